Context: an optimization exercise on an open-source flow, tuned for small area. The choices shown serve that exercise and are no tape-out recipe. RTL that was checked went through simulation tests only; none was proved equivalent to the original. The runs stand in the order in which they began. Some may have run side by side, so a run need not build on the results above it, and the first need not be the original design. Some runs may be left out. An edit can pass the tests and still lose a function that they never use. No functional check of the RTL was part of runs 1 to 4. Power is estimated from default activity; no workload was simulated.

==> design/flow/design.v <==
package hwsw_pkg;
   localparam int COORD_W = 10;
   localparam logic [1:0] IDLE_P = 2'd0;
   localparam logic [1:0] X_P    = 2'd1;
   localparam logic [1:0] Y_P    = 2'd2;
   localparam logic [1:0] ST_P   = 2'd3;
   localparam logic [1:0] S_IDLE    = 2'd0;
   localparam logic [1:0] S_CAPTURE = 2'd1;
   localparam logic [1:0] S_ACK     = 2'd2;
   localparam int REC_W = 2*COORD_W + 6;
endpackage
module hwsw_obj_slot #(
   parameter int SLOT_IDX = 0,
   parameter int SCREEN_H = 480
) (
   input  logic                         clk,
   input  logic                         reset,
   input  logic [1:0]                   wr_phase,    
   input  logic [31:0]                  wr_data,
   input  logic                         commit,
   output logic [hwsw_pkg::COORD_W-1:0] active_x,
   output logic [hwsw_pkg::COORD_W-1:0] active_y,
   output logic [2:0]                   active_state,
   output logic [2:0]                   active_typ
);
   localparam int CW = hwsw_pkg::COORD_W;
   localparam bit YFLIP = 1'b0;
   localparam logic [CW-1:0] SCREEN_H_C = CW'(SCREEN_H);
   logic [CW-1:0] sh_x_q, sh_x_d, sh_y_q, sh_y_d;
   logic [2:0]    sh_st_q, sh_st_d, sh_ty_q, sh_ty_d;
   logic [CW-1:0] ac_x_q, ac_x_d, ac_y_q, ac_y_d;
   logic [2:0]    ac_st_q, ac_st_d, ac_ty_q, ac_ty_d;
   logic [CW-1:0] y_in;
   always_comb begin
      y_in    = wr_data[CW-1:0];
      sh_x_d  = sh_x_q;
      sh_y_d  = sh_y_q;
      sh_st_d = sh_st_q;
      sh_ty_d = sh_ty_q;
      ac_x_d  = ac_x_q;
      ac_y_d  = ac_y_q;
      ac_st_d = ac_st_q;
      ac_ty_d = ac_ty_q;
      if (YFLIP && (SLOT_IDX != 0)) begin
         y_in = SCREEN_H_C - wr_data[CW-1:0];
      end
      case (wr_phase)
         hwsw_pkg::X_P:  sh_x_d = wr_data[CW-1:0];
         hwsw_pkg::Y_P:  sh_y_d = y_in;
         hwsw_pkg::ST_P: begin
            sh_st_d = wr_data[2:0];
            sh_ty_d = wr_data[5:3];
         end
         default: ;
      endcase
      if (commit) begin
         ac_x_d  = sh_x_q;
         ac_y_d  = sh_y_q;
         ac_st_d = sh_st_q;
         ac_ty_d = sh_ty_q;
      end
   end
   always_ff @(posedge clk or posedge reset) begin
      if (reset) begin
         sh_x_q  <= '0;
         sh_y_q  <= '0;
         sh_st_q <= '0;
         sh_ty_q <= '0;
         ac_x_q  <= '0;
         ac_y_q  <= '0;
         ac_st_q <= '0;
         ac_ty_q <= '0;
      end else begin
         sh_x_q  <= sh_x_d;
         sh_y_q  <= sh_y_d;
         sh_st_q <= sh_st_d;
         sh_ty_q <= sh_ty_d;
         ac_x_q  <= ac_x_d;
         ac_y_q  <= ac_y_d;
         ac_st_q <= ac_st_d;
         ac_ty_q <= ac_ty_d;
      end
   end
   assign active_x     = ac_x_q;
   assign active_y     = ac_y_q;
   assign active_state = ac_st_q;
   assign active_typ   = ac_ty_q;
endmodule
module hwsw_frame_commit #(
   parameter int NUM_OBJ  = 16,
   parameter int SCREEN_H = 480
) (
   input  logic                                 clk,
   input  logic                                 reset,
   input  logic [1:0]                           to_hw_sig,
   input  logic [NUM_OBJ*32-1:0]                to_hw_data,
   input  logic                                 frame_start,
   output logic [1:0]                           to_sw_sig,
   output logic [NUM_OBJ*hwsw_pkg::COORD_W-1:0] obj_x,
   output logic [NUM_OBJ*hwsw_pkg::COORD_W-1:0] obj_y,
   output logic [NUM_OBJ*3-1:0]                 obj_state,
   output logic [NUM_OBJ*3-1:0]                 obj_type,
   output logic                                 frame_committed,
   output logic                                 proto_err
);
   localparam int CW = hwsw_pkg::COORD_W;
   logic [1:0]  state_q, state_d;
   logic [1:0]  cur_phase_q, cur_phase_d;
   logic [1:0]  to_sw_sig_q, to_sw_sig_d;
   logic [2:0]  seen_mask_q, seen_mask_d;
   logic        frame_committed_q, frame_committed_d;
   logic        proto_err_q, proto_err_d;
   logic        commit;
   logic [1:0]  wr_phase;
   logic [2:0]  cur_bit;
   always_comb begin
      case (cur_phase_q)
         hwsw_pkg::X_P:  cur_bit = 3'b010;
         hwsw_pkg::Y_P:  cur_bit = 3'b100;
         hwsw_pkg::ST_P: cur_bit = 3'b001;
         default:        cur_bit = 3'b000;
      endcase
   end
   always_comb begin
      state_d           = state_q;
      cur_phase_d       = cur_phase_q;
      to_sw_sig_d       = to_sw_sig_q;
      proto_err_d       = proto_err_q;
      commit            = frame_start && (seen_mask_q == 3'b111);
      frame_committed_d = commit;
      wr_phase          = (state_q == hwsw_pkg::S_CAPTURE) ? cur_phase_q : hwsw_pkg::IDLE_P;
      seen_mask_d       = commit ? 3'b000 : seen_mask_q;
      case (state_q)
         hwsw_pkg::S_IDLE: begin
            to_sw_sig_d = 2'd0;
            if (to_hw_sig != 2'd0) begin
               cur_phase_d = to_hw_sig;
               state_d     = hwsw_pkg::S_CAPTURE;
            end
         end
         hwsw_pkg::S_CAPTURE: begin
            seen_mask_d = seen_mask_d | cur_bit;
            to_sw_sig_d = cur_phase_q;
            state_d     = hwsw_pkg::S_ACK;
         end
         hwsw_pkg::S_ACK: begin
            if (to_hw_sig == 2'd0) begin
               to_sw_sig_d = 2'd0;
               state_d     = hwsw_pkg::S_IDLE;
            end else if (to_hw_sig != cur_phase_q) begin
               proto_err_d = 1'b1;
            end
         end
         default: begin
            to_sw_sig_d = 2'd0;
            state_d     = hwsw_pkg::S_IDLE;
         end
      endcase
   end
   always_ff @(posedge clk or posedge reset) begin
      if (reset) begin
         state_q           <= hwsw_pkg::S_IDLE;
         cur_phase_q       <= hwsw_pkg::IDLE_P;
         to_sw_sig_q       <= 2'd0;
         seen_mask_q       <= 3'b000;
         frame_committed_q <= 1'b0;
         proto_err_q       <= 1'b0;
      end else begin
         state_q           <= state_d;
         cur_phase_q       <= cur_phase_d;
         to_sw_sig_q       <= to_sw_sig_d;
         seen_mask_q       <= seen_mask_d;
         frame_committed_q <= frame_committed_d;
         proto_err_q       <= proto_err_d;
      end
   end
   assign to_sw_sig       = to_sw_sig_q;
   assign frame_committed = frame_committed_q;
   assign proto_err       = proto_err_q;
   for (genvar i = 0; i < NUM_OBJ; i++) begin : g_slot
      hwsw_obj_slot #(
         .SLOT_IDX (i),
         .SCREEN_H (SCREEN_H)
      ) u_slot (
         .clk          (clk),
         .reset        (reset),
         .wr_phase     (wr_phase),
         .wr_data      (to_hw_data[32*i +: 32]),
         .commit       (commit),
         .active_x     (obj_x[CW*i +: CW]),
         .active_y     (obj_y[CW*i +: CW]),
         .active_state (obj_state[3*i +: 3]),
         .active_typ   (obj_type[3*i +: 3])
      );
   end
endmodule
==> design/flow/run.sh <==
#!/bin/bash
# synth_recipe.tcl (not shown) runs the flow's synth.tcl, then flattens the netlist and writes it again
# the make line also repeats each setting of config.mk as NAME=value (left out here)
make -C /OpenROAD-flow-scripts/flow DESIGN_CONFIG=/design/flow/config.mk WORK_HOME=/design/flow/orfs CLKGATE_MAP_FILE= SYNTH_SCRIPT=/design/flow/synth_recipe.tcl finish
==> design/flow/config.mk <==
export PLATFORM = sky130hd
export DESIGN_NAME = hwsw_frame_commit
export DESIGN_NICKNAME = hwsw_frame_commit
export VERILOG_FILES = /design/flow/design.v
export SDC_FILE = /design/flow/constraint.sdc
export NUM_CORES = 4
export LEC_CHECK = 0
export CAP_MARGIN = 20
export CORE_MARGIN = 2
export CORE_UTILIZATION = 40
export SLEW_MARGIN = 20
==> design/flow/constraint.sdc <==
create_clock -name core_clock -period 5.0 [get_ports {clk}]
set_input_delay 1.0000 -clock core_clock [delete_from_list [all_inputs] [get_ports {clk}]]
set_output_delay 1.0000 -clock core_clock [all_outputs]
set_load 0.01 [all_outputs]
==> impl_metrics.toml, run 1 <==
[synthesis]
synth_top_area_cell = "dfrtp_1"
netlist_top_cells_area = "dfrtp_1, nand2_1, mux2_2"
synth_top_area_frac = 0.6719
syn_inst = 2671
synth_nets = 3188
synthFlopType = "dfrtp_1"
yosysWarnings = 17
synth_edf_count = 0
yosysSeqAreaShare = 0.6719
yosysMostFrequentCell = "nand2_1"
synth.avg_cell_area_um2 = 11.75
async_flop_share = 1.000
yosys-top-cells-count = "nand2_1, dfrtp_1, mux2_2"
synth.ff_latch_count = 843
synth.distinct_cells = 25
synth_area_um2 = 31400

[layout]
multi_input_area_um2 = 9653
seq_area_um2 = 21100
final_core_util = 0.5348
nets = 3764
num-fill-cells = 6796
layout.cells.non_filler = 4366
drive_above_1_share = 0.1792
syn_to_final_growth_pct = 32.18

[clock_network]
clock_path_buffers = 3
cts_tree = "built"
ctsHoldBuffers = 0
cts.sinks = 843
cts_buffers = 89
insertion_delay_ns = 0.65
cts_root_buf = "clkbuf_16"
cts_resized = 0
cts.clk_slew.worst_paths_ns = 0.06
ctsHtreeMaxLevel = 3
post_cts_buffers = 0

[drt]
ant_nets = 0
dr.pass1.iters = 5
routed_via_density = 4.817
dr_total_vias = 21030
wire_per_inst_um = 19.59
drc = 0
drt-initial-drc-count = 1145
postRouteWirelength_um = 85550

[sta]
final.setup.tns_ns = 0
hold_viol_final = 0
worst_pin_slew_ns = 1.003
rsz0062_at_grt = "no"
finalClockSkew_ns = 0.02715
relSlewSlack = 0.3315
maxSlewViolCount = 0
setup_viol = 0
final.period_utilization = 0.5492
fin_crit_ns = 2.746
max_freq_mhz = 364.2

[global_route]
grt_pass1_vias = 22100
grt_usage = 0.2121
grt_overflow_total = 0
grt_antenna_before_repair = 36
grt_max_degree = 213
grt_pass1_wl_um = 133100

[worst_setup_path]
startpoint_type = "input pin"
crit_path_end_kind = "flip-flop"
path_class = "input pin to flip-flop"
arrival_ns = 3.31
worstPathMaxFanout = 132
cp.required_ns = 5.56

[die]
initial_core_util = 0.4046
ios = 937
die_w_um = 284.2
dieArea_um2 = 80750
die_y_um = 284.2
rows = 102
core_um2 = 77590

[power]
ir_worst_vdd_mv = 0.3171
p_total_mw = 28.62
leakage_nw = 19.74
power_density_nw_per_um2 = 689.6

[hold_path]
hold_path.class = "flip-flop to flip-flop"

[placement]
port_buffers = 584
place.gp.congestion = 0.8234
dpl.hpwl_um = 56870
dp.cells = 4195

[job]
maxCapViolations = 0

[outcome]
status = "finished clean"
[power by group]
group          total [mW]  leakage (nW)  internal, mW  switching [mW]
clock network        6.70          1.49          3.94            2.76
logic                9.80          7.84          5.40            4.39
registers            12.1          10.4          10.3            1.87
[stage by stage]
stage / worst slack [ns] / cell area [um^2] / hold slack [ns]
finish: 2.254 / 41500 / 0.4486
global route: 2.149 / 41480 / 0.4759
CTS: 2.256 / 41440 / 0.4508
detailed placement: 1.744 / 38430 / 0.4470
global placement: 1.808 / 38430 / 0.4417
floorplan: -7.582 / 31400 / 0.4315
[worst paths after layout]
| kind | slack, ns | to | cells past startpoint | from |
|---|---|---|---|---|
| hold reg to reg | 0.45 | g_slot[1].u_slot.ac_x_q[4] | 2 | g_slot[1].u_slot.sh_x_q[4] |
| max in group asynchronous | 2.93 | g_slot[4].u_slot.ac_y_q[1] | 3 | reset |
| setup / recovery | 2.25 | g_slot[8].u_slot.ac_y_q[1] | 7 | frame_start |
| min in group asynchronous | 1.38 | g_slot[13].u_slot.ac_x_q[0] | 3 | reset |
| setup reg to reg | 2.55 | g_slot[9].u_slot.sh_st_q[2] | 4 | state_q[0] |
| hold / removal | 0.45 | g_slot[1].u_slot.ac_x_q[4] | 2 | g_slot[1].u_slot.sh_x_q[4] |
[routing by layer]
layer	part of all wire	vias up	GRT usage
met2	0.47	551	0.3400
met4	0.026	32	0.06921
met3	0.092	154	0.07970
li1	-	9663	-
met5	0.0024	-	0
met1	0.41	10630	0.2655
[placed cells by master, fill, tap and decap left out, drive strengths merged]
cell type / synthesis / final
a21o: 3 / 3
a311o: 1 / 1
a32o: 1 / 1
buf: 69 / 39
bufinv: 0 / 5
clkbuf: 69 / 129
clkdlybuf4s50: 0 / 584
clkinv: 0 / 19
clkinvlp: 0 / 3
dfrtp: 843 / 843
diode: 0 / 12
inv: 4 / 6
mux2: 418 / 418
nand2: 1251 / 1251
nand4: 1 / 1
nor2: 1 / 1
nor2b: 2 / 2
nor3: 3 / 3
nor4b: 1 / 1
o211a: 1 / 1
o21ai: 1 / 1
o2bb2ai: 1 / 1
or3: 1 / 1
[logic make-up after synthesis]
| group | Yosys count | synth area share |
|---|---|---|
| flops | 843 | 0.6719 |
| compound gates | 8 | 0.002112 |
| simple gates | 1260 | 0.1514 |
| mux | 418 | 0.1534 |
| buf+inv | 142 | 0.02120 |
[worst max-delay path: stages]
cell             delay, ns
clkdlybuf4s50_1       0.42
nand4_1               0.22
buf_4                 0.40
buf_12                0.38
buf_16                0.39
nand2_1               0.13
nand2_1               0.09
[sequential cells by signal, summed over array words and instances, names as in the netlist]
register / flops
g_slot.u_slot.ac_x_q: 160
g_slot.u_slot.ac_ty_q: 48
g_slot.u_slot.ac_st_q: 48
g_slot.u_slot.sh_y_q: 160
proto_err_q: 1
g_slot.u_slot.sh_x_q: 160
to_sw_sig_q: 2
cur_phase_q: 2
g_slot.u_slot.sh_ty_q: 48
seen_mask_q: 3
g_slot.u_slot.ac_y_q: 160
g_slot.u_slot.sh_st_q: 48
state_q: 2
frame_committed_q: 1
[layout make-up]
cell class,instances,share of cell area
Sequential cell,843,0.5083
Multi-Input combinational cell,1686,0.2326
Timing Repair Buffer,623,0.1538
Clock buffer,129,0.06359
Tap cell,1040,0.03136
Clock inverter,29,0.008925
Antenna cell,12,0.0007236
Inverter,4,0.0006332
==> inputs of run 2 (changes only) <==
--- a/design/flow/design.v
+++ b/design/flow/design.v
@@ -17,3 +17,5 @@
    input  logic                         reset,
-   input  logic [1:0]                   wr_phase,    
+   input  logic                         wr_x,        
+   input  logic                         wr_y,        
+   input  logic                         wr_st,       
    input  logic [31:0]                  wr_data,
@@ -28,34 +30,15 @@
    localparam logic [CW-1:0] SCREEN_H_C = CW'(SCREEN_H);
-   logic [CW-1:0] sh_x_q, sh_x_d, sh_y_q, sh_y_d;
-   logic [2:0]    sh_st_q, sh_st_d, sh_ty_q, sh_ty_d;
-   logic [CW-1:0] ac_x_q, ac_x_d, ac_y_q, ac_y_d;
-   logic [2:0]    ac_st_q, ac_st_d, ac_ty_q, ac_ty_d;
+   logic [CW-1:0] sh_x_q, sh_y_q;
+   logic [2:0]    sh_st_q, sh_ty_q;
+   logic [CW-1:0] ac_x_q, ac_y_q;
+   logic [2:0]    ac_st_q, ac_ty_q;
    logic [CW-1:0] y_in;
-   always_comb begin
-      y_in    = wr_data[CW-1:0];
-      sh_x_d  = sh_x_q;
-      sh_y_d  = sh_y_q;
-      sh_st_d = sh_st_q;
-      sh_ty_d = sh_ty_q;
-      ac_x_d  = ac_x_q;
-      ac_y_d  = ac_y_q;
-      ac_st_d = ac_st_q;
-      ac_ty_d = ac_ty_q;
-      if (YFLIP && (SLOT_IDX != 0)) begin
-         y_in = SCREEN_H_C - wr_data[CW-1:0];
-      end
-      case (wr_phase)
-         hwsw_pkg::X_P:  sh_x_d = wr_data[CW-1:0];
-         hwsw_pkg::Y_P:  sh_y_d = y_in;
-         hwsw_pkg::ST_P: begin
-            sh_st_d = wr_data[2:0];
-            sh_ty_d = wr_data[5:3];
-         end
-         default: ;
-      endcase
-      if (commit) begin
-         ac_x_d  = sh_x_q;
-         ac_y_d  = sh_y_q;
-         ac_st_d = sh_st_q;
-         ac_ty_d = sh_ty_q;
+   assign y_in = (YFLIP && (SLOT_IDX != 0)) ? SCREEN_H_C - wr_data[CW-1:0]
+                                            : wr_data[CW-1:0];
+   always_ff @(posedge clk) begin
+      if (wr_x)  sh_x_q  <= wr_data[CW-1:0];
+      if (wr_y)  sh_y_q  <= y_in;
+      if (wr_st) begin
+         sh_st_q <= wr_data[2:0];
+         sh_ty_q <= wr_data[5:3];
       end
@@ -64,6 +47,2 @@
       if (reset) begin
-         sh_x_q  <= '0;
-         sh_y_q  <= '0;
-         sh_st_q <= '0;
-         sh_ty_q <= '0;
          ac_x_q  <= '0;
@@ -72,11 +51,7 @@
          ac_ty_q <= '0;
-      end else begin
-         sh_x_q  <= sh_x_d;
-         sh_y_q  <= sh_y_d;
-         sh_st_q <= sh_st_d;
-         sh_ty_q <= sh_ty_d;
-         ac_x_q  <= ac_x_d;
-         ac_y_q  <= ac_y_d;
-         ac_st_q <= ac_st_d;
-         ac_ty_q <= ac_ty_d;
+      end else if (commit) begin
+         ac_x_q  <= sh_x_q;
+         ac_y_q  <= sh_y_q;
+         ac_st_q <= sh_st_q;
+         ac_ty_q <= sh_ty_q;
       end
@@ -186,3 +161,5 @@
          .reset        (reset),
-         .wr_phase     (wr_phase),
+         .wr_x         (wr_phase == hwsw_pkg::X_P),
+         .wr_y         (wr_phase == hwsw_pkg::Y_P),
+         .wr_st        (wr_phase == hwsw_pkg::ST_P),
          .wr_data      (to_hw_data[32*i +: 32]),
--- a/design/flow/config.mk
+++ b/design/flow/config.mk
@@ -7,5 +7,6 @@
 export LEC_CHECK = 0
+export ABC_AREA = 1
 export CAP_MARGIN = 20
 export CORE_MARGIN = 2
-export CORE_UTILIZATION = 40
+export CORE_UTILIZATION = 60
 export SLEW_MARGIN = 20
==> impl_metrics.toml, run 2 <==
[die]
initial_core_util = 0.6097
die_y_um = 224.7
die_w_um = 224.7
rows = 80

[synthesis]
synth_edf_count = 416
synth.ff_latch_count = 843
yosys-top-cells-count = "nand2_1, dfrtp_1, o21ai_0"
async_flop_share = 0.5065
synth.distinct_cells = 15
synth.avg_cell_area_um2 = 12.85
synth_top_area_frac = 0.4273
synthFlopType = "dfrtp_1"
yosysMostFrequentCell = "nand2_1"
synth_area_um2 = 29230
syn_inst = 2275
synth_nets = 2792
synth_top_area_cell = "edfxtp_1"
netlist_top_cells_area = "edfxtp_1, dfrtp_1, nand2_1"
yosysSeqAreaShare = 0.7928
yosysWarnings = 17

[outcome]
status = "did not finish"
error_message = "[ERROR PPL-0024] Number of IO pins (937) exceeds maximum number of available positions (806). Increase the die perimeter from 898.92um to 1274.32um."
haltStage = "I/O pin placement (3_2_place_iop)"
## run 2: cell count changes after synthesis, sizes merged, moves of 399 or more
cell and delta:
mux2 -418, o21ai +422, edfxtp +416, nand2 -399
dfrtp -416
## run 2: cells by family after synthesis
family                 share of synthesized area
DFF                                       0.7928
AOI/OAI and AO/OA                        0.07263
and+or+nand+nor                           0.1110
buffers and inverters                    0.02354
==> inputs of run 3 (changes only) <==
--- a/design/flow/config.mk
+++ b/design/flow/config.mk
@@ -7,6 +7,5 @@
 export LEC_CHECK = 0
-export ABC_AREA = 1
 export CAP_MARGIN = 20
 export CORE_MARGIN = 2
-export CORE_UTILIZATION = 60
+export CORE_UTILIZATION = 40
 export SLEW_MARGIN = 20
==> impl_metrics.toml, run 3 <==
[outcome]
status = "finished clean"

[drt]
postRouteWirelength_um = 73920
dr_total_vias = 17810
routed_via_density = 4.638
ant_nets = 0
drt-initial-drc-count = 1240
wire_per_inst_um = 19.25
drc = 0
dr.pass1.iters = 6

[clock_network]
cts_resized = 0
cts.sinks = 843
cts.clk_slew.worst_paths_ns = 0.06
insertion_delay_ns = 0.63
ctsHtreeMaxLevel = 3
post_cts_buffers = 0
clock_path_buffers = 3
cts_tree = "built"
cts_buffers = 88
ctsHoldBuffers = 0
cts_root_buf = "clkbuf_16"

[worst_setup_path]
rr_startpoint = "seen_mask_q[1]"
arrival_ns = 3.33
crit_path_end_kind = "flip-flop"
worstPathMaxFanout = 183
reg2reg_setup_slack_ns = 2.66
r2r-end = "g_slot[4].u_slot.ac_ty_q[2]"
reg2reg_depth = 5
cp.required_ns = 5.56
startpoint_type = "input pin"
path_class = "input pin to flip-flop"
startpoint = "frame_start"

[synthesis]
synth_top_area_frac = 0.4386
synth.avg_cell_area_um2 = 12.88
yosysMostFrequentCell = "nand2_1"
syn_inst = 2211
yosys-top-cells-count = "nand2_1, dfrtp_1, edfxtp_1"
synth_area_um2 = 28480
synth_nets = 2728
async_flop_share = 0.5065
synth.ff_latch_count = 843
netlist_top_cells_area = "edfxtp_1, dfrtp_1, nand2_1"
yosysSeqAreaShare = 0.8137
synth_edf_count = 416
yosysWarnings = 17
synth.distinct_cells = 21
synthFlopType = "dfrtp_1"
synth_top_area_cell = "edfxtp_1"

[power]
power_density_nw_per_um2 = 621.5
ir_worst_vdd_mv = 0.3191
p_total_mw = 23.92
leakage_nw = 16.62

[placement]
placedInstanceArea_um2 = 35520
dpl.hpwl_um = 47660
port_buffers = 584
place.gp.congestion = 0.8175

[layout]
fin_area_um2 = 38490
final_cell_mix = "nand2_1, clkdlybuf4s50_1, dfrtp_1, edfxtp_1, clkbuf_16"
final_core_util = 0.5478
drive_above_1_share = 0.05901
layout_commonest_cell = "nand2_1"
nets = 3339
syn_to_final_growth_pct = 35.15

[hold_path]
hold_path.class = "flip-flop to flip-flop"
whs_endpoint = "g_slot[3].u_slot.ac_y_q[7]"
min_from = "g_slot[3].u_slot.sh_y_q[7]"
min_delay_path_depth = 2

[die]
ios = 937
rows = 97
core_um2 = 70270
die_w_um = 270.9
die_y_um = 270.9
initial_core_util = 0.4053
dieArea_um2 = 73360

[global_route]
grt_antenna_before_repair = 7
grt_max_degree = 191
grt_overflow_total = 0
grt_usage = 0.2007
grt_pass1_wl_um = 112400
grt_pass1_vias = 18140

[sta]
holdWs_ns = 0.4321
finalClockSkew_ns = 0.01492
final.period_utilization = 0.5525
setup_viol = 0
rsz0062_at_grt = "no"
fin_crit_ns = 2.763
max_freq_mhz = 362.0
worst_pin_slew_ns = 1.068
relSlewSlack = 0.2878
maxSlewViolCount = 0
hold_viol_final = 0

[job]
maxCapViolations = 0
-- run 3: cell families after synthesis --
group,Yosys count,share of synthesized area
AND/OR/NAND/NOR,1263,0.1671
flip-flops,843,0.8137
buffers and inverters,95,0.01630
AO/OA/AOI/OAI,8,0.002109
multiplexers,2,0.0007906
-- run 3: worst max-delay path by stage --
stage / to / slack (ns) / depth (start not counted)
global route: g_slot[4].u_slot.ac_y_q[6] / 2.16 / 6
global placement: g_slot[6].u_slot.ac_y_q[8] / 1.76 / 6
detailed placement: g_slot[6].u_slot.ac_y_q[9] / 1.66 / 6
CTS: obj_x[12] / 2.30 / 1
floorplan: cur_phase_q[0] / -1.76 / 1
finish: g_slot[4].u_slot.ac_ty_q[2] / 2.24 / 6
-- run 3: per-layer routing --
metal / share of wire / GRT usage / vias up / routed length, um
li1: - / - / 8358 / -
met1: 0.41 / 0.2547 / 8835 / 30290
met2: 0.48 / 0.3216 / 487 / 35440
met3: 0.082 / 0.07198 / 121 / 6076
met4: 0.028 / 0.06484 / 8 / 2069
met5: 0.00064 / 0 / - / 47
-- run 3: final cells by class --
type | instances | area, um^2
well taps | 940 | 1176
diodes | 2 | 5.005
repair buffers | 613 | 6284
multi-input cells | 1273 | 4862
clock inverters | 36 | 425.4
clock buffers | 130 | 2542
inverters | 3 | 22.52
fillers | 5836 | 31780
flip-flops and latches | 843 | 23180
-- run 3: critical path: stages --
cell	delay (ns)
clkdlybuf4s50_1	0.42
nand4_1	0.22
buf_4	0.53
buf_12	0.53
nand2_1	0.15
nand2_1	0.10
-- run 3: power breakdown --
group	switching [mW]	internal [mW]	total, mW	leakage [nW]
sequential	0.955	9.41	10.4	9.17
clock	2.70	3.91	6.61	1.45
combinational	3.62	3.33	6.95	6.01
total	7.27	16.7	23.9	16.6
-- run 3: metrics by stage --
stage                     setup WS [ns]  instances  TNS (ns)
after floorplan                  -1.763       2211   -752.98
after global placement            1.762       3671         0
after detailed placement          1.660       3672         0
after CTS                         2.304       3838         0
after global routing              2.158       3839         0
final                             2.237       3840         0
==> inputs of run 4 (changes only) <==
--- a/design/flow/config.mk
+++ b/design/flow/config.mk
@@ -7,2 +7,3 @@
 export LEC_CHECK = 0
+export ABC_AREA = 1
 export CAP_MARGIN = 20
==> impl_metrics.toml, run 4 <==
[worst_setup_path]
cp.required_ns = 5.55
startpoint_type = "input pin"
r2r-end = "g_slot[0].u_slot.sh_st_q[0]"
arrival_ns = 3.53
crit_path_end_kind = "flip-flop"
cp_common_cell = "nand2_1"
slowest_stage = "nor2_4"
slowest_delay_ns = 0.92
worstPathMaxFanout = 101
reg2reg_depth = 4
reg2reg_setup_slack_ns = 2.55
rr_startpoint = "state_q[1]"
cp_cell_sequence = "clkdlybuf4s50_1, nand2_8, nor2_4, buf_4, nand2_1, nand2_1"
path_class = "input pin to flip-flop"

[clock_network]
ctsHoldBuffers = 0
cts.clk_slew.worst_paths_ns = 0.06
cts_root_buf = "clkbuf_16"
cts_tree = "built"
ctsHtreeMaxLevel = 3
cts.sinks = 843
post_cts_buffers = 0
clock_path_buffers = 3
cts_resized = 0
insertion_delay_ns = 0.62
cts_buffers = 86

[hold_path]
hold_path.class = "flip-flop to flip-flop"
min_delay_path_depth = 2
whs_endpoint = "g_slot[10].u_slot.ac_st_q[0]"
min_from = "g_slot[10].u_slot.sh_st_q[0]"

[global_route]
grt_antenna_before_repair = 38
grt_pass1_vias = 19300
grt_pass1_wl_um = 118600
grt_max_degree = 253
grt_overflow_total = 0
grt_usage = 0.2090

[job]
maxCapViolations = 0

[drt]
dr.pass1.iters = 5
dr_total_vias = 19040
postRouteWirelength_um = 79450
drt-initial-drc-count = 1192
drc = 0
routed_via_density = 4.895
wire_per_inst_um = 20.43
ant_nets = 0

[synthesis]
synth_top_area_frac = 0.4273
synth.ff_latch_count = 843
async_flop_share = 0.5065
synth_edf_count = 416
yosysMostFrequentCell = "nand2_1"
synth_top_area_cell = "edfxtp_1"
syn_inst = 2275
synthFlopType = "dfrtp_1"
synth_nets = 2792
yosys-top-cells-count = "nand2_1, dfrtp_1, o21ai_0"
synth.distinct_cells = 15
synth.avg_cell_area_um2 = 12.85
netlist_top_cells_area = "edfxtp_1, dfrtp_1, nand2_1"
synth_area_um2 = 29230
yosysWarnings = 17
yosysSeqAreaShare = 0.7928

[die]
rows = 99
die_y_um = 274.3
initial_core_util = 0.4020
dieArea_um2 = 75260
die_w_um = 274.3
ios = 937
core_um2 = 72710

[placement]
dp.cells = 3707
dpl.hpwl_um = 51350
port_buffers = 584
place.gp.congestion = 0.8283
placedInstanceArea_um2 = 36090

[sta]
hold_viol_final = 0
rsz0062_at_grt = "no"
final.setup.tns_ns = 0
fin_crit_ns = 2.974
holdWs_ns = 0.4320
worst_pin_slew_ns = 1.180
final.period_utilization = 0.5948
relSlewSlack = 0.2131
setup_viol = 0
maxSlewViolCount = 0
max_freq_mhz = 336.3
finalClockSkew_ns = 0.01852

[layout]
final_cell_mix = "nand2_1, clkdlybuf4s50_1, dfrtp_1, o21ai_0, edfxtp_1"
syn_to_final_growth_pct = 33.84
layout.cells.non_filler = 3890
drive_above_1_share = 0.05810
seq_area_um2 = 23180
fin_area_um2 = 39130
multi_input_area_um2 = 5411
layout_commonest_cell = "nand2_1"
nets = 3353
num-fill-cells = 6018

[outcome]
status = "finished clean"

[power]
leakage_nw = 15.85
power_density_nw_per_um2 = 636.6
ir_worst_vdd_mv = 0.3904
[run 4: logic make-up (layout without fill, tap and decap cells)]
family                 after synthesis  in the layout  synth area share
AOI/OAI and AO/OA                  424            424           0.07263
buffers and inverters              147            781           0.02354
DFF                                843            843            0.7928
other                                0             22                 0
and+or+nand+nor                    861            861            0.1110
[run 4: report_power, final]
part / internal [mW] / switching [mW] / leakage [nW] / total (mW)
Sequential: 9.52 / 0.984 / 9.12 / 10.5
Combinational: 3.62 / 4.09 / 5.26 / 7.71
Clock: 4.01 / 2.69 / 1.47 / 6.69
[run 4: critical path, delay by kind of cell]
kind / cells / cell delay, ns
and+or+nand+nor: 4 / 1.45
buffers and inverters: 2 / 1.03
[run 4: stage by stage]
step	utilization	worst slack, ns	power, mW
floorplan	-	-1.763	13.44
global placement	0.4963	1.370	18.23
detailed placement	0.4963	1.331	18.42
CTS	0.5373	2.013	25.20
global route	0.5376	1.876	26.26
finish	0.5381	2.026	24.91
[run 4: cell type report]
type / count / area share
Sequential cell: 843 / 0.5924
Clock buffer: 107 / 0.05961
Clock inverter: 54 / 0.01663
Inverter: 9 / 0.0009594
Tap cell: 959 / 0.03067
Antenna cell: 22 / 0.001407
Timing Repair Buffer: 611 / 0.1600
Multi-Input combinational cell: 1285 / 0.1383
[run 4: per-layer routing]
layer,routed length (um),track usage,share of wire,vias up
met4,3531,0.1003,0.044,22
met1,31190,0.2537,0.39,9405
met2,36140,0.3192,0.45,586
li1,-,-,-,8853
met3,8447,0.09274,0.11,176
met5,148,0,0.0019,-
[run 4: worst max-delay path by stage]
stage | from | end | slack [ns]
2_1_floorplan | reset | cur_phase_q[0] | -1.76
3_3_place_gp | frame_start | g_slot[13].u_slot.ac_y_q[7] | 1.37
3_5_place_dp | frame_start | g_slot[7].u_slot.ac_st_q[2] | 1.33
4_1_cts | frame_start | g_slot[7].u_slot.ac_st_q[2] | 2.01
5_1_grt | frame_start | g_slot[13].u_slot.ac_y_q[7] | 1.88
6_report | frame_start | g_slot[12].u_slot.ac_st_q[0] | 2.03
==> inputs of run 5 (changes only) <==
--- a/design/flow/design.v
+++ b/design/flow/design.v
@@ -18,6 +18,10 @@
    input  logic                         wr_x,        
+   input  logic                         wr_x_n,
    input  logic                         wr_y,        
+   input  logic                         wr_y_n,
    input  logic                         wr_st,       
+   input  logic                         wr_st_n,
    input  logic [31:0]                  wr_data,
    input  logic                         commit,
+   input  logic                         commit_n,
    output logic [hwsw_pkg::COORD_W-1:0] active_x,
@@ -38,8 +42,6 @@
    always_ff @(posedge clk) begin
-      if (wr_x)  sh_x_q  <= wr_data[CW-1:0];
-      if (wr_y)  sh_y_q  <= y_in;
-      if (wr_st) begin
-         sh_st_q <= wr_data[2:0];
-         sh_ty_q <= wr_data[5:3];
-      end
+      sh_x_q  <= ({CW{wr_x}}  & wr_data[CW-1:0]) | ({CW{wr_x_n}}  & sh_x_q);
+      sh_y_q  <= ({CW{wr_y}}  & y_in)            | ({CW{wr_y_n}}  & sh_y_q);
+      sh_st_q <= ({3{wr_st}}  & wr_data[2:0])    | ({3{wr_st_n}}  & sh_st_q);
+      sh_ty_q <= ({3{wr_st}}  & wr_data[5:3])    | ({3{wr_st_n}}  & sh_ty_q);
    end
@@ -51,7 +53,7 @@
          ac_ty_q <= '0;
-      end else if (commit) begin
-         ac_x_q  <= sh_x_q;
-         ac_y_q  <= sh_y_q;
-         ac_st_q <= sh_st_q;
-         ac_ty_q <= sh_ty_q;
+      end else begin
+         ac_x_q  <= ({CW{commit}} & sh_x_q)  | ({CW{commit_n}} & ac_x_q);
+         ac_y_q  <= ({CW{commit}} & sh_y_q)  | ({CW{commit_n}} & ac_y_q);
+         ac_st_q <= ({3{commit}}  & sh_st_q) | ({3{commit_n}}  & ac_st_q);
+         ac_ty_q <= ({3{commit}}  & sh_ty_q) | ({3{commit_n}}  & ac_ty_q);
       end
@@ -90,2 +92,3 @@
    logic [2:0]  cur_bit;
+   logic        wr_x, wr_y, wr_st;
    always_comb begin
@@ -151,2 +154,5 @@
    end
+   assign wr_x            = (wr_phase == hwsw_pkg::X_P);
+   assign wr_y            = (wr_phase == hwsw_pkg::Y_P);
+   assign wr_st           = (wr_phase == hwsw_pkg::ST_P);
    assign to_sw_sig       = to_sw_sig_q;
@@ -161,7 +167,11 @@
          .reset        (reset),
-         .wr_x         (wr_phase == hwsw_pkg::X_P),
-         .wr_y         (wr_phase == hwsw_pkg::Y_P),
-         .wr_st        (wr_phase == hwsw_pkg::ST_P),
+         .wr_x         (wr_x),
+         .wr_x_n       (~wr_x),
+         .wr_y         (wr_y),
+         .wr_y_n       (~wr_y),
+         .wr_st        (wr_st),
+         .wr_st_n      (~wr_st),
          .wr_data      (to_hw_data[32*i +: 32]),
          .commit       (commit),
+         .commit_n     (~commit),
          .active_x     (obj_x[CW*i +: CW]),
--- a/design/flow/config.mk
+++ b/design/flow/config.mk
@@ -7,3 +7,2 @@
 export LEC_CHECK = 0
-export ABC_AREA = 1
 export CAP_MARGIN = 20
@@ -12 +11,3 @@
 export SLEW_MARGIN = 20
+export SYNTH_HIERARCHICAL = 1
+export SYNTH_MINIMUM_KEEP_SIZE = 0
==> impl_metrics.toml, run 5 <==
[outcome]
status = "finished clean"

[layout]
final_core_util = 0.5334
layout_commonest_cell = "a22o_1"
final_cell_mix = "a22o_1, clkdlybuf4s50_1, dfrtp_1, dfxtp_1, a22o_2"
syn_to_final_growth_pct = 32.44
layout.cells.non_filler = 3456
drive_above_1_share = 0.1155
nets = 2944

[synthesis]
synth_nets = 2404
synthXorXnorAreaFrac = 0
netlist_top_cells_area = "dfrtp_1, dfxtp_1, a22o_1"
async_flop_share = 0.5065
synth_compound_area_frac = 0.2656
yosysWarnings = 23
synth_top_area_cell = "dfrtp_1"
yosysMostFrequentCell = "a22o_1"
synth_area_um2 = 28100
synth-adder-area-share = 0
yosys-top-cells-count = "a22o_1, dfrtp_1, dfxtp_1"
synth.avg_cell_area_um2 = 14.89
synth_comb_area_leader = "compound AO/OA/AOI/OAI gates"
yosysSeqAreaShare = 0.6766
synthMuxAreaShare = 0.0008014
synthFlopType = "dfrtp_1"
synth.ff_latch_count = 843
synth_top_area_frac = 0.3802
synth.distinct_cells = 24
synth_simple_gate_area_frac = 0.003873
syn_inst = 1887
synth_edf_count = 0

[die]
core_um2 = 69790
die_w_um = 269.1
rows = 97
die_y_um = 269.1
initial_core_util = 0.4027
dieArea_um2 = 72390
ios = 937

[global_route]
grt_antenna_before_repair = 30
grt_pass1_wl_um = 130000
grt_overflow_total = 0
grt_pass1_vias = 19900
grt_max_degree = 219
grt_usage = 0.2347

[job]
maxCapViolations = 0

[worst_setup_path]
critical_path.top_delay_family = "buffers and inverters"
cp.required_ns = 5.56
startpoint_type = "input pin"
slowest_stage = "inv_8"
cp_cell_sequence = "clkdlybuf4s50_1, nand4_1, inv_8, buf_4, a22o_1"
arrival_ns = 3.42
slowest_delay_ns = 0.77
rr_startpoint = "state_q[0]"
path_class = "input pin to flip-flop"
crit_path_end_kind = "flip-flop"
startpoint = "frame_start"
crit_buf_inv = 3
worstPathMaxFanout = 134

[drt]
drt-initial-drc-count = 1155
dr.pass1.iters = 5
routed_via_density = 5.606
wire_per_inst_um = 25.25
ant_nets = 0
drc = 0
dr_total_vias = 19380
postRouteWirelength_um = 87270

[placement]
dpl.hpwl_um = 53060
dp.cells = 3276
port_buffers = 584
place.gp.congestion = 0.8134

[clock_network]
ctsHtreeMaxLevel = 3
cts_buffers = 88
cts_root_buf = "clkbuf_16"
cts_resized = 0
cts.clk_slew.worst_paths_ns = 0.06
ctsHoldBuffers = 0
cts.sinks = 843
cts_tree = "built"
clock_path_buffers = 3
post_cts_buffers = 0
insertion_delay_ns = 0.63

[power]
leakage_nw = 16.74
ir_worst_vdd_mv = 0.3935
power_density_nw_per_um2 = 736.1
p_total_mw = 27.40

[sta]
worst_pin_slew_ns = 1.230
final.setup.tns_ns = 0
max_freq_mhz = 349.6
final.period_utilization = 0.5721
setup_viol = 0
maxSlewViolCount = 0
relSlewSlack = 0.1803
hold_viol_final = 0
holdWs_ns = 0.4731
fin_crit_ns = 2.860
finalClockSkew_ns = 0.01663
rsz0062_at_grt = "no"

[hold_path]
min_from = "g_slot[9].u_slot.sh_st_q[2]"
hold_path.class = "flip-flop to flip-flop"
## run 5: changes by cell type in the layout (fill, tap and decap cells not counted), sizes merged, moves of 3 or more
cell / change
inv: +13
dfxtp: +416
clkbuf: +23
a22o: +832
clkinv: -15
diode: -8
nand2: -843
edfxtp: -416
nor2b: +3
o21ai: -420
nor2: -6
## run 5: where the power goes
group	switching [mW]	internal [mW]	total (mW)
Sequential	1.77	9.83	11.6
Clock	2.74	4.22	6.96
Combinational	3.82	5.02	8.84
## run 5: worst register-to-register path, cell delays in order (launching register included)
cell	delay, ns
dfrtp_1	0.60
nand2_1	0.14
nor3_2	0.41
buf_4	0.53
buf_4	0.68
a22o_1	0.34
## run 5: cells by family after synthesis
group	count (synthesis)
mux	2
compound gates	840
buf+inv	184
flops	843
simple gates	18
## run 5: per-stage QoR
stage	instance area (um^2)	worst slack, ns
after CTS	37170	2.170
final	37220	2.140
after global routing	37200	2.040
after floorplan	28100	0.1775
after global placement	34050	1.546
after detailed placement	34050	1.489
## run 5: layout make-up
| class | instances | area [um^2] |
|---|---|---|
| Timing Repair Buffer | 611 | 6156 |
| Sequential cell | 843 | 19010 |
| Antenna cell | 14 | 35.03 |
| Inverter | 23 | 106.4 |
| Clock inverter | 35 | 536.8 |
| Clock buffer | 130 | 2581 |
| Tap cell | 940 | 1176 |
| Multi-Input combinational cell | 860 | 7616 |
| Fill cell | 5772 | 32570 |
## run 5: routing by layer
metal | share of wire | track usage | vias to the layer above
met4 | 0.033 | 0.08243 | 28
met2 | 0.45 | 0.3555 | 662
met3 | 0.094 | 0.08877 | 170
li1 | - | - | 8431
met5 | 0.0021 | 0 | -
met1 | 0.42 | 0.3079 | 10090
## run 5: worst paths after layout
check                                              endpoint  slack, ns  depth (start not counted)
worst max register to register  g_slot[11].u_slot.sh_x_q[9]       2.24                          5
worst min-delay path            g_slot[9].u_slot.sh_st_q[2]       0.47                          1
max in group asynchronous       g_slot[6].u_slot.ac_ty_q[0]       3.38                          4
worst min register to register  g_slot[9].u_slot.sh_st_q[2]       0.47                          1
min in group asynchronous        g_slot[6].u_slot.ac_x_q[0]       1.00                          3
worst max-delay path             g_slot[2].u_slot.ac_x_q[3]       2.14                          5
==> inputs of run 6 (changes only) <==
==> design/flow/flow/run.sh (new file) <==
#!/bin/bash
# Own layout flow: the standard ORFS flow, with smaller port buffers and
# a lighter clock tree. Everything else (synthesis, floorplan, power grid,
# tap cells, placement, routing) is the standard flow unchanged.
set -euo pipefail
cd "$(dirname "$0")/.."

# Every input and output port still gets its own buffer; it is buf_1 rather
# than the flow's default pick, as the ports only drive/see light loads.
export BUFFER_PORTS_ARGS="-buffer_cell sky130_fd_sc_hd__buf_1"

# Clock tree without the dummy loads CTS adds for balancing.
export CTS_ARGS="-sink_clustering_enable -repair_clock_nets -dont_use_dummy_load -buf_list {${CTS_BUFS:-sky130_fd_sc_hd__clkbuf_8}} -sink_clustering_size ${CTS_SIZE:-18} -sink_clustering_max_diameter ${CTS_DIAM:-50}"

bash standard.sh > standard_flow.log 2>&1
==> design/flow/standard.sh (new file) <==
#!/bin/bash
# synth_recipe.tcl (not shown) runs the flow's synth.tcl, then flattens the netlist and writes it again
# the make line also repeats each setting of config.mk as NAME=value (left out here)
make -C /OpenROAD-flow-scripts/flow DESIGN_CONFIG=/design/flow/config.mk WORK_HOME=/design/flow/orfs CLKGATE_MAP_FILE= SYNTH_SCRIPT=/design/flow/synth_recipe.tcl "${@:-finish}"
--- a/design/flow/config.mk
+++ b/design/flow/config.mk
@@ -7,2 +7,3 @@
 export LEC_CHECK = 0
+export ABC_AREA = 1
 export CAP_MARGIN = 20
removed: design/flow/run.sh
==> impl_metrics.toml, run 6 <==
[die]
die_w_um = 278.2
core_um2 = 74450
rows = 100
ios = 937
initial_core_util = 0.4041
dieArea_um2 = 77420
die_y_um = 278.2

[worst_setup_path]
cp.required_ns = 5.56
crit_buf_inv = 2
arrival_ns = 3.31
crit_path_end_kind = "flip-flop"
slowest_delay_ns = 0.75
startpoint_type = "flip-flop"
path_class = "flip-flop to flip-flop"
critical_path.top_delay_family = "buffers and inverters"
worstPathMaxFanout = 200
cp_cell_sequence = "nand4_1, buf_4, buf_12, nand2_1, nand2_1"
cp_common_cell = "nand2_1"
slowest_stage = "buf_4"

[drt]
dr_total_vias = 23390
drt-initial-drc-count = 1362
routed_via_density = 4.591
drc = 0
ant_nets = 0
postRouteWirelength_um = 88470
wire_per_inst_um = 17.36
dr.pass1.iters = 5

[layout]
num-fill-cells = 7676
drive_above_1_share = 0.03557
layout_commonest_cell = "nand2_1"
final_cell_mix = "nand2_1, buf_1, dfrtp_1, dfxtp_1, clkbuf_8"
syn_to_final_growth_pct = 12.15
nets = 4624

[synthesis]
synth_nets = 4080
yosys-top-cells-count = "nand2_1, dfrtp_1, dfxtp_1"
synth_comb_area_leader = "simple AND/OR/NAND/NOR gates"
synthXorXnorAreaFrac = 0
synth_top_area_frac = 0.3552
synth_compound_area_frac = 0.0004991
async_flop_share = 0.5065
synth.avg_cell_area_um2 = 8.443
synth_area_um2 = 30080
synthFlopType = "dfrtp_1"
synth.ff_latch_count = 843
synth_top_area_cell = "dfrtp_1"
synth_edf_count = 0
syn_inst = 3563
synth_simple_gate_area_frac = 0.3174
netlist_top_cells_area = "dfrtp_1, nand2_1, dfxtp_1"
yosysWarnings = 23
synth.distinct_cells = 16
yosysMostFrequentCell = "nand2_1"
synthMuxAreaShare = 0
yosysSeqAreaShare = 0.6320
synth-adder-area-share = 0

[clock_network]
clock_path_buffers = 3
cts.sinks = 843
cts_buffers = 95
ctsHoldBuffers = 0
cts.clk_slew.worst_paths_ns = 0.11
cts_root_buf = "clkbuf_8"
insertion_delay_ns = 0.73
cts_resized = 0
post_cts_buffers = 0
ctsHtreeMaxLevel = 3
cts_tree = "built"

[sta]
hold_viol_final = 0
finalClockSkew_ns = 0.09196
final.setup.tns_ns = 0
max_freq_mhz = 364.3
holdWs_ns = 0.3583
relSlewSlack = 0.1257
setup_viol = 0
fin_crit_ns = 2.745
rsz0062_at_grt = "no"
maxSlewViolCount = 0
worst_pin_slew_ns = 1.311
final.period_utilization = 0.5489

[power]
ir_worst_vdd_mv = 0.3546
leakage_nw = 17.24
power_density_nw_per_um2 = 692.9
p_total_mw = 23.38

[global_route]
grt_pass1_wl_um = 134100
grt_usage = 0.2258
grt_max_degree = 201
grt_pass1_vias = 22040
grt_overflow_total = 0
grt_antenna_before_repair = 37

[placement]
dpl.hpwl_um = 57120
place.gp.congestion = 0.8191
port_buffers = 584

[outcome]
status = "finished clean"

[job]
maxCapViolations = 0

[hold_path]
hold_path.class = "flip-flop to flip-flop"
## run 6: area by class of cell
cell class / instances / area (um^2) / share of cell area
diodes: 22 / 55.05 / 0.001632
repair buffers: 607 / 2461 / 0.07295
multi-input cells: 2532 / 9563 / 0.2835
clock buffers: 95 / 1308 / 0.03876
flip-flops and latches: 843 / 19010 / 0.5636
inverters: 28 / 125.1 / 0.003709
well taps: 969 / 1212 / 0.03594
## run 6: cell families (layout without fill, tap and decap cells)
family	count (synthesis)	after routing
simple gates	2529	2529
flops	843	843
buf+inv	188	730
compound gates	3	3
other cells	0	22
## run 6: worst reg2reg max path, cell delays in order, from the launching register on
cell and delay [ns]:
dfrtp_1 0.40, nand4_1 0.23, buf_4 0.75, buf_12 0.51
nand2_1 0.65, nand2_1 0.10
## run 6: worst paths after layout
path	cells past startpoint	end	slack [ns]	start
max in group asynchronous	3	g_slot[13].u_slot.ac_x_q[6]	3.07	reset
min	2	g_slot[11].u_slot.ac_ty_q[0]	0.36	g_slot[11].u_slot.sh_ty_q[0]
max	5	g_slot[7].u_slot.ac_st_q[2]	2.26	seen_mask_q[2]
min reg2reg	2	g_slot[11].u_slot.ac_ty_q[0]	0.36	g_slot[11].u_slot.sh_ty_q[0]
min in group asynchronous	3	g_slot[5].u_slot.ac_x_q[8]	0.94	reset
max reg2reg	5	g_slot[7].u_slot.ac_st_q[2]	2.26	seen_mask_q[2]
## run 6: power by group
| part | internal [mW] | switching, mW | total, mW |
|---|---|---|---|
| sequential | 10.4 | 1.90 | 12.3 |
| combinational | 2.28 | 4.88 | 7.17 |
| clock | 1.68 | 2.24 | 3.92 |
## run 6: metrics by stage
step | instances | instance area (um^2) | setup slack (ns) | util
2_1_floorplan | 3563 | 30080 | 1.916 | -
3_3_place_gp | 4978 | 32360 | 1.751 | 0.4347
3_5_place_dp | 4979 | 32370 | 1.734 | 0.4349
4_1_cts | 5074 | 33680 | 2.364 | 0.4524
5_1_grt | 5080 | 33700 | 2.157 | 0.4526
6_report | 5096 | 33740 | 2.255 | 0.4532
## run 6: metal layers
| metal | vias up | routed length (um) | part of all wire | global-route usage |
|---|---|---|---|---|
| met5 | - | 150 | 0.0017 | 0 |
| met4 | 22 | 2339 | 0.026 | 0.06985 |
| met3 | 147 | 8949 | 0.10 | 0.09427 |
| met2 | 604 | 38830 | 0.44 | 0.3412 |
| met1 | 10900 | 38200 | 0.43 | 0.2945 |
| li1 | 11720 | - | - | - |
==> inputs of run 7 (changes only) <==
--- a/design/flow/config.mk
+++ b/design/flow/config.mk
@@ -7,3 +7,2 @@
 export LEC_CHECK = 0
-export ABC_AREA = 1
 export CAP_MARGIN = 20
==> impl_metrics.toml, run 7 <==
[drt]
routed_via_density = 5.658
postRouteWirelength_um = 82090
dr.pass1.iters = 5
ant_nets = 0
drc = 0
wire_per_inst_um = 24.38
dr_total_vias = 19050
drt-initial-drc-count = 1340

[global_route]
grt_overflow_total = 0
grt_antenna_before_repair = 30
grt_use_met2 = 0.3176
grt_max_degree = 200
grt_pass1_wl_um = 122200
grtUsageMet1 = 0.2931
busiest_layer = "met2"
grt_pass1_vias = 19230
grt_usage = 0.2188
use_met3 = 0.07836

[clock_network]
insertion_delay_ns = 0.68
post_cts_buffers = 0
cts.sinks = 843
ctsHoldBuffers = 0
cts_resized = 0
cts_buffers = 83
ctsHtreeMaxLevel = 3
cts_tree = "built"
cts_root_buf = "clkbuf_8"
clock_path_buffers = 3
cts.clk_slew.worst_paths_ns = 0.11

[sta]
worst_pin_slew_ns = 1.206
fin_crit_ns = 3.014
finalClockSkew_ns = 0.07366
maxSlewViolCount = 0
hold_viol_final = 0
setup_viol = 0
final.period_utilization = 0.6027
holdWs_ns = 0.4289
relSlewSlack = 0.1960
max_freq_mhz = 331.8
final.setup.tns_ns = 0
rsz0062_at_grt = "no"

[layout]
drive_above_1_share = 0.09208
fin_area_um2 = 31530
seq_area_um2 = 19010
layout_commonest_cell = "a22o_1"
final_cell_mix = "a22o_1, buf_1, dfrtp_1, dfxtp_1, a22o_2"
multi_input_area_um2 = 7616
num-fill-cells = 6363
nets = 2930
layout.cells.non_filler = 3367
final_core_util = 0.4518
syn_to_final_growth_pct = 12.19

[die]
dieArea_um2 = 72390
die_w_um = 269.1
rows = 97
die_y_um = 269.1
initial_core_util = 0.4027
core_um2 = 69790
ios = 937

[synthesis]
async_flop_share = 0.5065
synth.avg_cell_area_um2 = 14.89
syn_inst = 1887
synth_top_area_frac = 0.3802
synth_area_um2 = 28100
yosysSeqAreaShare = 0.6766
synth.distinct_cells = 24
synth_edf_count = 0
yosysWarnings = 23
netlist_top_cells_area = "dfrtp_1, dfxtp_1, a22o_1"
synth_nets = 2404
yosysMostFrequentCell = "a22o_1"
synthFlopType = "dfrtp_1"
synth_top_area_cell = "dfrtp_1"
synth.ff_latch_count = 843
yosys-top-cells-count = "a22o_1, dfrtp_1, dfxtp_1"

[power]
power_frac_seq = 0.525
power_switching_mw = 7.600
power_density_nw_per_um2 = 698.9
intPower_mw = 14.44
leakage_nw = 14.28
p_clk_frac = 0.165
combPwrFrac = 0.310
swShare = 0.3449
ir_worst_vdd_mv = 0.3092

[worst_setup_path]
startpoint_type = "flip-flop"
path_class = "flip-flop to flip-flop"
reg2reg_setup_slack_ns = 1.99
worstPathMaxFanout = 89
crit_path_end_kind = "flip-flop"
arrival_ns = 3.52
cp.required_ns = 5.51
rr_startpoint = "state_q[0]"
reg2reg_depth = 4
r2r-end = "g_slot[12].u_slot.sh_y_q[5]"

[hold_path]
whs_endpoint = "g_slot[12].u_slot.ac_x_q[6]"
hold_path.class = "flip-flop to flip-flop"
min_from = "g_slot[12].u_slot.sh_x_q[6]"
min_delay_path_depth = 1

[placement]
dp.cells = 3268
port_buffers = 584
dpl.hpwl_um = 49940
place.gp.congestion = 0.8060
placedInstanceArea_um2 = 30350

[outcome]
status = "finished clean"

[job]
maxCapViolations = 0
[run 7: changes by cell type in the layout (fill, tap and decap cells not counted), moves of 6 or more]
| cell | previous run | this run |
|---|---|---|
| a22o_1 | 0 | 736 |
| inv_1 | 10 | 4 |
| buf_4 | 15 | 9 |
| nand2_1 | 2515 | 9 |
| a22o_2 | 0 | 96 |
| clkbuf_8 | 95 | 83 |
| diode_2 | 22 | 16 |
[run 7: worst max path at each step]
| stage | end | cells after the start | start | slack (ns) |
|---|---|---|---|---|
| 6_report | g_slot[12].u_slot.sh_y_q[5] | 4 | state_q[0] | 1.99 |
| 5_1_grt | g_slot[12].u_slot.sh_y_q[6] | 4 | state_q[0] | 1.85 |
| 4_1_cts | g_slot[11].u_slot.sh_y_q[5] | 4 | state_q[0] | 1.92 |
| 3_5_place_dp | g_slot[14].u_slot.ac_ty_q[0] | 5 | frame_start | 1.82 |
| 3_3_place_gp | g_slot[6].u_slot.ac_st_q[2] | 5 | frame_start | 1.88 |
| 2_1_floorplan | g_slot[0].u_slot.sh_st_q[2] | 4 | state_q[1] | 0.18 |
[run 7: layer usage]
layer	share of wire	vias to the layer above
li1	-	8318
met1	0.43	9826
met2	0.44	717
met3	0.096	162
met4	0.033	26
met5	0.0022	-
[run 7: cells by family after synthesis]
kind of cell           after synthesis  share of synthesized area
AO/OA/AOI/OAI                      840                     0.2656
buffers and inverters              184                    0.05320
flip-flops                         843                     0.6766
multiplexers                         2                  0.0008013
AND/OR/NAND/NOR                     18                   0.003873
[run 7: layout make-up]
| type | count | share of cell area |
|---|---|---|
| antenna | 16 | 0.001270 |
| clock buffer | 83 | 0.03623 |
| multi-input combinational | 860 | 0.2415 |
| sequential | 843 | 0.6030 |
| inverter | 23 | 0.003373 |
| tap | 940 | 0.03730 |
| timing repair buffer | 602 | 0.07726 |
[run 7: critical path: stages (launching register included)]
cell	delay (ns)
dfrtp_1	0.64
and4bb_4	0.96
inv_6	0.50
buf_12	0.44
a22o_1	0.29
[run 7: per-stage QoR]
stage               setup WS [ns]  total power [mW]
floorplan                  0.1775             15.96
global placement            1.879             18.25
detailed placement          1.822             18.51
CTS                         1.919             22.18
global route                1.846             23.35
finish                      1.986             22.04
[run 7: power groups by stage]
stage	clock network [mW]	logic (mW)	registers, mW
2_1_floorplan	0	4.03	11.9
3_3_place_gp	0	6.74	11.5
3_5_place_dp	0	6.89	11.6
4_1_cts	3.73	6.91	11.5
5_1_grt	4.01	7.41	11.9
6_report	3.63	6.83	11.6
==> inputs of run 8 (changes only) <==
==> design/flow/flow/run.sh (replaced) <==
#!/bin/bash
# Own layout flow: the standard ORFS flow (standard.sh, synthesis
# unchanged), with smaller port buffers, a lighter clock tree and synthesis's
# speed-sized gates brought back to their smallest drive strength.
# Power grid, tap cells, placement and routing are the standard flow's.
set -euo pipefail
cd "$(dirname "$0")/.."
HERE="$(pwd)"

# Every input and output port still gets its own buffer; it is buf_1 rather
# than the flow's default pick, as the ports only drive/see light loads.
export BUFFER_PORTS_ARGS="-buffer_cell sky130_fd_sc_hd__buf_1"

# After floorplan: smallest drive strength for each logic gate; placement's
# repair_design and the later timing repairs size up where needed.
export POST_FLOORPLAN_TCL="$HERE/flow/downsize.tcl"

# Clock tree of clkbuf_8 clusters, without the dummy loads CTS adds for
# balancing.
export CTS_ARGS="-sink_clustering_enable -repair_clock_nets -dont_use_dummy_load -buf_list {sky130_fd_sc_hd__clkbuf_8} -sink_clustering_size 22 -sink_clustering_max_diameter 45"

bash standard.sh > standard_flow.log 2>&1
==> design/flow/flow/downsize.tcl (new file) <==
# Swap every combinational logic cell to the smallest drive strength of the
# same cell (same function and pins). Synthesis sizes some cells up for speed
# that this design does not need; later repair steps size up again wherever
# slew, capacitance or timing call for it.
set db [ord::get_db]
set block [[$db getChip] getBlock]
set dont_use [list]
if { [info exists ::env(DONT_USE_CELLS)] } { set dont_use $::env(DONT_USE_CELLS) }
set masters [dict create]
foreach lib [$db getLibs] {
  foreach m [$lib getMasters] {
    set n [$m getName]
    if { [regexp {^(sky130_fd_sc_hd__[a-z0-9]+)_([0-9]+)$} $n -> base drv] } {
      if { [lsearch -exact $dont_use $n] >= 0 } { continue }
      dict lappend masters $base $m
    }
  }
}
set swapped 0
foreach inst [$block getInsts] {
  set m [$inst getMaster]
  set n [$m getName]
  if { ![regexp {^(sky130_fd_sc_hd__[a-z0-9]+)_([0-9]+)$} $n -> base drv] } { continue }
  set short [string range $base 16 end]
  if { [regexp {^(df|dl|sdf|edf|sedf|tap|fill|decap|conb|clk|buf|inv|bufinv|dly|diode|probe|lpflow|macro)} $short] } { continue }
  if { ![dict exists $masters $base] } { continue }
  set best $m
  set best_area [expr { [$m getWidth] * [$m getHeight] }]
  foreach c [dict get $masters $base] {
    set a [expr { [$c getWidth] * [$c getHeight] }]
    if { $a < $best_area } { set best $c; set best_area $a }
  }
  if { $best ne $m } {
    $inst swapMaster $best
    incr swapped
  }
}
puts "downsize: swapped $swapped cells to smaller drive strengths"
==> impl_metrics.toml, run 8 <==
[outcome]
status = "finished clean"

[drt]
dr_total_vias = 19210
ant_nets = 0
drt-initial-drc-count = 1435
routed_via_density = 5.681
postRouteWirelength_um = 82910
dr.pass1.iters = 5
drc = 0
wire_per_inst_um = 24.52

[power]
leakage_nw = 14.34
power_density_nw_per_um2 = 703.9
ir_worst_vdd_mv = 0.3202

[clock_network]
insertion_delay_ns = 0.71
cts_tree = "built"
cts_root_buf = "clkbuf_8"
ctsHtreeMaxLevel = 3
cts_buffers = 96
cts_resized = 0
ctsHoldBuffers = 0
clock_path_buffers = 3
cts.sinks = 843
cts.clk_slew.worst_paths_ns = 0.09
post_cts_buffers = 0

[sta]
relSlewSlack = 0.2016
fin_crit_ns = 3.408
maxSlewViolCount = 0
finalClockSkew_ns = 0.1017
hold_viol_final = 0
final.period_utilization = 0.6817
worst_pin_slew_ns = 1.198
rsz0062_at_grt = "no"
final.setup.tns_ns = 0
setup_viol = 0
max_freq_mhz = 293.4
holdWs_ns = 0.4351

[global_route]
grt_overflow_total = 0
grt_pass1_wl_um = 123300
grt_antenna_before_repair = 24
grt_pass1_vias = 19350
grt_max_degree = 211
grt_usage = 0.2205

[synthesis]
synth_top_area_frac = 0.3802
synth-adder-area-share = 0
synth_comb_area_leader = "compound AO/OA/AOI/OAI gates"
netlist_top_cells_area = "dfrtp_1, dfxtp_1, a22o_1"
synth_nets = 2404
yosysWarnings = 23
synthMuxAreaShare = 0.0008014
synth_simple_gate_area_frac = 0.003873
synth_top_area_cell = "dfrtp_1"
async_flop_share = 0.5065
yosysMostFrequentCell = "a22o_1"
synth.distinct_cells = 24
synth_compound_area_frac = 0.2656
syn_inst = 1887
synth.ff_latch_count = 843
synthFlopType = "dfrtp_1"
yosysSeqAreaShare = 0.6766
yosys-top-cells-count = "a22o_1, dfrtp_1, dfxtp_1"
synth_edf_count = 0
synth.avg_cell_area_um2 = 14.89
synthXorXnorAreaFrac = 0
synth_area_um2 = 28100

[worst_setup_path]
worstPathMaxFanout = 94
arrival_ns = 3.95
startpoint_type = "flip-flop"
path_class = "flip-flop to flip-flop"
reg2reg_setup_slack_ns = 1.59
crit_path_end_kind = "flip-flop"
cp.required_ns = 5.54

[layout]
drive_above_1_share = 0.05723
final_core_util = 0.4524
nets = 2948
syn_to_final_growth_pct = 12.35
final_cell_mix = "a22o_1, buf_1, dfrtp_1, dfxtp_1, clkbuf_8"
layout_commonest_cell = "a22o_1"
fin_area_um2 = 31570

[die]
initial_core_util = 0.4027
die_w_um = 269.1
die_y_um = 269.1
rows = 97
dieArea_um2 = 72390
ios = 937
core_um2 = 69790

[placement]
dpl.hpwl_um = 50620
placedInstanceArea_um2 = 30220
port_buffers = 584
place.gp.congestion = 0.8022

[job]
maxCapViolations = 0

[hold_path]
hold_path.class = "flip-flop to flip-flop"
## run 8: final timing paths
path                                             from                      endpoint  cells after the start
max in group asynchronous                       reset    g_slot[6].u_slot.ac_x_q[1]                      3
max                                        state_q[0]   g_slot[12].u_slot.sh_x_q[3]                      6
max reg2reg                                state_q[0]   g_slot[12].u_slot.sh_x_q[3]                      6
min in group asynchronous                       reset  g_slot[15].u_slot.ac_st_q[0]                      2
min reg2reg                g_slot[3].u_slot.sh_y_q[0]    g_slot[3].u_slot.ac_y_q[0]                      1
min                        g_slot[3].u_slot.sh_y_q[0]    g_slot[3].u_slot.ac_y_q[0]                      1
## run 8: stage by stage
step           total power, mW  setup slack (ns)  std cells
2_1_floorplan            15.96            0.1775       1887
3_3_place_gp             18.16             1.719       3272
3_5_place_dp             18.42             1.660       3273
4_1_cts                  22.39             1.889       3369
5_1_grt                  23.52             1.585       3372
6_report                 22.22             1.592       3381
## run 8: routing by layer
metal / GRT usage / routed length (um) / vias to the layer above
met5: 0 / 114 / -
met4: 0.08228 / 2464 / 18
met3: 0.06986 / 7331 / 160
met2: 0.3274 / 37120 / 733
met1: 0.3017 / 35880 / 9947
li1: - / - / 8351
## run 8: worst max-delay path, cell delays in order, from the launching register on
cell	delay, ns
dfrtp_1	0.50
nand2_1	0.14
nor3_2	0.06
buf_12	0.20
inv_6	0.82
buf_4	0.88
a22o_1	0.23
## run 8: layout make-up
class / instances / area (um^2)
inverter: 23 / 106.4
antenna: 12 / 30.03
sequential: 843 / 19010
clock buffer: 96 / 1321
timing repair buffer: 607 / 2449
fill: 6382 / 38210
tap: 940 / 1176
multi-input combinational: 860 / 7477
## run 8: power by group
| group | switching (mW) | internal [mW] |
|---|---|---|
| Clock | 2.20 | 1.70 |
| Sequential | 1.77 | 9.82 |
| Combinational | 3.67 | 3.06 |
| Total | 7.64 | 14.6 |
## run 8: cell families after synthesis
logic type	after synthesis
flops	843
compound gates	840
buf+inv	184
simple gates	18
mux	2
==> inputs of run 9 (changes only) <==
--- a/design/flow/flow/run.sh
+++ b/design/flow/flow/run.sh
@@ -19,3 +19,3 @@
 # balancing.
-export CTS_ARGS="-sink_clustering_enable -repair_clock_nets -dont_use_dummy_load -buf_list {sky130_fd_sc_hd__clkbuf_8} -sink_clustering_size 22 -sink_clustering_max_diameter 45"
+export CTS_ARGS="-sink_clustering_enable -repair_clock_nets -dont_use_dummy_load -buf_list {sky130_fd_sc_hd__clkbuf_8} -sink_clustering_size 25 -sink_clustering_max_diameter 40"
 
==> impl_metrics.toml, run 9 <==
[synthesis]
synth.ff_latch_count = 843
yosysMostFrequentCell = "a22o_1"
async_flop_share = 0.5065
synthFlopType = "dfrtp_1"
synth_top_area_cell = "dfrtp_1"
yosysWarnings = 23
synth.distinct_cells = 24
synth_area_um2 = 28100
netlist_top_cells_area = "dfrtp_1, dfxtp_1, a22o_1"
yosysSeqAreaShare = 0.6766
synth_edf_count = 0
synth.avg_cell_area_um2 = 14.89
yosys-top-cells-count = "a22o_1, dfrtp_1, dfxtp_1"
syn_inst = 1887
synth_nets = 2404
synth_top_area_frac = 0.3802

[worst_setup_path]
crit_buf_inv = 3
startpoint = "state_q[0]"
startpoint_type = "flip-flop"
path_class = "flip-flop to flip-flop"
slowest_delay_ns = 0.88
r2r-end = "g_slot[12].u_slot.sh_x_q[7]"
reg2reg_setup_slack_ns = 1.72
cp.depth = 6
worstPathMaxFanout = 94
arrival_ns = 3.83
cp_cell_sequence = "nand2_1, nor3_2, buf_12, inv_6, buf_4, a22o_1"
rr_startpoint = "state_q[0]"
critical_path.top_delay_family = "buffers and inverters"
slowest_stage = "buf_4"
crit_path_end_kind = "flip-flop"
cp.required_ns = 5.55
critPathCapture = "g_slot[12].u_slot.sh_x_q[7]"
reg2reg_depth = 6

[drt]
drc = 0
wire_per_inst_um = 24.53
ant_nets = 0
routed_via_density = 5.673
dr.pass1.iters = 8
postRouteWirelength_um = 83190
dr_total_vias = 19240
drt-initial-drc-count = 1458

[sta]
final.period_utilization = 0.6556
maxSlewViolCount = 0
worst_pin_slew_ns = 1.201
max_freq_mhz = 305.1
relSlewSlack = 0.1994
rsz0062_at_grt = "no"
fin_crit_ns = 3.278
setup_slack_ns = 1.722
finalClockSkew_ns = 0.1012
hold_viol_final = 0
setup_viol = 0
final.setup.tns_ns = 0

[hold_path]
hold_path.class = "flip-flop to flip-flop"
min_from = "g_slot[15].u_slot.sh_y_q[5]"

[global_route]
grt_antenna_before_repair = 24
grt_pass1_wl_um = 123500
grt_pass1_vias = 19500
grt_overflow_total = 0
grt_max_degree = 211
grt_usage = 0.2211

[clock_network]
cts_root_buf = "clkbuf_8"
cts_tree = "built"
cts_resized = 0
cts.clk_slew.worst_paths_ns = 0.10
cts_buffers = 106
insertion_delay_ns = 0.74
post_cts_buffers = 0
cts.sinks = 843
ctsHtreeMaxLevel = 3
ctsHoldBuffers = 0
clock_path_buffers = 3

[layout]
nets = 2958
final_cell_mix = "a22o_1, buf_1, dfrtp_1, dfxtp_1, clkbuf_8"
multi_input_area_um2 = 7477
final_core_util = 0.4544
syn_to_final_growth_pct = 12.84
seq_area_um2 = 19010
fin_area_um2 = 31710
num-fill-cells = 6361
drive_above_1_share = 0.06109
layout_commonest_cell = "a22o_1"

[placement]
place.gp.congestion = 0.8022
placedInstanceArea_um2 = 30220
dpl.hpwl_um = 50620
dpl_worst_slack_ns = 1.660
port_buffers = 584

[job]
maxCapViolations = 0

[die]
ios = 937
dieArea_um2 = 72390
rows = 97
core_um2 = 69790
die_w_um = 269.1
die_y_um = 269.1
initial_core_util = 0.4027

[power]
combPwrFrac = 0.301
swShare = 0.3427
leakage_nw = 14.41
power_frac_seq = 0.517
ir_worst_vdd_mv = 0.3385
p_clk_frac = 0.183
intPower_mw = 14.75
power_density_nw_per_um2 = 707.6
power_switching_mw = 7.691

[outcome]
status = "finished clean"
run 9: how the worst min path moves through the flow:
stage	end	cells after the start
after floorplan	g_slot[0].u_slot.sh_st_q[2]	1
after global placement	g_slot[2].u_slot.sh_y_q[9]	1
after detailed placement	g_slot[10].u_slot.sh_x_q[6]	1
after CTS	g_slot[11].u_slot.ac_y_q[4]	1
after global routing	g_slot[11].u_slot.ac_y_q[4]	1
final	g_slot[15].u_slot.ac_y_q[5]	1
run 9: per-layer routing:
metal	track usage	vias up	part of all wire
li1	-	8368	-
met1	0.3033	9969	0.43
met2	0.3308	723	0.45
met3	0.06858	165	0.085
met4	0.07718	18	0.030
met5	0	-	0.0013
run 9: power groups by stage:
stage | Combinational (mW) | Sequential (mW) | Clock (mW)
after CTS | 6.81 | 11.6 | 4.22
after detailed placement | 6.79 | 11.6 | 0
after floorplan | 4.03 | 11.9 | 0
after global placement | 6.64 | 11.5 | 0
after global routing | 7.31 | 11.9 | 4.49
final | 6.74 | 11.6 | 4.10
run 9: logic make-up (layout without fill, tap and decap cells):
| family | after synthesis | count (layout) | share of synthesized area |
|---|---|---|---|
| multiplexers | 2 | 2 | 0.0008013 |
| flip-flops | 843 | 843 | 0.6766 |
| AND/OR/NAND/NOR | 18 | 18 | 0.003873 |
| buffers and inverters | 184 | 736 | 0.05320 |
| AO/OA/AOI/OAI | 840 | 840 | 0.2656 |
| other | 0 | 13 | 0 |
run 9: final cells by class:
cell class / count / area share
repair buffers: 607 / 0.07721
inverters: 23 / 0.003354
flip-flops and latches: 843 / 0.5995
diodes: 13 / 0.001026
multi-input cells: 860 / 0.2358
clock buffers: 106 / 0.04600
well taps: 940 / 0.03709
run 9: metrics by stage:
step                      total power, mW  hold slack, ns  cells
after floorplan                     15.96          0.4404   1887
after global placement              18.16          0.4529   3272
after detailed placement            18.42          0.4554   3273
after CTS                           22.60          0.4233   3379
after global routing                23.74          0.4352   3381
final                               22.44          0.4111   3392
==> inputs of run 10 (changes only) <==
--- a/design/flow/flow/run.sh
+++ b/design/flow/flow/run.sh
@@ -19,3 +19,3 @@
 # balancing.
-export CTS_ARGS="-sink_clustering_enable -repair_clock_nets -dont_use_dummy_load -buf_list {sky130_fd_sc_hd__clkbuf_8} -sink_clustering_size 25 -sink_clustering_max_diameter 40"
+export CTS_ARGS="-sink_clustering_enable -repair_clock_nets -dont_use_dummy_load -buf_list {sky130_fd_sc_hd__clkbuf_8} -sink_clustering_size 30 -sink_clustering_max_diameter 40"
 
--- a/design/flow/config.mk
+++ b/design/flow/config.mk
@@ -10,2 +10,3 @@
 export CORE_UTILIZATION = 40
+export PLACE_DENSITY = 0.85
 export SLEW_MARGIN = 20
==> impl_metrics.toml, run 10 <==
[drt]
ant_nets = 0
postRouteWirelength_um = 76450
dr_total_vias = 19330
drc = 0
dr.pass1.iters = 7
drt-initial-drc-count = 1552
wire_per_inst_um = 22.67
routed_via_density = 5.734

[placement]
placedInstanceArea_um2 = 30250
port_buffers = 584
dpl.hpwl_um = 48300
place.gp.congestion = 0.7965

[worst_setup_path]
startpoint = "state_q[0]"
startpoint_type = "flip-flop"
reg2reg_depth = 4
cp_cell_sequence = "and4bb_4, inv_6, buf_4, a22o_1"
slowest_stage = "buf_4"
slowest_delay_ns = 0.95
crit_buf_inv = 2
reg2reg_setup_slack_ns = 1.99
path_class = "flip-flop to flip-flop"
crit_path_end_kind = "flip-flop"
worstPathMaxFanout = 83
critical_path.top_delay_family = "buffers and inverters"
arrival_ns = 3.59
critPathCapture = "g_slot[2].u_slot.sh_y_q[5]"
rr_startpoint = "state_q[0]"
cp.depth = 4
r2r-end = "g_slot[2].u_slot.sh_y_q[5]"
cp.required_ns = 5.58

[job]
maxCapViolations = 0

[sta]
finalClockSkew_ns = 0.1052
maxSlewViolCount = 0
worst_pin_slew_ns = 1.194
setup_viol = 0
final.setup.tns_ns = 0
relSlewSlack = 0.2039
rsz0062_at_grt = "no"
final.period_utilization = 0.6025
max_freq_mhz = 332.0
holdWs_ns = 0.4287
fin_crit_ns = 3.012
hold_viol_final = 0

[layout]
layout_commonest_cell = "a22o_1"
nets = 2942
final_cell_mix = "a22o_1, buf_1, dfrtp_1, dfxtp_1, clkbuf_8"
fin_area_um2 = 31500
final_core_util = 0.4514
drive_above_1_share = 0.05489
syn_to_final_growth_pct = 12.09

[die]
die_y_um = 269.1
ios = 937
die_w_um = 269.1
dieArea_um2 = 72390
rows = 97
core_um2 = 69790
initial_core_util = 0.4027

[clock_network]
clock_path_buffers = 3
post_cts_buffers = 0
ctsHtreeMaxLevel = 3
cts.clk_slew.worst_paths_ns = 0.07
cts_tree = "built"
cts.sinks = 843
ctsHoldBuffers = 0
insertion_delay_ns = 0.69
cts_root_buf = "clkbuf_8"
cts_resized = 0
cts_buffers = 89

[power]
p_total_mw = 21.97
p_clk_frac = 0.168
intPower_mw = 14.47
power_frac_seq = 0.529
combPwrFrac = 0.303
power_switching_mw = 7.499
swShare = 0.3414
ir_worst_vdd_mv = 0.5167
power_density_nw_per_um2 = 697.3
leakage_nw = 14.30

[global_route]
grt_usage = 0.2004
grt_max_degree = 210
grt_antenna_before_repair = 19
grt_pass1_vias = 19200
grt_overflow_total = 0
grt_pass1_wl_um = 113700

[hold_path]
hold_path.class = "flip-flop to flip-flop"

[synthesis]
netlist_top_cells_area = "dfrtp_1, dfxtp_1, a22o_1"
synth_top_area_frac = 0.3802
synth_edf_count = 0
synth.avg_cell_area_um2 = 14.89
synthFlopType = "dfrtp_1"
yosys-top-cells-count = "a22o_1, dfrtp_1, dfxtp_1"
yosysSeqAreaShare = 0.6766
synth_top_area_cell = "dfrtp_1"
yosysWarnings = 23
synth.distinct_cells = 24
async_flop_share = 0.5065
yosysMostFrequentCell = "a22o_1"
syn_inst = 1887
synth.ff_latch_count = 843
synth_nets = 2404
synth_area_um2 = 28100

[outcome]
status = "finished clean"
run 10: cell types whose count changed in the layout (fill, tap and decap cells not counted), sizes merged:
| cell | previous run | this run |
|---|---|---|
| buf | 606 | 607 |
| inv | 22 | 21 |
| clkinv | 1 | 2 |
| diode | 13 | 9 |
| clkbuf | 107 | 90 |
run 10: cells by family after synthesis:
logic type             count (synthesis)  share of synthesized area
and+or+nand+nor                       18                   0.003873
buffers and inverters                184                    0.05320
muxes                                  2                  0.0008013
DFF                                  843                     0.6766
AOI/OAI and AO/OA                    840                     0.2656
run 10: per-layer routing:
layer	up-vias	wire length [um]	GRT usage
met4	18	3347	0.1026
met5	-	113	0
met1	9734	30840	0.2598
met3	221	7619	0.06384
met2	1012	34530	0.3012
li1	8349	-	-
run 10: worst min path at each step:
stage                                        endpoint  slack (ns)  depth (start not counted)                        start
after floorplan           g_slot[0].u_slot.sh_st_q[2]        0.44                          1  g_slot[0].u_slot.sh_st_q[2]
after global placement    g_slot[12].u_slot.sh_y_q[9]        0.45                          1  g_slot[12].u_slot.sh_y_q[9]
after detailed placement   g_slot[5].u_slot.sh_x_q[9]        0.46                          1   g_slot[5].u_slot.sh_x_q[9]
after CTS                 g_slot[11].u_slot.ac_x_q[5]        0.43                          1  g_slot[11].u_slot.sh_x_q[5]
after global routing      g_slot[12].u_slot.ac_x_q[6]        0.44                          1  g_slot[12].u_slot.sh_x_q[6]
final                     g_slot[11].u_slot.ac_y_q[9]        0.43                          1  g_slot[11].u_slot.sh_y_q[9]
run 10: power by group through the flow:
stage                     clock (mW)  combinational (mW)  sequential, mW
after floorplan                    0                4.03            11.9
after global placement             0                6.41            11.5
after detailed placement           0                6.65            11.6
after CTS                       3.78                6.67            11.6
after global routing            4.04                7.18            11.9
final                           3.70                6.65            11.6
run 10: area by class of cell:
| type | count | area, um^2 |
|---|---|---|
| multi-input cells | 860 | 7477 |
| fillers | 6095 | 38280 |
| diodes | 9 | 22.52 |
| inverters | 23 | 106.4 |
| well taps | 940 | 1176 |
| repair buffers | 608 | 2481 |
| clock buffers | 89 | 1225 |
| flip-flops and latches | 843 | 19010 |
run 10: metrics by stage:
stage               setup slack, ns  instances
floorplan                    0.1775       1887
global placement              1.938       3273
detailed placement            1.905       3274
CTS                           1.973       3363
global route                  1.798       3365
finish                        1.988       3372
==> inputs of run 11 (changes only) <==
--- a/design/flow/flow/run.sh
+++ b/design/flow/flow/run.sh
@@ -19,3 +19,3 @@
 # balancing.
-export CTS_ARGS="-sink_clustering_enable -repair_clock_nets -dont_use_dummy_load -buf_list {sky130_fd_sc_hd__clkbuf_8} -sink_clustering_size 30 -sink_clustering_max_diameter 40"
+export CTS_ARGS="-sink_clustering_enable -repair_clock_nets -dont_use_dummy_load -buf_list {sky130_fd_sc_hd__clkbuf_16} -sink_clustering_size 40 -sink_clustering_max_diameter 60"
 
--- a/design/flow/config.mk
+++ b/design/flow/config.mk
@@ -10,3 +10,2 @@
 export CORE_UTILIZATION = 40
-export PLACE_DENSITY = 0.85
 export SLEW_MARGIN = 20
==> impl_metrics.toml, run 11 <==
[drt]
wire_per_inst_um = 24.73
dr_total_vias = 19050
drt-initial-drc-count = 1510
dr.pass1.iters = 5
drc = 0
ant_nets = 0
postRouteWirelength_um = 82540
routed_via_density = 5.708

[die]
dieArea_um2 = 72390
initial_core_util = 0.4027
core_um2 = 69790
die_w_um = 269.1
ios = 937
rows = 97
die_y_um = 269.1

[clock_network]
cts_buffers = 53
ctsHtreeMaxLevel = 2
cts_resized = 0
cts_root_buf = "clkbuf_16"
cts.sinks = 843
insertion_delay_ns = 0.61
clock_path_buffers = 3
cts_tree = "built"
ctsHoldBuffers = 0
post_cts_buffers = 0
cts.clk_slew.worst_paths_ns = 0.10

[worst_setup_path]
crit_path_end_kind = "flip-flop"
worstPathMaxFanout = 94
slowest_stage = "buf_4"
cp_cell_sequence = "nand2_1, nor3_2, buf_12, inv_6, buf_4, a22o_1"
path_class = "flip-flop to flip-flop"
slowest_delay_ns = 0.87
arrival_ns = 3.87
rr_startpoint = "state_q[0]"
startpoint_type = "flip-flop"
r2r-end = "g_slot[12].u_slot.sh_x_q[3]"
reg2reg_depth = 6
reg2reg_setup_slack_ns = 1.66
cp.required_ns = 5.53

[synthesis]
async_flop_share = 0.5065
synth_edf_count = 0
synth_top_area_frac = 0.3802
synth_area_um2 = 28100
yosysWarnings = 23
synth.ff_latch_count = 843
yosysSeqAreaShare = 0.6766
synth.distinct_cells = 24
synth_nets = 2404
synth.avg_cell_area_um2 = 14.89
yosys-top-cells-count = "a22o_1, dfrtp_1, dfxtp_1"
yosysMostFrequentCell = "a22o_1"
synthFlopType = "dfrtp_1"
synth_top_area_cell = "dfrtp_1"
syn_inst = 1887
netlist_top_cells_area = "dfrtp_1, dfxtp_1, a22o_1"

[layout]
multi_input_area_um2 = 7477
final_cell_mix = "a22o_1, buf_1, dfrtp_1, dfxtp_1, clkbuf_16"
layout_commonest_cell = "a22o_1"
syn_to_final_growth_pct = 12.35
nets = 2905
seq_area_um2 = 19010
num-fill-cells = 6316
drive_above_1_share = 0.04023

[hold_path]
min_from = "g_slot[9].u_slot.sh_x_q[5]"
min_delay_path_depth = 1
hold_path.class = "flip-flop to flip-flop"
whs_endpoint = "g_slot[9].u_slot.ac_x_q[5]"

[global_route]
grt_overflow_total = 0
grt_pass1_wl_um = 122700
grt_pass1_vias = 18980
grt_usage = 0.2184
grt_antenna_before_repair = 23
grt_max_degree = 211

[placement]
place.gp.congestion = 0.8022
dpl_worst_slack_ns = 1.660
dpl.hpwl_um = 50620
port_buffers = 584

[outcome]
status = "finished clean"

[sta]
setup_viol = 0
final.period_utilization = 0.6672
relSlewSlack = 0.1775
finalClockSkew_ns = 0.05105
setup_slack_ns = 1.664
hold_viol_final = 0
maxSlewViolCount = 0
fin_crit_ns = 3.336
rsz0062_at_grt = "no"
worst_pin_slew_ns = 1.234
max_freq_mhz = 299.8
final.setup.tns_ns = 0

[power]
leakage_nw = 14.30
power_density_nw_per_um2 = 708.0
ir_worst_vdd_mv = 0.3995

[job]
maxCapViolations = 0
## run 11: cell counts after synthesis
No cell type changed its count.
## run 11: cell families after synthesis
group / synth area share
and+or+nand+nor: 0.003873
muxes: 0.0008013
buffers and inverters: 0.05320
AOI/OAI and AO/OA: 0.2656
DFF: 0.6766
## run 11: critical path: cells and delay by family (launching register included)
kind / cells / cell delay (ns)
AOI/OAI and AO/OA: 1 / 0.25
and+or+nand+nor: 2 / 0.21
DFF: 1 / 0.51
buffers and inverters: 3 / 1.89
## run 11: worst max-delay path by stage
stage / slack (ns) / depth (start not counted) / to / start
5_1_grt: 1.65 / 6 / g_slot[12].u_slot.sh_x_q[3] / state_q[0]
6_report: 1.66 / 6 / g_slot[12].u_slot.sh_x_q[3] / state_q[0]
3_3_place_gp: 1.72 / 5 / g_slot[15].u_slot.ac_x_q[0] / frame_start
4_1_cts: 1.89 / 6 / g_slot[12].u_slot.sh_x_q[3] / state_q[0]
2_1_floorplan: 0.18 / 4 / g_slot[0].u_slot.sh_st_q[2] / state_q[1]
3_5_place_dp: 1.66 / 5 / g_slot[15].u_slot.ac_y_q[5] / frame_start
## run 11: final cells by class
cell class,instances,area share
Clock buffer,53,0.04200
Inverter,23,0.003368
Timing Repair Buffer,607,0.07755
Antenna cell,11,0.0008718
Multi-Input combinational cell,860,0.2368
Sequential cell,843,0.6022
Tap cell,940,0.03725
## run 11: metal layers
layer  wire (um)  track usage  vias to the layer above
li1            -            -                     8267
met4        2110      0.06291                       18
met2       37370       0.3292                      694
met3        6914      0.06594                      135
met5         114            0                        -
met1       36030       0.3039                     9932
## run 11: power breakdown
part | leakage, nW | internal, mW | switching, mW
Combinational | 4.62 | 3.06 | 3.68
Clock | 0.653 | 1.87 | 2.16
Sequential | 9.03 | 9.81 | 1.77
Total | 14.3 | 14.7 | 7.61
## run 11: stage by stage
stage / instances / utilization / power (mW) / hold WS [ns] / instance area [um^2]
2_1_floorplan: 1887 / - / 15.96 / 0.4404 / 28100
3_3_place_gp: 3272 / 0.4327 / 18.16 / 0.4529 / 30190
3_5_place_dp: 3273 / 0.4331 / 18.42 / 0.4554 / 30220
4_1_cts: 3326 / 0.4521 / 22.50 / 0.4548 / 31550
5_1_grt: 3328 / 0.4521 / 23.61 / 0.4738 / 31550
6_report: 3337 / 0.4525 / 22.35 / 0.4578 / 31580
==> inputs of run 12 (changes only) <==
--- a/design/flow/flow/run.sh
+++ b/design/flow/flow/run.sh
@@ -19,3 +19,3 @@
 # balancing.
-export CTS_ARGS="-sink_clustering_enable -repair_clock_nets -dont_use_dummy_load -buf_list {sky130_fd_sc_hd__clkbuf_16} -sink_clustering_size 40 -sink_clustering_max_diameter 60"
+export CTS_ARGS="-sink_clustering_enable -repair_clock_nets -dont_use_dummy_load -buf_list {sky130_fd_sc_hd__clkbuf_8 sky130_fd_sc_hd__clkbuf_16} -sink_clustering_size 20 -sink_clustering_max_diameter 80"
 
==> impl_metrics.toml, run 12 <==
[power]
leakage_nw = 14.25
ir_worst_vdd_mv = 0.3927
power_density_nw_per_um2 = 704.2

[worst_setup_path]
rr_startpoint = "state_q[0]"
cp_cell_sequence = "nand2_1, nor3_2, buf_12, inv_6, buf_4, a22o_1"
critical_path.top_delay_family = "buffers and inverters"
cp.required_ns = 5.53
cp.depth = 6
path_class = "flip-flop to flip-flop"
slowest_stage = "buf_4"
arrival_ns = 3.91
startpoint_type = "flip-flop"
crit_buf_inv = 3
crit_path_end_kind = "flip-flop"
slowest_delay_ns = 0.88
worstPathMaxFanout = 94
startpoint = "state_q[0]"
reg2reg_depth = 6

[hold_path]
hold_path.class = "flip-flop to flip-flop"
min_from = "g_slot[10].u_slot.sh_st_q[1]"
min_delay_path_depth = 1

[synthesis]
netlist_top_cells_area = "dfrtp_1, dfxtp_1, a22o_1"
synth.ff_latch_count = 843
synth.avg_cell_area_um2 = 14.89
synth_area_um2 = 28100
synthFlopType = "dfrtp_1"
synth.distinct_cells = 24
async_flop_share = 0.5065
syn_inst = 1887
synth_top_area_cell = "dfrtp_1"
synth_top_area_frac = 0.3802
synth_nets = 2404
yosysMostFrequentCell = "a22o_1"
yosysSeqAreaShare = 0.6766
yosysWarnings = 23
synth_edf_count = 0
yosys-top-cells-count = "a22o_1, dfrtp_1, dfxtp_1"

[die]
dieArea_um2 = 72390
ios = 937
rows = 97
die_y_um = 269.1
initial_core_util = 0.4027
die_w_um = 269.1
core_um2 = 69790

[clock_network]
ctsHoldBuffers = 0
cts_resized = 0
ctsHtreeMaxLevel = 2
clock_path_buffers = 3
cts.sinks = 843
cts_buffers = 49
cts_tree = "built"
cts_root_buf = "clkbuf_16"
cts.clk_slew.worst_paths_ns = 0.08
insertion_delay_ns = 0.59
post_cts_buffers = 0

[global_route]
grt_usage = 0.2180
grt_pass1_wl_um = 122400
grt_antenna_before_repair = 23
grt_overflow_total = 0
grt_max_degree = 211
grt_pass1_vias = 18930

[sta]
relSlewSlack = 0.1824
setup_viol = 0
worst_pin_slew_ns = 1.226
final.period_utilization = 0.6770
maxSlewViolCount = 0
rsz0062_at_grt = "no"
final.setup.tns_ns = 0
hold_viol_final = 0
finalClockSkew_ns = 0.02592
fin_crit_ns = 3.385
max_freq_mhz = 295.4

[drt]
dr_total_vias = 19010
drt-initial-drc-count = 1457
dr.pass1.iters = 6
drc = 0
routed_via_density = 5.702
wire_per_inst_um = 24.66
ant_nets = 0
postRouteWirelength_um = 82200

[layout]
final_cell_mix = "a22o_1, buf_1, dfrtp_1, dfxtp_1, clkbuf_16"
layout_commonest_cell = "a22o_1"
final_core_util = 0.4511
drive_above_1_share = 0.03862
nets = 2901
syn_to_final_growth_pct = 12.01

[placement]
place.gp.congestion = 0.8022
dpl.hpwl_um = 50620
port_buffers = 584

[job]
maxCapViolations = 0

[outcome]
status = "finished clean"
run 12: final timing paths:
| kind | to | slack, ns |
|---|---|---|
| setup reg to reg | g_slot[9].u_slot.sh_x_q[9] | 1.62 |
| max in group asynchronous | g_slot[6].u_slot.ac_x_q[2] | 3.18 |
| hold reg to reg | g_slot[10].u_slot.ac_st_q[1] | 0.47 |
| min in group asynchronous | frame_committed_q | 1.06 |
| setup / recovery | g_slot[9].u_slot.sh_x_q[9] | 1.62 |
| hold / removal | g_slot[10].u_slot.ac_st_q[1] | 0.47 |
run 12: logic make-up (layout without fill, tap and decap cells):
family | Yosys count | count (layout) | share of synthesized area
DFF | 843 | 843 | 0.6766
AOI/OAI and AO/OA | 840 | 840 | 0.2656
buffers and inverters | 184 | 679 | 0.05320
and+or+nand+nor | 18 | 18 | 0.003873
muxes | 2 | 2 | 0.0008013
other | 0 | 12 | 0
run 12: layer usage:
| layer | up-vias | global-route usage | wire, um |
|---|---|---|---|
| li1 | 8262 | - | - |
| met3 | 139 | 0.06338 | 6702 |
| met4 | 20 | 0.07057 | 2207 |
| met1 | 9953 | 0.3051 | 35910 |
| met2 | 635 | 0.3250 | 37260 |
| met5 | - | 0 | 126 |
run 12: area by class of cell:
cell class	instances	area, um^2
diodes	12	30.03
clock buffers	49	1226
fillers	6322	38310
inverters	23	106.4
multi-input cells	860	7477
flip-flops and latches	843	19010
well taps	940	1176
repair buffers	607	2449
run 12: where the power goes:
group | internal, mW | leakage, nW | switching (mW)
clock | 1.74 | 0.604 | 2.11
combinational | 3.06 | 4.62 | 3.67
sequential | 9.81 | 9.03 | 1.77
total | 14.6 | 14.3 | 7.56
run 12: stage by stage:
| step | std cells | area [um^2] | hold WS, ns | total power, mW | setup WS [ns] |
|---|---|---|---|---|---|
| 2_1_floorplan | 1887 | 28100 | 0.4404 | 15.96 | 0.1775 |
| 3_3_place_gp | 3272 | 30190 | 0.4529 | 18.16 | 1.719 |
| 3_5_place_dp | 3273 | 30220 | 0.4554 | 18.42 | 1.660 |
| 4_1_cts | 3322 | 31450 | 0.4686 | 22.34 | 1.929 |
| 5_1_grt | 3325 | 31460 | 0.4848 | 23.44 | 1.701 |
| 6_report | 3334 | 31480 | 0.4653 | 22.17 | 1.615 |
==> inputs of run 13 (changes only) <==
--- a/design/flow/flow/run.sh
+++ b/design/flow/flow/run.sh
@@ -19,3 +19,3 @@
 # balancing.
-export CTS_ARGS="-sink_clustering_enable -repair_clock_nets -dont_use_dummy_load -buf_list {sky130_fd_sc_hd__clkbuf_8 sky130_fd_sc_hd__clkbuf_16} -sink_clustering_size 20 -sink_clustering_max_diameter 80"
+export CTS_ARGS="-sink_clustering_enable -repair_clock_nets -dont_use_dummy_load -buf_list {sky130_fd_sc_hd__clkbuf_8} -sink_clustering_size 18 -sink_clustering_max_diameter 80"
 
==> impl_metrics.toml, run 13 <==
[outcome]
status = "finished clean"

[sta]
final.period_utilization = 0.6840
setup_slack_ns = 1.580
finalClockSkew_ns = 0.04599
final.setup.tns_ns = 0
worst_pin_slew_ns = 1.232
setup_viol = 0
holdWs_ns = 0.4726
hold_viol_final = 0
fin_crit_ns = 3.420
relSlewSlack = 0.1787
max_freq_mhz = 292.4
rsz0062_at_grt = "no"
maxSlewViolCount = 0

[drt]
wire_per_inst_um = 24.64
drc = 0
postRouteWirelength_um = 82290
routed_via_density = 5.689
dr.pass1.iters = 5
ant_nets = 0
drt-initial-drc-count = 1471
dr_total_vias = 19000

[die]
die_w_um = 269.1
ios = 937
initial_core_util = 0.4027
die_y_um = 269.1
rows = 97
core_um2 = 69790
dieArea_um2 = 72390

[synthesis]
synthFlopType = "dfrtp_1"
synth_edf_count = 0
synth_nets = 2404
synth.distinct_cells = 24
synth_top_area_frac = 0.3802
yosys-top-cells-count = "a22o_1, dfrtp_1, dfxtp_1"
synth_top_area_cell = "dfrtp_1"
async_flop_share = 0.5065
synth.avg_cell_area_um2 = 14.89
yosysMostFrequentCell = "a22o_1"
synth.ff_latch_count = 843
netlist_top_cells_area = "dfrtp_1, dfxtp_1, a22o_1"
yosysWarnings = 23
yosysSeqAreaShare = 0.6766
synth_area_um2 = 28100
syn_inst = 1887

[clock_network]
cts_root_buf = "clkbuf_8"
cts_resized = 0
ctsHtreeMaxLevel = 2
cts.clk_slew.worst_paths_ns = 0.11
cts_buffers = 53
post_cts_buffers = 0
insertion_delay_ns = 0.70
cts.sinks = 843
clock_path_buffers = 3
cts_tree = "built"
ctsHoldBuffers = 0

[global_route]
grt_overflow_total = 0
grt_antenna_before_repair = 24
use_met3 = 0.06493
grt_pass1_vias = 18930
busiest_layer = "met2"
grt_pass1_wl_um = 122100
grtUsageMet1 = 0.3019
grt_max_degree = 211
grt_usage = 0.2172
grt_use_met2 = 0.3275

[worst_setup_path]
startpoint_type = "flip-flop"
crit_path_end_kind = "flip-flop"
cp_cell_sequence = "nand2_1, nor3_2, buf_12, inv_6, buf_4, a22o_1"
path_class = "flip-flop to flip-flop"
crit_buf_inv = 3
arrival_ns = 4.04
slowest_stage = "buf_4"
slowest_delay_ns = 0.88
critical_path.top_delay_family = "buffers and inverters"
cp.required_ns = 5.62
worstPathMaxFanout = 94

[layout]
final_core_util = 0.4440
layout_commonest_cell = "a22o_1"
fin_area_um2 = 30990
num-fill-cells = 6398
drive_above_1_share = 0.04023
final_cell_mix = "a22o_1, buf_1, dfrtp_1, dfxtp_1, clkbuf_8"
syn_to_final_growth_pct = 10.26
nets = 2905
layout.cells.non_filler = 3340

[power]
power_density_nw_per_um2 = 686.9
leakage_nw = 14.03
p_total_mw = 21.28
ir_worst_vdd_mv = 0.3492

[placement]
dp.cells = 3273
dpl.hpwl_um = 50620
port_buffers = 584
placedInstanceArea_um2 = 30220
dpl_worst_slack_ns = 1.660
place.gp.congestion = 0.8022

[hold_path]
hold_path.class = "flip-flop to flip-flop"

[job]
maxCapViolations = 0
[run 13: changes by cell type in the layout (fill, tap and decap cells not counted)]
cell,before,now
clkbuf_16,49,0
diode_2,12,14
clkbuf_8,0,53
[run 13: final timing paths]
kind	startpoint	end	slack [ns]	depth (start not counted)
min in group asynchronous	reset	frame_committed_q	0.93	2
worst max register to register	state_q[0]	g_slot[9].u_slot.sh_x_q[9]	1.58	6
worst max-delay path	state_q[0]	g_slot[9].u_slot.sh_x_q[9]	1.58	6
max in group asynchronous	reset	g_slot[6].u_slot.ac_st_q[1]	3.33	3
worst min-delay path	g_slot[10].u_slot.sh_x_q[6]	g_slot[10].u_slot.ac_x_q[6]	0.47	1
worst min register to register	g_slot[10].u_slot.sh_x_q[6]	g_slot[10].u_slot.ac_x_q[6]	0.47	1
[run 13: layer usage]
metal  routed length, um  part of all wire  up-vias
met5                 109            0.0013        -
met4                2272             0.028       18
met3                7147             0.087      145
met2               37200              0.45      692
met1               35560              0.43     9889
li1                    -                 -     8258
[run 13: area by class of cell]
class                      count  area [um^2]  share of cell area
antenna                       14        35.03            0.001131
sequential                   843        19010              0.6136
tap                          940         1176             0.03796
timing repair buffer         607         2449             0.07902
clock buffer                  53        729.5             0.02354
inverter                      23        106.4            0.003432
multi-input combinational    860         7477              0.2413
[run 13: worst reg2reg max path, cell delays in order (launching register included)]
cell and delay [ns]:
dfrtp_1 0.51, nand2_1 0.15, nor3_2 0.06, buf_12 0.20, inv_6 1.03, buf_4 1.07
a22o_1 0.30
[run 13: logic make-up after synthesis]
logic type | after synthesis | share of synthesized area
simple gates | 18 | 0.003873
flops | 843 | 0.6766
mux | 2 | 0.0008013
buf+inv | 184 | 0.05320
compound gates | 840 | 0.2656
[run 13: where the power goes]
group	total, mW	switching (mW)	internal (mW)	leakage [nW]
logic	6.74	3.68	3.06	4.62
registers	11.6	1.77	9.80	9.03
clock network	2.97	2.02	0.952	0.381
==> inputs of run 14 (changes only) <==
--- a/design/flow/flow/downsize.tcl
+++ b/design/flow/flow/downsize.tcl
@@ -24,3 +24,3 @@
   set short [string range $base 16 end]
-  if { [regexp {^(df|dl|sdf|edf|sedf|tap|fill|decap|conb|clk|buf|inv|bufinv|dly|diode|probe|lpflow|macro)} $short] } { continue }
+  if { [regexp {^(df|dl|sdf|edf|sedf|tap|fill|decap|conb|clk|buf|bufinv|dly|diode|probe|lpflow|macro)} $short] } { continue }
   if { ![dict exists $masters $base] } { continue }
--- a/design/flow/config.mk
+++ b/design/flow/config.mk
@@ -7,6 +7,6 @@
 export LEC_CHECK = 0
-export CAP_MARGIN = 20
+export CAP_MARGIN = 5
 export CORE_MARGIN = 2
 export CORE_UTILIZATION = 40
-export SLEW_MARGIN = 20
+export SLEW_MARGIN = 5
 export SYNTH_HIERARCHICAL = 1
==> impl_metrics.toml, run 14 <==
[clock_network]
cts_buffers = 54
cts.clk_slew.worst_paths_ns = 0.11
post_cts_buffers = 0
ctsHoldBuffers = 0
clock_path_buffers = 3
cts_tree = "built"
cts.sinks = 843
cts_resized = 0
ctsHtreeMaxLevel = 2
cts_root_buf = "clkbuf_8"
insertion_delay_ns = 0.70

[global_route]
grt_usage = 0.2173
grt_max_degree = 211
grt_pass1_wl_um = 122200
grt_pass1_vias = 18950
grt_antenna_before_repair = 27
grt_overflow_total = 0

[worst_setup_path]
arrival_ns = 3.96
startpoint_type = "flip-flop"
reg2reg_depth = 6
rr_startpoint = "state_q[0]"
worstPathMaxFanout = 94
crit_path_end_kind = "flip-flop"
cp.required_ns = 5.61
path_class = "flip-flop to flip-flop"
r2r-end = "g_slot[12].u_slot.sh_x_q[3]"
reg2reg_setup_slack_ns = 1.65

[hold_path]
whs_endpoint = "g_slot[10].u_slot.ac_x_q[6]"
min_from = "g_slot[10].u_slot.sh_x_q[6]"
hold_path.class = "flip-flop to flip-flop"
min_delay_path_depth = 1

[drt]
wire_per_inst_um = 24.64
ant_nets = 0
postRouteWirelength_um = 82200
drt-initial-drc-count = 1286
drc = 0
dr_total_vias = 19150
routed_via_density = 5.740
dr.pass1.iters = 5

[synthesis]
syn_inst = 1887
yosysWarnings = 23
synth.distinct_cells = 24
netlist_top_cells_area = "dfrtp_1, dfxtp_1, a22o_1"
yosys-top-cells-count = "a22o_1, dfrtp_1, dfxtp_1"
synth.ff_latch_count = 843
synth_area_um2 = 28100
synth.avg_cell_area_um2 = 14.89
yosysSeqAreaShare = 0.6766
synth_top_area_cell = "dfrtp_1"
synth_nets = 2404
synth_top_area_frac = 0.3802
async_flop_share = 0.5065
synth_edf_count = 0
synthFlopType = "dfrtp_1"
yosysMostFrequentCell = "a22o_1"

[outcome]
status = "finished clean"

[layout]
final_core_util = 0.4437
layout_commonest_cell = "a22o_1"
syn_to_final_growth_pct = 10.17
final_cell_mix = "a22o_1, buf_1, dfrtp_1, dfxtp_1, clkbuf_8"
drive_above_1_share = 0.03521
nets = 2905
layout.cells.non_filler = 3336

[power]
power_density_nw_per_um2 = 687.8
power_frac_seq = 0.543
ir_worst_vdd_mv = 0.3568
power_switching_mw = 7.469
intPower_mw = 13.83
leakage_nw = 14.04
p_total_mw = 21.30
p_clk_frac = 0.141
swShare = 0.3508
combPwrFrac = 0.316

[sta]
final.period_utilization = 0.6708
setup_viol = 0
fin_crit_ns = 3.354
max_freq_mhz = 298.2
setup_slack_ns = 1.646
rsz0062_at_grt = "no"
worst_pin_slew_ns = 1.196
hold_viol_final = 0
relSlewSlack = 0.2030
finalClockSkew_ns = 0.08012
final.setup.tns_ns = 0
maxSlewViolCount = 0

[die]
die_y_um = 269.1
dieArea_um2 = 72390
ios = 937
rows = 97
initial_core_util = 0.4027
die_w_um = 269.1
core_um2 = 69790

[placement]
dpl.hpwl_um = 50560
place.gp.congestion = 0.8022
port_buffers = 584
dpl_worst_slack_ns = 1.651
dp.cells = 3272

[job]
maxCapViolations = 0
[run 14: changes by cell type in the layout (fill, tap and decap cells not counted)]
cell	before	now
buf_16	1	0
clkbuf_8	53	54
clkinv_1	1	0
diode_2	14	10
inv_1	6	19
inv_2	12	0
[run 14: layout make-up]
| class | count | area, um^2 |
|---|---|---|
| multi-input combinational | 860 | 7477 |
| tap | 940 | 1176 |
| clock buffer | 54 | 743.2 |
| sequential | 843 | 19010 |
| antenna | 10 | 25.02 |
| timing repair buffer | 606 | 2421 |
| fill | 6407 | 38820 |
| inverter | 23 | 106.4 |
[run 14: cells by family after synthesis]
group / synth area share
flops: 0.6766
buf+inv: 0.05320
simple gates: 0.003873
compound gates: 0.2656
mux: 0.0008013
[run 14: power groups by stage]
stage	Clock, mW	Combinational (mW)	Sequential, mW
global route	3.33	7.31	11.9
global placement	0	6.64	11.5
CTS	3.10	6.81	11.5
floorplan	0	4.03	11.9
detailed placement	0	6.79	11.6
finish	3.01	6.73	11.6
[run 14: metal layers]
layer / share of wire / vias to the layer above / wire length, um / track usage
li1: - / 8263 / - / -
met1: 0.43 / 10020 / 35000 / 0.2966
met2: 0.46 / 701 / 37750 / 0.3327
met3: 0.093 / 132 / 7616 / 0.07306
met4: 0.020 / 28 / 1639 / 0.05435
met5: 0.0023 / - / 193 / 0
[run 14: critical path, stage by stage (launching register included)]
cell,delay (ns)
dfrtp_1,0.51
nand2_1,0.15
nor3_2,0.06
buf_12,0.22
inv_6,0.80
buf_4,0.88
a22o_1,0.24
[run 14: worst max path at each step]
stage	from	end	depth (start not counted)	slack, ns
final	state_q[0]	g_slot[12].u_slot.sh_x_q[3]	6	1.65
after global routing	state_q[0]	g_slot[12].u_slot.sh_x_q[3]	6	1.64
after CTS	state_q[0]	g_slot[12].u_slot.sh_x_q[3]	6	1.88
after detailed placement	frame_start	g_slot[3].u_slot.ac_x_q[5]	5	1.65
after global placement	frame_start	g_slot[15].u_slot.ac_x_q[0]	5	1.72
after floorplan	state_q[1]	g_slot[0].u_slot.sh_st_q[2]	4	0.18
[run 14: per-stage QoR]
step	hold slack [ns]	instance area, um^2
6_report	0.4690	30960
5_1_grt	0.4767	30940
4_1_cts	0.4612	30940
3_5_place_dp	0.4554	30190
3_3_place_gp	0.4529	30190
2_1_floorplan	0.4404	28100
==> inputs of run 15 (changes only) <==
--- a/design/flow/config.mk
+++ b/design/flow/config.mk
@@ -9,3 +9,3 @@
 export CORE_MARGIN = 2
-export CORE_UTILIZATION = 40
+export CORE_UTILIZATION = 48
 export SLEW_MARGIN = 5
==> impl_metrics.toml, run 15 <==
[die]
die_w_um = 246.0
initial_core_util = 0.4862
die_y_um = 246.0
rows = 88

[synthesis]
synth.avg_cell_area_um2 = 14.89
synth.distinct_cells = 24
synth_top_area_frac = 0.3802
synthFlopType = "dfrtp_1"
synth_compound_area_frac = 0.2656
netlist_top_cells_area = "dfrtp_1, dfxtp_1, a22o_1"
async_flop_share = 0.5065
syn_inst = 1887
synth_simple_gate_area_frac = 0.003873
synth_edf_count = 0
synth_top_area_cell = "dfrtp_1"
synth-adder-area-share = 0
yosysWarnings = 23
synth_comb_area_leader = "compound AO/OA/AOI/OAI gates"
synth.ff_latch_count = 843
synth_area_um2 = 28100
synthMuxAreaShare = 0.0008014
synth_nets = 2404
synthXorXnorAreaFrac = 0
yosysSeqAreaShare = 0.6766
yosysMostFrequentCell = "a22o_1"
yosys-top-cells-count = "a22o_1, dfrtp_1, dfxtp_1"

[outcome]
error_message = "[ERROR PPL-0024] Number of IO pins (937) exceeds maximum number of available positions (886). Increase the die perimeter from 983.86um to 1274.32um."
status = "did not finish"
haltStage = "I/O pin placement (3_2_place_iop)"
[run 15: cell counts after synthesis]
No cell type changed its count.
[run 15: cells by family after synthesis]
kind of cell | after synthesis
AOI/OAI and AO/OA | 840
DFF | 843
buffers and inverters | 184
muxes | 2
and+or+nand+nor | 18
==> inputs of run 16 (changes only) <==
--- a/design/flow/config.mk
+++ b/design/flow/config.mk
@@ -9,3 +9,5 @@
 export CORE_MARGIN = 2
-export CORE_UTILIZATION = 48
+export CORE_UTILIZATION = 40
+export GPL_ROUTABILITY_DRIVEN = 0
+export GPL_TIMING_DRIVEN = 0
 export SLEW_MARGIN = 5
==> impl_metrics.toml, run 16 <==
[global_route]
grt_usage = 0.2283
grt_pass1_vias = 19420
grt_pass1_wl_um = 125800
grt_antenna_before_repair = 25
grt_overflow_total = 0
grt_max_degree = 52

[sta]
fin_crit_ns = 3.257
final.setup.tns_ns = 0
maxSlewViolCount = 0
rsz0062_at_grt = "no"
finalClockSkew_ns = 0.07111
hold_viol_final = 0
max_freq_mhz = 307.1
relSlewSlack = 0.1621
final.period_utilization = 0.6513
setup_viol = 0
worst_pin_slew_ns = 1.255

[synthesis]
synth_area_um2 = 28100
synth_edf_count = 0
yosys-top-cells-count = "a22o_1, dfrtp_1, dfxtp_1"
synth_nets = 2404
synth.avg_cell_area_um2 = 14.89
synth.ff_latch_count = 843
yosysWarnings = 23
yosysMostFrequentCell = "a22o_1"
netlist_top_cells_area = "dfrtp_1, dfxtp_1, a22o_1"
syn_inst = 1887
synth.distinct_cells = 24
synthFlopType = "dfrtp_1"
synth_top_area_cell = "dfrtp_1"
async_flop_share = 0.5065
synth_top_area_frac = 0.3802
yosysSeqAreaShare = 0.6766

[worst_setup_path]
worstPathMaxFanout = 17
cp_common_cell = "buf_1"
crit_path_end_kind = "flip-flop"
arrival_ns = 3.82
cp.required_ns = 5.57
slowest_delay_ns = 0.91
startpoint_type = "input pin"
slowest_stage = "inv_1"
path_class = "input pin to flip-flop"
cp_cell_sequence = "buf_1, nand4_1, buf_8, inv_1, buf_1, buf_1, a22o_1"

[drt]
wire_per_inst_um = 24.77
drt-initial-drc-count = 1514
dr.pass1.iters = 5
postRouteWirelength_um = 86380
dr_total_vias = 19550
drc = 0
ant_nets = 0
routed_via_density = 5.605

[clock_network]
cts.sinks = 843
cts_buffers = 54
insertion_delay_ns = 0.68
ctsHtreeMaxLevel = 2
cts_tree = "built"
cts_resized = 0
cts_root_buf = "clkbuf_8"
ctsHoldBuffers = 0
clock_path_buffers = 3
post_cts_buffers = 0
cts.clk_slew.worst_paths_ns = 0.10

[layout]
num-fill-cells = 6382
multi_input_area_um2 = 7473
syn_to_final_growth_pct = 11.96
drive_above_1_share = 0.02724
layout_commonest_cell = "a22o_1"
final_cell_mix = "a22o_1, buf_1, dfrtp_1, dfxtp_1, clkbuf_8"
fin_area_um2 = 31470
seq_area_um2 = 19010
nets = 3052

[power]
p_total_mw = 21.56
power_density_nw_per_um2 = 685.1
ir_worst_vdd_mv = 0.3408
leakage_nw = 14.17

[die]
die_w_um = 269.1
dieArea_um2 = 72390
ios = 937
rows = 97
die_y_um = 269.1
initial_core_util = 0.4027
core_um2 = 69790

[outcome]
status = "finished clean"

[job]
maxCapViolations = 0

[placement]
dpl.hpwl_um = 60850
placedInstanceArea_um2 = 30690
port_buffers = 584

[hold_path]
hold_path.class = "flip-flop to flip-flop"
run 16: path summary, 6_finish.rpt:
kind	end	slack (ns)	cells after the start	start
max	g_slot[12].u_slot.ac_x_q[7]	1.74	7	frame_start
min	g_slot[11].u_slot.ac_x_q[2]	0.43	1	g_slot[11].u_slot.sh_x_q[2]
min in group asynchronous	to_sw_sig_q[0]	0.76	2	reset
max in group asynchronous	g_slot[12].u_slot.ac_ty_q[0]	3.25	2	reset
min reg2reg	g_slot[11].u_slot.ac_x_q[2]	0.43	1	g_slot[11].u_slot.sh_x_q[2]
max reg2reg	g_slot[12].u_slot.ac_x_q[7]	1.78	6	seen_mask_q[2]
run 16: cells by family after synthesis:
logic type / after synthesis / synth area share
simple gates: 18 / 0.003873
compound gates: 840 / 0.2656
flops: 843 / 0.6766
buf+inv: 184 / 0.05320
mux: 2 / 0.0008013
run 16: critical path: cells and delay by family:
kind / cells / cell delay (ns)
buffers and inverters: 5 / 2.20
AOI/OAI and AO/OA: 1 / 0.25
and+or+nand+nor: 1 / 0.35
run 16: metal layers:
layer / wire length [um] / global-route usage / part of all wire
met5: 152 / 0 / 0.0018
met4: 2479 / 0.06832 / 0.029
met3: 8418 / 0.07854 / 0.097
met2: 39490 / 0.3491 / 0.46
met1: 35840 / 0.3062 / 0.41
run 16: metrics by stage:
step / hold slack (ns) / setup slack, ns / std cells / util
global route: 0.4336 / 1.634 / 3479 / 0.4506
global placement: 0.4531 / -5.927 / 3411 / 0.4375
finish: 0.4274 / 1.743 / 3487 / 0.4509
floorplan: 0.4404 / 0.1775 / 1887 / -
detailed placement: 0.4557 / 1.070 / 3419 / 0.4397
CTS: 0.4172 / 1.774 / 3473 / 0.4504
run 16: power by group:
| group | switching (mW) | total (mW) | internal (mW) |
|---|---|---|---|
| registers | 1.84 | 11.6 | 9.80 |
| clock network | 2.04 | 3.01 | 0.971 |
| logic | 3.77 | 6.90 | 3.14 |
| total | 7.65 | 21.6 | 13.9 |
run 16: area by class of cell:
class | instances | share of cell area
flip-flops and latches | 843 | 0.6043
multi-input cells | 860 | 0.2375
repair buffers | 592 | 0.07400
well taps | 940 | 0.03738
clock buffers | 54 | 0.02362
plain buffers | 161 | 0.01921
inverters | 23 | 0.002903
diodes | 14 | 0.001113
==> inputs of run 17 (changes only) <==
--- a/design/flow/flow/run.sh
+++ b/design/flow/flow/run.sh
@@ -19,3 +19,3 @@
 # balancing.
-export CTS_ARGS="-sink_clustering_enable -repair_clock_nets -dont_use_dummy_load -buf_list {sky130_fd_sc_hd__clkbuf_8} -sink_clustering_size 18 -sink_clustering_max_diameter 80"
+export CTS_ARGS="-sink_clustering_enable -repair_clock_nets -dont_use_dummy_load -buf_list {sky130_fd_sc_hd__clkbuf_8} -sink_clustering_size 19 -sink_clustering_max_diameter 80"
 
--- a/design/flow/config.mk
+++ b/design/flow/config.mk
@@ -10,4 +10,2 @@
 export CORE_UTILIZATION = 40
-export GPL_ROUTABILITY_DRIVEN = 0
-export GPL_TIMING_DRIVEN = 0
 export SLEW_MARGIN = 5
==> impl_metrics.toml, run 17 <==
[synthesis]
synth_simple_gate_area_frac = 0.003873
yosys-top-cells-count = "a22o_1, dfrtp_1, dfxtp_1"
yosysMostFrequentCell = "a22o_1"
synth_edf_count = 0
synth_nets = 2404
netlist_top_cells_area = "dfrtp_1, dfxtp_1, a22o_1"
synth-adder-area-share = 0
synth.distinct_cells = 24
synthMuxAreaShare = 0.0008014
synth.avg_cell_area_um2 = 14.89
synth_top_area_frac = 0.3802
syn_inst = 1887
synthXorXnorAreaFrac = 0
yosysWarnings = 23
synth_area_um2 = 28100
synthFlopType = "dfrtp_1"
synth.ff_latch_count = 843
async_flop_share = 0.5065
synth_top_area_cell = "dfrtp_1"
yosysSeqAreaShare = 0.6766
synth_compound_area_frac = 0.2656
synth_comb_area_leader = "compound AO/OA/AOI/OAI gates"

[placement]
dpl.hpwl_um = 50560
place.gp.congestion = 0.8022
port_buffers = 584

[power]
ir_worst_vdd_mv = 0.3410
leakage_nw = 14.02
power_density_nw_per_um2 = 686.6

[layout]
num-fill-cells = 6410
final_core_util = 0.4432
syn_to_final_growth_pct = 10.04
layout_commonest_cell = "a22o_1"
seq_area_um2 = 19010
final_cell_mix = "a22o_1, buf_1, dfrtp_1, dfxtp_1, clkbuf_8"
multi_input_area_um2 = 7477
drive_above_1_share = 0.03399
nets = 2902

[die]
core_um2 = 69790
rows = 97
ios = 937
initial_core_util = 0.4027
die_y_um = 269.1
die_w_um = 269.1
dieArea_um2 = 72390

[drt]
wl_met1_um = 34980
routed_via_density = 5.732
wl_met3_um = 7189
highest_layer = "met5"
ant_nets = 0
wl_met2_um = 37910
drc = 0
postRouteWirelength_um = 82260
wire_per_inst_um = 24.66
dr_total_vias = 19120
drt-initial-drc-count = 1362
dr.pass1.iters = 5

[clock_network]
ctsHtreeMaxLevel = 2
cts_resized = 0
post_cts_buffers = 0
ctsHoldBuffers = 0
clock_path_buffers = 3
cts_root_buf = "clkbuf_8"
cts.sinks = 843
cts_tree = "built"
insertion_delay_ns = 0.68
cts.clk_slew.worst_paths_ns = 0.12
cts_buffers = 51

[global_route]
grt_usage = 0.2169
grt_antenna_before_repair = 27
grt_overflow_total = 0
grt_pass1_wl_um = 121900
grt_max_degree = 211
grt_pass1_vias = 18950

[worst_setup_path]
crit_path_end_kind = "flip-flop"
arrival_ns = 3.96
cp.required_ns = 5.61
reg2reg_setup_slack_ns = 1.65
startpoint_type = "flip-flop"
r2r-end = "g_slot[9].u_slot.sh_x_q[9]"
cp_cell_sequence = "nand2_1, nor3_2, buf_12, inv_6, buf_4, a22o_1"
slowest_delay_ns = 0.88
reg2reg_depth = 6
rr_startpoint = "state_q[0]"
critical_path.top_delay_family = "buffers and inverters"
worstPathMaxFanout = 94
slowest_stage = "buf_4"
path_class = "flip-flop to flip-flop"
crit_buf_inv = 3

[hold_path]
hold_path.class = "flip-flop to flip-flop"
min_from = "g_slot[11].u_slot.sh_y_q[5]"
min_delay_path_depth = 1
whs_endpoint = "g_slot[11].u_slot.ac_y_q[5]"

[sta]
final.period_utilization = 0.6693
hold_viol_final = 0
maxSlewViolCount = 0
rsz0062_at_grt = "no"
worst_pin_slew_ns = 1.195
setup_viol = 0
max_freq_mhz = 298.8
final.setup.tns_ns = 0
relSlewSlack = 0.2031
finalClockSkew_ns = 0.07610
fin_crit_ns = 3.347

[outcome]
status = "finished clean"

[job]
maxCapViolations = 0
## run 17: cell count changes in the layout (fill, tap and decap cells not counted), moves of 2 or more
cell / previous run / this run
buf_6: 4 / 0
buf_4: 0 / 17
buf_16: 2 / 0
clkbuf_8: 54 / 51
inv_2: 2 / 0
buf_1: 744 / 583
diode_2: 14 / 12
buf_12: 1 / 5
## run 17: worst register-to-register path, cell delays in order (launching register included)
cell     delay [ns]
dfrtp_1        0.51
nand2_1        0.15
nor3_2         0.06
buf_12         0.23
inv_6          0.94
buf_4          1.07
a22o_1         0.31
## run 17: kinds of logic after synthesis
| group | Yosys count |
|---|---|
| simple gates | 18 |
| compound gates | 840 |
| flops | 843 |
| mux | 2 |
| buf+inv | 184 |
## run 17: where the power goes
part           switching [mW]  leakage, nW  internal (mW)  total [mW]
registers                1.77         9.03           9.80        11.6
clock network            2.02        0.367          0.920        2.94
logic                    3.67         4.62           3.06        6.73
## run 17: how the worst max path moves through the flow
stage          depth (start not counted)                          end   startpoint
6_report                               6   g_slot[9].u_slot.sh_x_q[9]   state_q[0]
5_1_grt                                6   g_slot[9].u_slot.sh_x_q[7]   state_q[0]
4_1_cts                                6   g_slot[9].u_slot.sh_x_q[9]   state_q[0]
3_5_place_dp                           5   g_slot[3].u_slot.ac_x_q[5]  frame_start
3_3_place_gp                           5  g_slot[15].u_slot.ac_x_q[0]  frame_start
2_1_floorplan                          4  g_slot[0].u_slot.sh_st_q[2]   state_q[1]
## run 17: area by class of cell
cell class                      count  area share
Tap cell                          940     0.03803
Inverter                           23    0.003439
Clock buffer                       51     0.02270
Multi-Input combinational cell    860      0.2418
Timing Repair Buffer              606     0.07829
Sequential cell                   843      0.6148
Antenna cell                       12   0.0009710
## run 17: metal layers
layer	up-vias	GRT usage
met5	-	0
met4	24	0.05556
li1	8255	-
met3	138	0.07087
met2	668	0.3313
met1	10030	0.2974
## run 17: through the flow
stage / total power [mW] / instance area (um^2) / worst slack [ns] / hold WS, ns / std cells
2_1_floorplan: 15.96 / 28100 / 0.1775 / 0.4404 / 1887
3_3_place_gp: 18.16 / 30190 / 1.719 / 0.4529 / 3272
3_5_place_dp: 18.41 / 30190 / 1.651 / 0.4554 / 3272
4_1_cts: 21.37 / 30900 / 1.900 / 0.4404 / 3323
5_1_grt: 22.47 / 30900 / 1.636 / 0.4470 / 3325
6_report: 21.23 / 30930 / 1.653 / 0.4364 / 3335

## static timing again, ports no longer ideal
Ports are ideal in the flow. The routed layouts listed here were re-timed in OpenROAD. Step 1 assumes that a clkbuf_16 drives the clock port and a buf_2 every other input. Step 2, shift: input delay + t, output delay - t, t = (earliest + latest rising clock arrival at the registers) / 2. This alone moves slack from input paths to output paths. a / b / c = no drivers / after step 1 / after step 2; a / b = the first two.
run	shift t [ns]	slack for setup (ns)	worst setup path after step 2	slew at the worst register clock pin (ns)	worst slew at a driven data input, ns
run 1	0.694	2.254 / 2.267 / 1.573	input to register	0.07 / 0.07	0.16
run 3	0.677	2.237 / 2.205 / 1.528	input to register	0.06 / 0.06	0.13
run 4	0.675	2.026 / 1.979 / 1.304	input to register	0.07 / 0.07	0.22
run 5	0.684	2.140 / 2.084 / 1.400	input to register	0.06 / 0.06	0.20
run 6	0.725	2.255 / 2.255 / 1.558	input to register	0.12 / 0.12	0.28
run 7	0.702	1.986 / 1.986 / 1.662	input to register	0.11 / 0.11	0.18
run 8	0.722	1.592 / 1.592 / 1.592	register to register	0.12 / 0.12	0.22
run 9	0.737	1.722 / 1.722 / 1.669	input to register	0.12 / 0.12	0.18
run 10	0.703	1.988 / 1.988 / 1.712	input to register	0.11 / 0.11	0.14
run 11	0.656	1.664 / 1.664 / 1.664	register to register	0.10 / 0.10	0.18
run 12	0.647	1.615 / 1.615 / 1.615	register to register	0.08 / 0.08	0.18
run 13	0.734	1.580 / 1.580 / 1.580	register to register	0.12 / 0.12	0.18
run 14	0.725	1.646 / 1.646 / 1.646	register to register	0.12 / 0.12	0.17
run 16	0.705	1.743 / 1.713 / 1.008	input to register	0.11 / 0.11	0.16
run 17	0.713	1.653 / 1.653 / 1.653	register to register	0.12 / 0.12	0.18
After both steps setup and hold are still met in every run listed. For run 5, which loses most, drivers alone change the setup slack by -0.056 ns; drivers and shift together by -0.740 ns.
